Source: an optimization exercise on an open RTL-to-GDS flow (aim: small area). Production flows keep margins and buffers that such runs may drop.
The RTL was checked by simulation tests, not by an equivalence proof against the original design.
Runs are listed by start time; runs that overlapped did not see each other's results, and the first one shown may already differ from the original design.
Not every run is shown, and edits may drop behaviour that the tests do not exercise.
Power and IR drop assume default switching activity.

==> flow/design.v <==
package rr_pkg;
    localparam int DATA_W     = 32;
    localparam int REG_ADDR_W = 5;
    localparam int NUM_REGS   = 32;
    typedef logic [DATA_W-1:0]     data_t;
    typedef logic [REG_ADDR_W-1:0] reg_addr_t;
    typedef logic [2*DATA_W-1:0]   dword_t;
    typedef struct packed {
        logic      wen;
        reg_addr_t waddr;
        data_t     wdata;
        logic      is_load;
    } stage_wr_t;
    typedef struct packed {
        logic      ren1;
        reg_addr_t raddr1;
        logic      ren2;
        reg_addr_t raddr2;
    } src_req_t;
    typedef struct packed {
        logic   wen_hi;
        logic   wen_lo;
        dword_t wdata;
    } hilo_wr_t;
    typedef logic [1:0] stall_t;
endpackage
`timescale 1ns/1ps
module gpr_file (
    input  logic              clk,
    input  logic              rst,
    input  rr_pkg::stage_wr_t wb_i,
    input  rr_pkg::reg_addr_t raddr1_i,
    input  rr_pkg::reg_addr_t raddr2_i,
    output rr_pkg::data_t     raw1_o,
    output rr_pkg::data_t     raw2_o
);
    typedef rr_pkg::data_t data_t;
    localparam int NUM_REGS = rr_pkg::NUM_REGS;
    data_t regs [NUM_REGS];
    always_ff @(posedge clk) begin
        if (!rst) begin
            for (int i = 0; i < NUM_REGS; i++) begin
                regs[i] <= '0;
            end
        end else if (wb_i.wen && (wb_i.waddr != '0)) begin
            regs[wb_i.waddr] <= wb_i.wdata;
        end
    end
    assign raw1_o = regs[raddr1_i];
    assign raw2_o = regs[raddr2_i];
endmodule
`timescale 1ns/1ps
module operand_bypass (
    input  rr_pkg::src_req_t  src_i,
    input  rr_pkg::data_t     imm_i,
    input  logic              is_store_i,
    input  rr_pkg::stage_wr_t ex_i,
    input  rr_pkg::stage_wr_t mem_i,
    input  rr_pkg::stage_wr_t wb_i,
    input  rr_pkg::data_t     raw1_i,
    input  rr_pkg::data_t     raw2_i,
    output rr_pkg::data_t     rdata1_o,
    output rr_pkg::data_t     rdata2_o,
    output rr_pkg::data_t     store_data_o
);
    typedef rr_pkg::data_t data_t;
    localparam int DATA_W     = rr_pkg::DATA_W;
    localparam int REG_ADDR_W = rr_pkg::REG_ADDR_W;
    function automatic logic stage_hit(
        input logic                  wen,
        input logic [REG_ADDR_W-1:0] waddr,
        input logic [REG_ADDR_W-1:0] addr
    );
        stage_hit = wen && (waddr != '0) && (waddr == addr);
    endfunction
    function automatic logic [DATA_W-1:0] forward(
        input logic [REG_ADDR_W-1:0] addr,
        input logic [DATA_W-1:0]     raw,
        input logic                  ex_wen,
        input logic [REG_ADDR_W-1:0] ex_waddr,
        input logic [DATA_W-1:0]     ex_wdata,
        input logic                  mem_wen,
        input logic [REG_ADDR_W-1:0] mem_waddr,
        input logic [DATA_W-1:0]     mem_wdata,
        input logic                  wb_wen,
        input logic [REG_ADDR_W-1:0] wb_waddr,
        input logic [DATA_W-1:0]     wb_wdata
    );
        logic [DATA_W-1:0] value;
        if (stage_hit(ex_wen, ex_waddr, addr)) begin
            value = ex_wdata;
        end else if (stage_hit(mem_wen, mem_waddr, addr)) begin
            value = mem_wdata;
        end else if (stage_hit(wb_wen, wb_waddr, addr)) begin
            value = wb_wdata;
        end else begin
            value = raw;
        end
        forward = value;
    endfunction
    data_t fwd1;
    data_t fwd2;
    logic  use_imm;
    always_comb begin
        fwd1 = forward(src_i.raddr1, raw1_i,
                       ex_i.wen, ex_i.waddr, ex_i.wdata,
                       mem_i.wen, mem_i.waddr, mem_i.wdata,
                       wb_i.wen, wb_i.waddr, wb_i.wdata);
        fwd2 = forward(src_i.raddr2, raw2_i,
                       ex_i.wen, ex_i.waddr, ex_i.wdata,
                       mem_i.wen, mem_i.waddr, mem_i.wdata,
                       wb_i.wen, wb_i.waddr, wb_i.wdata);
    end
    assign use_imm = is_store_i || !src_i.ren2;
    always_comb begin
        if (src_i.ren1) begin
            rdata1_o = fwd1;
        end else begin
            rdata1_o = '0;
        end
        if (use_imm) begin
            rdata2_o = imm_i;
        end else begin
            rdata2_o = fwd2;
        end
        if (is_store_i) begin
            store_data_o = fwd2;
        end else begin
            store_data_o = '0;
        end
    end
endmodule
`timescale 1ns/1ps
module load_hazard (
    input  logic              clk,
    input  logic              rst,
    input  rr_pkg::src_req_t  src_i,
    input  rr_pkg::stage_wr_t ex_i,
    input  rr_pkg::stage_wr_t mem_i,
    input  logic              load_done_i,
    output rr_pkg::stall_t    stall_o
);
    localparam int REG_ADDR_W = rr_pkg::REG_ADDR_W;
    rr_pkg::stall_t held_q;
    function automatic logic load_hit(
        input logic                  is_load,
        input logic                  wen,
        input logic [REG_ADDR_W-1:0] waddr,
        input logic [REG_ADDR_W-1:0] addr
    );
        load_hit = is_load && wen && (waddr != '0) && (waddr == addr);
    endfunction
    function automatic logic next_flag(
        input logic                  en,
        input logic [REG_ADDR_W-1:0] addr,
        input logic                  held,
        input logic                  ex_hit,
        input logic                  mem_hit,
        input logic                  done
    );
        logic flag;
        if (!en) begin
            flag = 1'b0;
        end else if (ex_hit || mem_hit) begin
            flag = 1'b1;
        end else if (done) begin
            flag = 1'b0;
        end else begin
            flag = held;
        end
        next_flag = flag;
    endfunction
    logic ex_hit1, mem_hit1, ex_hit2, mem_hit2;
    always_comb begin
        ex_hit1  = load_hit(ex_i.is_load, ex_i.wen, ex_i.waddr, src_i.raddr1);
        mem_hit1 = load_hit(mem_i.is_load, mem_i.wen, mem_i.waddr, src_i.raddr1);
        ex_hit2  = load_hit(ex_i.is_load, ex_i.wen, ex_i.waddr, src_i.raddr2);
        mem_hit2 = load_hit(mem_i.is_load, mem_i.wen, mem_i.waddr, src_i.raddr2);
        stall_o[1] = next_flag(src_i.ren1, src_i.raddr1, held_q[1], ex_hit1, mem_hit1, load_done_i);
        stall_o[0] = next_flag(src_i.ren2, src_i.raddr2, held_q[0], ex_hit2, mem_hit2, load_done_i);
    end
    always_ff @(posedge clk) begin
        if (!rst) begin
            held_q <= '0;
        end else begin
            held_q <= stall_o;
        end
    end
endmodule
`timescale 1ns/1ps
module hilo_unit (
    input  logic             clk,
    input  logic             rst,
    input  logic             flush_i,
    input  rr_pkg::hilo_wr_t hilo_wr_i,
    output rr_pkg::data_t    hi_o,
    output rr_pkg::data_t    lo_o
);
    typedef rr_pkg::data_t  data_t;
    typedef rr_pkg::dword_t dword_t;
    localparam int DATA_W = rr_pkg::DATA_W;
    dword_t hilo_q;
    data_t  new_hi;
    data_t  new_lo;
    assign new_hi = hilo_wr_i.wdata[2*DATA_W-1:DATA_W];
    assign new_lo = hilo_wr_i.wdata[DATA_W-1:0];
    always_ff @(posedge clk) begin
        if (!rst) begin
            hilo_q <= '0;
        end else if (!flush_i) begin
            if (hilo_wr_i.wen_hi) begin
                hilo_q[2*DATA_W-1:DATA_W] <= new_hi;
            end
            if (hilo_wr_i.wen_lo) begin
                hilo_q[DATA_W-1:0] <= new_lo;
            end
        end
    end
    assign hi_o = hilo_wr_i.wen_hi ? new_hi : hilo_q[2*DATA_W-1:DATA_W];
    assign lo_o = hilo_wr_i.wen_lo ? new_lo : hilo_q[DATA_W-1:0];
endmodule
`timescale 1ns/1ps
module read_reg_top (
    input  logic      clk,
    input  logic      rst,
    input  logic      flush_i,
    input  logic      load_done_i,
    input  rr_pkg::src_req_t  src_i,
    input  rr_pkg::data_t     imm_i,
    input  logic      is_store_i,
    input  rr_pkg::stage_wr_t ex_i,
    input  rr_pkg::stage_wr_t mem_i,
    input  rr_pkg::stage_wr_t wb_i,
    input  rr_pkg::hilo_wr_t  hilo_wr_i,
    output rr_pkg::data_t     rdata1_o,
    output rr_pkg::data_t     rdata2_o,
    output rr_pkg::data_t     store_data_o,
    output rr_pkg::data_t     hi_o,
    output rr_pkg::data_t     lo_o,
    output rr_pkg::stall_t    stall_o
);
    rr_pkg::data_t raw1;
    rr_pkg::data_t raw2;
    gpr_file gpr_file_i (
        .clk      (clk),
        .rst      (rst),
        .wb_i     (wb_i),
        .raddr1_i (src_i.raddr1),
        .raddr2_i (src_i.raddr2),
        .raw1_o   (raw1),
        .raw2_o   (raw2)
    );
    operand_bypass operand_bypass_i (
        .src_i        (src_i),
        .imm_i        (imm_i),
        .is_store_i   (is_store_i),
        .ex_i         (ex_i),
        .mem_i        (mem_i),
        .wb_i         (wb_i),
        .raw1_i       (raw1),
        .raw2_i       (raw2),
        .rdata1_o     (rdata1_o),
        .rdata2_o     (rdata2_o),
        .store_data_o (store_data_o)
    );
    load_hazard load_hazard_i (
        .clk         (clk),
        .rst         (rst),
        .src_i       (src_i),
        .ex_i        (ex_i),
        .mem_i       (mem_i),
        .load_done_i (load_done_i),
        .stall_o     (stall_o)
    );
    hilo_unit hilo_unit_i (
        .clk       (clk),
        .rst       (rst),
        .flush_i   (flush_i),
        .hilo_wr_i (hilo_wr_i),
        .hi_o      (hi_o),
        .lo_o      (lo_o)
    );
endmodule
==> flow/run.sh <==
#!/bin/bash
# synth_recipe.tcl (not shown) runs the flow's synth.tcl, then flattens the netlist and writes it again
# the make line also repeats each setting of config.mk as NAME=value (left out here)
make -C /OpenROAD-flow-scripts/flow DESIGN_CONFIG=/design/flow/config.mk WORK_HOME=/design/flow/orfs CLKGATE_MAP_FILE= SYNTH_SCRIPT=/design/flow/synth_recipe.tcl finish
==> flow/config.mk <==
export PLATFORM = sky130hd
export DESIGN_NAME = read_reg_top
export DESIGN_NICKNAME = read_reg_top
export VERILOG_FILES = /design/flow/design.v
export SDC_FILE = /design/flow/constraint.sdc
export NUM_CORES = 4
export LEC_CHECK = 0
export CAP_MARGIN = 20
export CORE_MARGIN = 2
export CORE_UTILIZATION = 40
export SLEW_MARGIN = 20
==> flow/constraint.sdc <==
create_clock -name core_clock -period 7.0 [get_ports {clk}]
set_input_delay 1.4000 -clock core_clock [delete_from_list [all_inputs] [get_ports {clk}]]
set_output_delay 1.4000 -clock core_clock [all_outputs]
set_load 0.01 [all_outputs]
==> results of run 1 <==
## worst max-delay path: cells and delay by family
kind                   cells  cell delay (ns)
buffers and inverters      5             2.13
AO/OA/AOI/OAI              2             0.54
AND/OR/NAND/NOR            4             1.32
## metrics by stage
| stage | area, µm² | power [µW] | std cells |
|---|---|---|---|
| 3_3_place_gp | 68840 | 10290 | 7073 |
| 4_1_cts | 72820 | 16630 | 7303 |
| 3_5_place_dp | 68920 | 10320 | 7076 |
| 2_1_floorplan | 61720 | 9112 | 4900 |
| 5_1_grt | 72810 | 17040 | 7304 |
| 6_report | 72870 | 16690 | 7328 |
## worst max path at each step
stage / end / slack, ns
2_1_floorplan: gpr_file_i.regs[10][0] / 1.86
3_3_place_gp: store_data_o[7] / 0.30
3_5_place_dp: store_data_o[7] / 0.30
4_1_cts: store_data_o[7] / 0.28
5_1_grt: store_data_o[7] / 0.17
6_report: store_data_o[7] / 0.18
## Yosys cell counts (6+ instances only)
library cell     n
xor2_1           7
nand2b_1         9
mux2i_1        627
or3_1           44
or2_2            6
mux2_2          96
nor2_1         160
a22oi_1        234
a2111oi_2       12
o22a_1          23
buf_2           72
buf_6           38
a211oi_1        14
nand2_1         99
mux4_2         192
nand4_1         33
nor2b_1         83
o31ai_1         31
edfxtp_1      1024
buf_1           18
nor3_1          66
o2bb2ai_1        6
dfxtp_1         66
and2_1         997
o221ai_1        32
o22ai_1         61
a2111oi_4       20
a21oi_1         70
a221o_1         32
nand3_1          8
a221oi_1        55
o21ai_0        126
clkbuf_1       326
buf_4           43
xnor2_1         23
nor3b_1         37
o32ai_1         23
## metal layers
| layer | GRT usage [%] | wire length (µm) |
|---|---|---|
| met3 | 10.71 | 37870 |
| met2 | 48.42 | 113800 |
| met4 | 14.22 | 13010 |
| met1 | 44.50 | 101000 |
| met5 | 0 | 97 |
## cell usage in the layout (no fill, tap or decap), types with 66 or more instances in the layout
cell and instances:
clkbuf_16 120, buf_4 200, nor2_1 123, mux2_2 96
mux4_2 192, clkdlybuf4s50_1 373, and2_1 994, o21ai_0 95
a22oi_1 234, nand2_1 99, edfxtp_1 1024, mux2i_1 627
a21oi_1 70, dfxtp_1 66, nor2b_1 80
## flip-flops by register name, indices dropped and copies added (netlist names)
signal                flops
gpr_file_i.regs        1024
hilo_unit_i.hilo_q       64
load_hazard_i.held_q      2
## area by class of cell
class / instances / area [µm²]
Fill cell: 13515 / 80640
Sequential cell: 1090 / 32070
Multi-Input combinational cell: 3300 / 27900
Timing Repair Buffer: 640 / 6374
Clock buffer: 136 / 3063
Tap cell: 2044 / 2557
Clock inverter: 91 / 834.6
Antenna cell: 24 / 60.06
Inverter: 3 / 13.76
## cell families (layout without fill, tap and decap cells)
family / after synthesis / count (layout) / synth area share (%)
buf+inv: 510 / 870 / 4.073
simple gates: 1569 / 1569 / 14.94
flops: 1090 / 1090 / 52.06
mux: 915 / 915 / 18.96
other cells: 1 / 56 / 0.006088
xor+xnor: 30 / 30 / 0.4265
compound gates: 754 / 754 / 9.532
## report_power, final
part	switching (µW)	internal, µW	total [µW]	leakage [µW]
sequential	196	7490	7690	0.0103
clock	2840	3580	6420	0.00190
combinational	1540	1040	2580	0.0141
==> metrics.md, run 1 <==
| Metric | Value |
|---|---|
| Number of synthesized flops with an enable pin | `1024` |
| Critical-path top delay cell | `clkdlybuf4s50_1` |
| Warnings, synthesis | `4` |
| Area of the core | `between 0.15 and 0.2 mm²` |
| Height of the die | `between 300 and 400 µm` |
| Die W | `396.4 µm` |
| Hold Vio Cnt, Final | `0` |
| RSZ-0062 raised after global routing | `no` |
| Total negative setup slack | `0 ns` |
| Main synth FF type | `edfxtp_1` |
| Arr. time, crit path | `5.42 ns` |
| Fin. max-slew vios | `0` |
| Core Util, Final | `47.47%` |
| Post-CTS setup buffer count | `0` |
| Cell chain of the critical path | `clkdlybuf4s50_1 > buf_4 > and4b_2 > buf_12 > a22oi_1 > nand2_1 > a2111oi_2 > nor2_1 > nor3b_1 > buf_4 > clkdlybuf4s50_1` |
| Hold slack | `0.5032 ns` |
| Setup violation total in the final timing report | `0` |
| Largest net degree at the start of global routing | `129` |
| Number of buffers added on ports | `392` |
| Post-synthesis cell type count | `69` |
| Least-Margin Pin Slew | `around 1.2 ns` |
| CP endpoint kind | `primary output` |
| Relative slew margins | `16.47%` |
| CTS tree | `built` |
| Worst r2r dst | `load_hazard_i.held_q[1]` |
| Most area-hungry cell type in the Yosys netlist | `edfxtp_1` |
| Crit Path Class | `in -> out` |
| Vias per inst | `6.445` |
| Final worst setup slack | `0.1791 ns` |
| Clk_skew | `0 ns` |
| Hpwl dp | `170.3 mm` |
| Syn Inst Count | `~5000` |
| # DRC | `0` |
| Required time of the critical path | `5.60 ns` |
| Status | `timing/DRC/antenna clean` |
| Peak supply drop | `between 0.2 and 0.25 mV` |
| Total GRT Usage | `between 30% and 40%` |
| Post-DR wirelength/cell | `36.26 µm` |
| Leakage power | `0.02629 µW` |
| Top cells by area, synth | `edfxtp_1, mux2i_1, and2_1, mux4_2, a22oi_1` |
| Yosys reg bits | `1090` |
| Initial antenna violation count | `33` |
| Mapped Area | `0.06160 mm²` |
| Dpl ws | `approximately 0.30 ns` |
| Power per cell area | `229.1 mW/mm²` |
| WHS Endpoint | `hilo_unit_i.hilo_q[42]` |
| Worst Hold Depth | `2` |
| Register area share after synthesis | `52.06%` |
| Share of the synthesized area in the top cell type | `49.92%` |
| Drt pass-1 iters | `6` |
| Clk latency of the worst-skew pair | `0.77 ns` |
| Max-cap violations | `0` |
| Slowest cell delay on critical path | `approximately 0.73 ns` |
| Congestion Overflow GR | `0` |
| Syn avg cell area | `12.65 µm²` |
| Root Buffer | `clkbuf_16` |
| Nets | `5386` |
| Cts-stage hold buffer count | `0` |
| Via Count | `47228` |
| GPL Wtd Cong | `about 0.96` |
| R2r worst-path depth | `3` |
| Post-layout min period | `6.821 ns` |
| Area grow syn2layout | `18.30%` |
| # rows | `144` |
| Initial Util | `40.13%` |
| Setup slack, reg-to-reg | `5.97 ns` |
| Fmax | `0.1466 GHz` |
| Period Utilization, post-route | `97.44%` |
| CP startpoint | `src_i[0]` |
| Hold Path Origin | `hilo_unit_i.hilo_q[42]` |
| Hold crit path type | `reg -> reg` |
| Startpoint types | `input pin` |
| Share of layout cells above drive strength 1 | `16.63%` |
| CTS HTree Levels | `3` |
| Detailed Route Iter0 Violations | `7675` |
| Post-cts sizing count | `0` |
| Post-route antenna net violation count | `0` |
| Max clock buf depth | `3` |
| Async set-reset flop share out of synthesis | `0%` |
| TritonCTS Sinks | `1090` |
| First-pass GRT wire length | `360.6 mm` |
| I/O pins | `394` |
| RR Startpoint | `load_hazard_i.held_q[1]` |
| CTS Buf Count | `between 100 and 150` |
| Max FO, Critical Path | `16` |
| Die ar. | `0.1572 mm²` |
| Worst-path clk slew | `0.06 ns` |
| Vias in the first global route | `between 40000 and 50000` |
| DRT Wirelength | `265.7 mm` |
==> inputs of run 2 (changes only) <==
==> flow/design.v (replaced) <==
package rr_pkg;
    localparam int DATA_W     = 32;
    localparam int REG_ADDR_W = 5;
    localparam int NUM_REGS   = 32;
    typedef logic [DATA_W-1:0]     data_t;
    typedef logic [REG_ADDR_W-1:0] reg_addr_t;
    typedef logic [2*DATA_W-1:0]   dword_t;
    typedef struct packed {
        logic      wen;
        reg_addr_t waddr;
        data_t     wdata;
        logic      is_load;
    } stage_wr_t;
    typedef struct packed {
        logic      ren1;
        reg_addr_t raddr1;
        logic      ren2;
        reg_addr_t raddr2;
    } src_req_t;
    typedef struct packed {
        logic   wen_hi;
        logic   wen_lo;
        dword_t wdata;
    } hilo_wr_t;
    typedef logic [1:0] stall_t;
endpackage
`timescale 1ns/1ps
module gpr_file (
    input  logic              rst,
    input  rr_pkg::stage_wr_t wb_i,
    output logic [31:1]       wen_o,
    output rr_pkg::data_t     wdata_o
);
    assign wdata_o = wb_i.wdata & {32{rst}};
    always_comb begin
        for (int i = 1; i < 32; i++) begin
            wen_o[i] = !rst || (wb_i.wen && (wb_i.waddr == i[4:0]));
        end
    end
endmodule
`timescale 1ns/1ps
module operand_bypass (
    input  logic              en_i,
    input  rr_pkg::reg_addr_t addr_i,
    input  rr_pkg::stage_wr_t ex_i,
    input  rr_pkg::stage_wr_t mem_i,
    input  rr_pkg::stage_wr_t wb_i,
    output logic [33:0]       sel_o
);
    logic hit_ex, hit_mem, hit_wb, s_rf;
    assign hit_ex  = ex_i.wen  && (ex_i.waddr  != '0) && (ex_i.waddr  == addr_i);
    assign hit_mem = mem_i.wen && (mem_i.waddr != '0) && (mem_i.waddr == addr_i);
    assign hit_wb  = wb_i.wen  && (wb_i.waddr  != '0) && (wb_i.waddr  == addr_i);
    assign sel_o[0] = en_i && hit_ex;
    assign sel_o[1] = en_i && !hit_ex && hit_mem;
    assign sel_o[2] = en_i && !hit_ex && !hit_mem && hit_wb;
    assign s_rf     = en_i && !hit_ex && !hit_mem && !hit_wb;
    always_comb begin
        for (int i = 1; i < 32; i++) begin
            sel_o[2+i] = s_rf && (addr_i == i[4:0]);
        end
    end
endmodule
module rd_bit (
    input  logic [33:0] sel_i,
    input  logic [33:0] d_i,
    output logic [2:0]  h_o
);
    logic [11:0] g;
    for (genvar k = 0; k < 11; k++) begin : g_aoi
        rr_aoi222 u (
            .a0(sel_i[3*k]),   .b0(d_i[3*k]),
            .a1(sel_i[3*k+1]), .b1(d_i[3*k+1]),
            .a2(sel_i[3*k+2]), .b2(d_i[3*k+2]),
            .y(g[k])
        );
    end
    rr_nand2 u_last (.a(sel_i[33]), .b(d_i[33]), .y(g[11]));
    for (genvar k = 0; k < 3; k++) begin : g_nand
        rr_nand4 u (.a(g[4*k]), .b(g[4*k+1]), .c(g[4*k+2]), .d(g[4*k+3]), .y(h_o[k]));
    end
endmodule
`timescale 1ns/1ps
module load_hazard (
    input  rr_pkg::src_req_t  src_i,
    input  rr_pkg::stage_wr_t ex_i,
    input  rr_pkg::stage_wr_t mem_i,
    input  logic              load_done_i,
    input  rr_pkg::stall_t    held_i,
    output rr_pkg::stall_t    stall_o
);
    logic lhit1, lhit2;
    assign lhit1 = (ex_i.is_load && ex_i.wen && (ex_i.waddr != '0) && (ex_i.waddr == src_i.raddr1))
                || (mem_i.is_load && mem_i.wen && (mem_i.waddr != '0) && (mem_i.waddr == src_i.raddr1));
    assign lhit2 = (ex_i.is_load && ex_i.wen && (ex_i.waddr != '0) && (ex_i.waddr == src_i.raddr2))
                || (mem_i.is_load && mem_i.wen && (mem_i.waddr != '0) && (mem_i.waddr == src_i.raddr2));
    assign stall_o[1] = src_i.ren1 && (lhit1 || (!load_done_i && held_i[1]));
    assign stall_o[0] = src_i.ren2 && (lhit2 || (!load_done_i && held_i[0]));
endmodule
`timescale 1ns/1ps
module rr_aoi222 (
    input  logic a0, b0, a1, b1, a2, b2,
    output logic y
);
    assign y = !((a0 & b0) | (a1 & b1) | (a2 & b2));
endmodule
module rr_nand2 (
    input  logic a, b,
    output logic y
);
    assign y = !(a & b);
endmodule
module rr_nand4 (
    input  logic a, b, c, d,
    output logic y
);
    assign y = !(a & b & c & d);
endmodule
module rr_or3 (
    input  logic a, b, c,
    output logic y
);
    assign y = a | b | c;
endmodule
module rr_nor3 (
    input  logic a, b, c,
    output logic y
);
    assign y = !(a | b | c);
endmodule
module rr_nor2 (
    input  logic a, b,
    output logic y
);
    assign y = !(a | b);
endmodule
module rr_a2bb2o (
    input  logic a1, a2, b1, b2,
    output logic y
);
    assign y = (!a1 & !a2) | (b1 & b2);
endmodule
module rr_a22o (
    input  logic a1, a2, b1, b2,
    output logic y
);
    assign y = (a1 & a2) | (b1 & b2);
endmodule
`timescale 1ns/1ps
module read_reg_top (
    input  logic      clk,
    input  logic      rst,
    input  logic      flush_i,
    input  logic      load_done_i,
    input  rr_pkg::src_req_t  src_i,
    input  rr_pkg::data_t     imm_i,
    input  logic      is_store_i,
    input  rr_pkg::stage_wr_t ex_i,
    input  rr_pkg::stage_wr_t mem_i,
    input  rr_pkg::stage_wr_t wb_i,
    input  rr_pkg::hilo_wr_t  hilo_wr_i,
    output rr_pkg::data_t     rdata1_o,
    output rr_pkg::data_t     rdata2_o,
    output rr_pkg::data_t     store_data_o,
    output rr_pkg::data_t     hi_o,
    output rr_pkg::data_t     lo_o,
    output rr_pkg::stall_t    stall_o
);
    typedef rr_pkg::data_t data_t;
    logic [31:1] wen;
    data_t       wdata_g;
    data_t       regs [1:31];
    gpr_file gpr_file_i (
        .rst     (rst),
        .wb_i    (wb_i),
        .wen_o   (wen),
        .wdata_o (wdata_g)
    );
    for (genvar i = 1; i < 32; i++) begin : g_reg
        always_ff @(posedge clk) begin
            if (wen[i]) begin
                regs[i] <= wdata_g;
            end
        end
    end
    logic [33:0] sel1, sel2;
    operand_bypass sel1_i (
        .en_i   (src_i.ren1),
        .addr_i (src_i.raddr1),
        .ex_i   (ex_i),
        .mem_i  (mem_i),
        .wb_i   (wb_i),
        .sel_o  (sel1)
    );
    operand_bypass sel2_i (
        .en_i   (is_store_i || src_i.ren2),
        .addr_i (src_i.raddr2),
        .ex_i   (ex_i),
        .mem_i  (mem_i),
        .wb_i   (wb_i),
        .sel_o  (sel2)
    );
    logic use_imm;
    assign use_imm = is_store_i || !src_i.ren2;
    for (genvar b = 0; b < 32; b++) begin : g_bit
        logic [33:0] d;
        logic [2:0]  h1, h2;
        logic        f2_n;
        assign d[0] = ex_i.wdata[b];
        assign d[1] = mem_i.wdata[b];
        assign d[2] = wb_i.wdata[b];
        for (genvar i = 1; i < 32; i++) begin : g_d
            assign d[2+i] = regs[i][b];
        end
        rd_bit rd1_i (.sel_i(sel1), .d_i(d), .h_o(h1));
        rd_bit rd2_i (.sel_i(sel2), .d_i(d), .h_o(h2));
        rr_or3    u_r1  (.a(h1[0]), .b(h1[1]), .c(h1[2]), .y(rdata1_o[b]));
        rr_nor3   u_f2  (.a(h2[0]), .b(h2[1]), .c(h2[2]), .y(f2_n));
        rr_nor2   u_st  (.a(f2_n), .b(!is_store_i), .y(store_data_o[b]));
        rr_a2bb2o u_r2  (.a1(f2_n), .a2(is_store_i), .b1(use_imm), .b2(imm_i[b]), .y(rdata2_o[b]));
    end
    rr_pkg::stall_t held_q;
    load_hazard load_hazard_i (
        .src_i       (src_i),
        .ex_i        (ex_i),
        .mem_i       (mem_i),
        .load_done_i (load_done_i),
        .held_i      (held_q),
        .stall_o     (stall_o)
    );
    always_ff @(posedge clk) begin
        held_q <= stall_o & {2{rst}};
    end
    data_t hi_q, lo_q;
    logic  hi_v, lo_v;
    logic  st_hi, st_lo;
    logic  show_hi, show_lo;
    assign st_hi = hilo_wr_i.wen_hi && !flush_i;
    assign st_lo = hilo_wr_i.wen_lo && !flush_i;
    always_ff @(posedge clk) begin
        if (st_hi) hi_q <= hilo_wr_i.wdata[63:32];
        if (st_lo) lo_q <= hilo_wr_i.wdata[31:0];
    end
    always_ff @(posedge clk) begin
        hi_v <= rst && (hi_v || st_hi);
        lo_v <= rst && (lo_v || st_lo);
    end
    assign show_hi = hi_v && !hilo_wr_i.wen_hi;
    assign show_lo = lo_v && !hilo_wr_i.wen_lo;
    for (genvar b = 0; b < 32; b++) begin : g_hilo
        rr_a22o u_hi (.a1(hilo_wr_i.wen_hi), .a2(hilo_wr_i.wdata[32+b]),
                      .b1(show_hi), .b2(hi_q[b]), .y(hi_o[b]));
        rr_a22o u_lo (.a1(hilo_wr_i.wen_lo), .a2(hilo_wr_i.wdata[b]),
                      .b1(show_lo), .b2(lo_q[b]), .y(lo_o[b]));
    end
endmodule
--- a/flow/config.mk
+++ b/flow/config.mk
@@ -9,3 +9,4 @@
 export CORE_MARGIN = 2
 export CORE_UTILIZATION = 40
 export SLEW_MARGIN = 20
+export SYNTH_HIERARCHICAL = 1
==> metrics.md, run 2 <==
| Metric | Value |
|---|---|
| Height of the die | `335.1 µm (-15%)` |
| Startpoint types | `input pin` |
| Fin. max-slew vios | `0 (unchanged)` |
| First-pass GRT wire length | `245.4 mm (-32%)` |
| Reg power frac | `53.2% (+7.2 points)` |
| Die W | `335.1 µm (-15%)` |
| CTS Buf Count | `107 (-10%)` |
| Arr. time, crit path | `5.61 ns (+0.19 ns)` |
| Via Count | `35253 (-25%)` |
| Crit Path Class | `in -> out` |
| Initial Util | `40.30% (+0.17 points)` |
| # DRC | `0 (unchanged)` |
| Post-route antenna net violation count | `0 (unchanged)` |
| Most frequent cells in the layout | `edfxtp_1, a222oi_1, clkdlybuf4s50_1` |
| Power per cell area | `261.7 mW/mm² (+14%)` |
| Mapped Area | `0.04386 mm² (-29%)` |
| Main synth FF type | `edfxtp_1` |
| Die ar. | `0.1123 mm² (-29%)` |
| Post-route cell area | `0.05641 mm² (-23%)` |
| Switching portion of total power | `24.67% (-2.8 points)` |
| Cell Int Power | `11120 µW (-8.2%)` |
| Detailed Route Iter0 Violations | `8646 (+13%)` |
| CTS HTree Levels | `3 (unchanged)` |
| Number of buffers added on ports | `392 (unchanged)` |
| Most area-hungry cell type in the Yosys netlist | `edfxtp_1` |
| Clk latency of the worst-skew pair | `0.72 ns (-0.05 ns)` |
| Least-Margin Pin Slew | `1.243 ns (-0.004907 ns)` |
| Syn avg cell area | `17.37 µm² (+37%)` |
| Most common cell in the netlist | `edfxtp_1` |
| Max FO, Critical Path | `18 (+2)` |
| RSZ-0062 raised after global routing | `yes` |
| Cell chain of the critical path | `clkdlybuf4s50_1 > buf_4 > nor4_1 > nor3_1 > o2111ai_4 > nor2_2 > buf_12 > a222oi_1 > nand4_1 > or3_4 > clkdlybuf4s50_1` |
| Syn Inst Count | `2525 (-48%)` |
| Congestion Overflow GR | `0 (unchanged)` |
| Root Buffer | `clkbuf_16` |
| Combinational share of power | `10.5% (-5.0 points)` |
| Hold crit path type | `reg -> reg` |
| Async set-reset flop share out of synthesis | `0% (unchanged)` |
| Register area share after synthesis | `72.48% (+20 points)` |
| CTS tree | `built` |
| Clk_skew | `0 ns (unchanged)` |
| Required time of the critical path | `5.60 ns (about the same)` |
| Share of layout cells above drive strength 1 | `18.58% (+1.9 points)` |
| Post-layout min period | `7.012 ns (+0.1914 ns)` |
| Max clock buf depth | `3 (unchanged)` |
| Vias per inst | `7.366 (+14%)` |
| Drt pass-1 iters | `13 (+7)` |
| I/O pins | `394 (unchanged)` |
| Fill count | `8801 (-35%)` |
| Peak supply drop | `0.2029 mV (-3.6%)` |
| Nets | `3515 (-35%)` |
| Initial antenna violation count | `3 (-91%)` |
| Period Utilization, post-route | `100.2% (+2.7 points)` |
| # rows | `121 (-16%)` |
| Top post-synthesis cells by count | `edfxtp_1, a222oi_1, nand4_1` |
| Leakage power | `0.01819 µW (-31%)` |
| Relative slew margins | `17.07% (+0.60 points)` |
| Top cells by area, synth | `edfxtp_1, a222oi_1, nand4_1, a22o_1, o2bb2ai_2` |
| Share of the synthesized area in the top cell type | `72.29% (+22 points)` |
| Most frequent CP cell | `clkdlybuf4s50_1` |
| Warnings, synthesis | `10 (+6)` |
| Area grow syn2layout | `28.59%` |
| Post-DR wirelength/cell | `37.79 µm (+4.2%)` |
| Critical-path top delay cell | `a222oi_1` |
| DRT Wirelength | `180.8 mm (-32%)` |
| Total GRT Usage | `30.51% (-2.4 points)` |
| Slowest cell delay on critical path | `0.73 ns (about the same)` |
| TritonCTS Sinks | `1060 (-2.8%)` |
| Hold Vio Cnt, Final | `0 (unchanged)` |
| Biggest register | `regs` |
| Max FFs per register | `992 (-3.1%)` |
| Cell family with the largest share of critical-path delay | `simple AND/OR/NAND/NOR gates` |
| Core Util, Final | `51.82% (+4.3 points)` |
| CP endpoint kind | `primary output` |
| Largest net degree at the start of global routing | `41 (-68%)` |
| Area of the core | `0.1089 mm² (-29%)` |
| Final worst setup slack | `-0.01226 ns (-0.1914 ns)` |
| Hpwl dp | `112.7 mm (-34%)` |
| NetSw | `3641 µW (-21%)` |
| GPL Wtd Cong | `0.9329 (-2.8%)` |
| Layout Check Fails | `setup timing` |
| Setup violation total in the final timing report | `1 (+1)` |
| Fmax | `0.1426 GHz (-2.7%)` |
| Largest regs | `regs (992), hi_q (32), lo_q (32)` |
| Vias in the first global route | `34224 (-24%)` |
| Worst-path clk slew | `0.05 ns (about the same)` |
| Yosys reg bits | `1060 (-2.8%)` |
| CP bufs+invs | `4 (-1)` |
| Clock share of power | `36.3% (-2.2 points)` |
| Status | `finished with violations` |
| Number of synthesized flops with an enable pin | `1056 (+3.1%)` |
| Max-cap violations | `0 (unchanged)` |
| Placement Cell Area | `0.05283 mm² (-23%)` |
| Post-synthesis cell type count | `41 (-41%)` |
| Most common cell after layout, fill and taps aside | `edfxtp_1` |
run 2: cell types whose count changed after synthesis, sizes merged, moves of 93 or more:
cell    change
a22oi     -234
nand4     +174
mux4      -192
buf       -165
clkbuf    -326
o21ai      -93
mux2       -96
mux2i     -627
and2      -961
a222oi    +702
run 2: path summary, 6_finish.rpt:
| check | depth (start not counted) | startpoint | slack, ns | end |
|---|---|---|---|---|
| worst max-delay path | 11 | ex_i[34] | -0.01 | rdata1_o[23] |
| worst min register to register | 1 | lo_v | 0.46 | lo_v |
| worst min-delay path | 1 | lo_v | 0.46 | lo_v |
| worst max register to register | 3 | held_q[0] | 5.99 | held_q[0] |
run 2: layer usage:
layer  vias to the layer above  global-route usage [%]  wire, µm
met2                      3265                   48.57     83160
met3                       654                   7.739     23380
met5                         -                  0.3474        13
li1                      13921                       -         -
met4                         2                   21.89     15050
met1                     17411                   36.08     59240
run 2: per-stage QoR:
step | total power (µW) | std cells | worst slack [ns] | hold slack [ns] | TNS (ns)
floorplan | 8468 | 2525 | 0.9468 | 0.4330 | 0
global placement | 9404 | 4571 | -0.03696 | 0.4422 | -0.06429
detailed placement | 9485 | 4572 | -0.04617 | 0.4503 | -0.1160
CTS | 14740 | 4768 | 0.02556 | 0.4676 | 0
global route | 15140 | 4784 | -0.07288 | 0.4839 | -0.5895
finish | 14760 | 4786 | -0.01226 | 0.4607 | -0.01226
run 2: power by group through the flow:
stage | sequential [µW] | combinational, µW | clock, µW
after floorplan | 7910 | 559 | 0
after global placement | 7920 | 1480 | 0
after detailed placement | 7980 | 1510 | 0
after CTS | 7840 | 1510 | 5380
after global routing | 7900 | 1590 | 5640
final | 7860 | 1550 | 5350
run 2: cells by family after synthesis:
| kind of cell | after synthesis | synth area share (%) |
|---|---|---|
| flip-flops | 1060 | 72.48 |
| AO/OA/AOI/OAI | 842 | 19.06 |
| AND/OR/NAND/NOR | 560 | 7.382 |
| XOR/XNOR | 44 | 0.8786 |
| buffers and inverters | 19 | 0.2025 |
run 2: final cells by class:
class | count | area, µm² | area share [%]
antenna | 2 | 5.005 | 0.008873
clock buffer | 146 | 2864 | 5.078
clock inverter | 50 | 377.9 | 0.6699
inverter | 3 | 11.26 | 0.01996
multi-input combinational | 1451 | 12780 | 22.65
sequential | 1060 | 31790 | 56.36
tap | 1414 | 1769 | 3.137
timing repair buffer | 660 | 6809 | 12.07
run 2: what timing repair did:
action                                 in CTS  in global routing
pin swaps                                   4                 14
gates cloned                                0                  5
hold buffers                                0                  0
gates resized for setup                     1                 17
setup endpoints to repair                   4                 69
endpoints found under the hold margin       0                  0
setup buffers                               0                  4
run 2: modules after synthesis (local to each module, per instance), a selection:
module          copies in the design  cell area, µm²  cells inside  flip-flops and latches
gpr_file                           1           503.0            85                       0
rr_nor3                           32           10.01             1                       0
load_hazard                        1           290.3            37                       0
operand_bypass                     2           519.2            90                       0
rr_nor2                           32           3.754             1                       0
rr_a2bb2o                         32           15.01             1                       0
rr_nand2                          64           3.754             1                       0
rr_or3                            32           6.256             1                       0
rr_aoi222                        704           10.01             1                       0
read_reg_top                       1           31860          1071                    1060
rr_a22o                           64           8.758             1                       0
rr_nand4                         192           6.256             1                       0
==> inputs of run 3 (changes only) <==
--- a/flow/design.v
+++ b/flow/design.v
@@ -45,19 +45,38 @@
     input  rr_pkg::stage_wr_t ex_i,
     input  rr_pkg::stage_wr_t mem_i,
     input  rr_pkg::stage_wr_t wb_i,
-    output logic [33:0]       sel_o
+    output logic [33:0]       sel_o,
+    output logic              hit_ex_o,
+    output logic              hit_mem_o
 );
     logic hit_ex, hit_mem, hit_wb, s_rf;
-    assign hit_ex  = ex_i.wen  && (ex_i.waddr  != '0) && (ex_i.waddr  == addr_i);
-    assign hit_mem = mem_i.wen && (mem_i.waddr != '0) && (mem_i.waddr == addr_i);
-    assign hit_wb  = wb_i.wen  && (wb_i.waddr  != '0) && (wb_i.waddr  == addr_i);
+    rr_hit u_ex  (.wen_i(ex_i.wen),  .waddr_i(ex_i.waddr),  .addr_i(addr_i), .hit_o(hit_ex));
+    rr_hit u_mem (.wen_i(mem_i.wen), .waddr_i(mem_i.waddr), .addr_i(addr_i), .hit_o(hit_mem));
+    rr_hit u_wb  (.wen_i(wb_i.wen),  .waddr_i(wb_i.waddr),  .addr_i(addr_i), .hit_o(hit_wb));
     assign sel_o[0] = en_i && hit_ex;
     assign sel_o[1] = en_i && !hit_ex && hit_mem;
     assign sel_o[2] = en_i && !hit_ex && !hit_mem && hit_wb;
     assign s_rf     = en_i && !hit_ex && !hit_mem && !hit_wb;
+    assign hit_ex_o  = hit_ex;
+    assign hit_mem_o = hit_mem;
+    rr_dec u_dec (.en_i(s_rf), .addr_i(addr_i), .dec_o(sel_o[33:3]));
+endmodule
+module rr_hit (
+    input  logic              wen_i,
+    input  rr_pkg::reg_addr_t waddr_i,
+    input  rr_pkg::reg_addr_t addr_i,
+    output logic              hit_o
+);
+    assign hit_o = wen_i && (waddr_i != '0) && (waddr_i == addr_i);
+endmodule
+module rr_dec (
+    input  logic              en_i,
+    input  rr_pkg::reg_addr_t addr_i,
+    output logic [31:1]       dec_o
+);
     always_comb begin
         for (int i = 1; i < 32; i++) begin
-            sel_o[2+i] = s_rf && (addr_i == i[4:0]);
+            dec_o[i] = en_i && (addr_i == i[4:0]);
         end
     end
 endmodule
@@ -83,17 +102,19 @@
 `timescale 1ns/1ps
 module load_hazard (
     input  rr_pkg::src_req_t  src_i,
-    input  rr_pkg::stage_wr_t ex_i,
-    input  rr_pkg::stage_wr_t mem_i,
+    input  logic              ex_load_i,
+    input  logic              mem_load_i,
+    input  logic              ex_hit1_i,
+    input  logic              mem_hit1_i,
+    input  logic              ex_hit2_i,
+    input  logic              mem_hit2_i,
     input  logic              load_done_i,
     input  rr_pkg::stall_t    held_i,
     output rr_pkg::stall_t    stall_o
 );
     logic lhit1, lhit2;
-    assign lhit1 = (ex_i.is_load && ex_i.wen && (ex_i.waddr != '0) && (ex_i.waddr == src_i.raddr1))
-                || (mem_i.is_load && mem_i.wen && (mem_i.waddr != '0) && (mem_i.waddr == src_i.raddr1));
-    assign lhit2 = (ex_i.is_load && ex_i.wen && (ex_i.waddr != '0) && (ex_i.waddr == src_i.raddr2))
-                || (mem_i.is_load && mem_i.wen && (mem_i.waddr != '0) && (mem_i.waddr == src_i.raddr2));
+    assign lhit1 = (ex_load_i && ex_hit1_i) || (mem_load_i && mem_hit1_i);
+    assign lhit2 = (ex_load_i && ex_hit2_i) || (mem_load_i && mem_hit2_i);
     assign stall_o[1] = src_i.ren1 && (lhit1 || (!load_done_i && held_i[1]));
     assign stall_o[0] = src_i.ren2 && (lhit2 || (!load_done_i && held_i[0]));
 endmodule
@@ -145,6 +166,12 @@
     output logic y
 );
     assign y = (a1 & a2) | (b1 & b2);
+endmodule
+module rr_and2 (
+    input  logic a, b,
+    output logic y
+);
+    assign y = a & b;
 endmodule
 `timescale 1ns/1ps
 module read_reg_top (
@@ -184,13 +211,16 @@
         end
     end
     logic [33:0] sel1, sel2;
+    logic        ex_hit1, mem_hit1, ex_hit2, mem_hit2;
     operand_bypass sel1_i (
         .en_i   (src_i.ren1),
         .addr_i (src_i.raddr1),
         .ex_i   (ex_i),
         .mem_i  (mem_i),
         .wb_i   (wb_i),
-        .sel_o  (sel1)
+        .sel_o     (sel1),
+        .hit_ex_o  (ex_hit1),
+        .hit_mem_o (mem_hit1)
     );
     operand_bypass sel2_i (
         .en_i   (is_store_i || src_i.ren2),
@@ -198,14 +228,16 @@
         .ex_i   (ex_i),
         .mem_i  (mem_i),
         .wb_i   (wb_i),
-        .sel_o  (sel2)
+        .sel_o     (sel2),
+        .hit_ex_o  (ex_hit2),
+        .hit_mem_o (mem_hit2)
     );
     logic use_imm;
     assign use_imm = is_store_i || !src_i.ren2;
     for (genvar b = 0; b < 32; b++) begin : g_bit
         logic [33:0] d;
         logic [2:0]  h1, h2;
-        logic        f2_n;
+        logic        f2;
         assign d[0] = ex_i.wdata[b];
         assign d[1] = mem_i.wdata[b];
         assign d[2] = wb_i.wdata[b];
@@ -215,15 +247,19 @@
         rd_bit rd1_i (.sel_i(sel1), .d_i(d), .h_o(h1));
         rd_bit rd2_i (.sel_i(sel2), .d_i(d), .h_o(h2));
         rr_or3    u_r1  (.a(h1[0]), .b(h1[1]), .c(h1[2]), .y(rdata1_o[b]));
-        rr_nor3   u_f2  (.a(h2[0]), .b(h2[1]), .c(h2[2]), .y(f2_n));
-        rr_nor2   u_st  (.a(f2_n), .b(!is_store_i), .y(store_data_o[b]));
-        rr_a2bb2o u_r2  (.a1(f2_n), .a2(is_store_i), .b1(use_imm), .b2(imm_i[b]), .y(rdata2_o[b]));
+        rr_or3    u_f2  (.a(h2[0]), .b(h2[1]), .c(h2[2]), .y(f2));
+        rr_and2   u_st  (.a(f2), .b(is_store_i), .y(store_data_o[b]));
+        rr_a22o   u_r2  (.a1(f2), .a2(!is_store_i), .b1(use_imm), .b2(imm_i[b]), .y(rdata2_o[b]));
     end
     rr_pkg::stall_t held_q;
     load_hazard load_hazard_i (
         .src_i       (src_i),
-        .ex_i        (ex_i),
-        .mem_i       (mem_i),
+        .ex_load_i   (ex_i.is_load),
+        .mem_load_i  (mem_i.is_load),
+        .ex_hit1_i   (ex_hit1),
+        .mem_hit1_i  (mem_hit1),
+        .ex_hit2_i   (ex_hit2),
+        .mem_hit2_i  (mem_hit2),
         .load_done_i (load_done_i),
         .held_i      (held_q),
         .stall_o     (stall_o)
==> flow/flow/run.sh (new file) <==
#!/bin/bash
# The standard layout (standard.sh) with two changes:
#  * the ports get the smallest buffer (buf_1) instead of the default one;
#  * the clock tree uses clkbuf_16 sink buffers, each driving a cluster of at
#    most 30 flip-flops within 60 um, without dummy balancing loads.
set -euo pipefail
export BUFFER_PORTS_ARGS="-buffer_cell sky130_fd_sc_hd__buf_1"
export CTS_ARGS="-sink_clustering_enable -repair_clock_nets -dont_use_dummy_load -buf_list sky130_fd_sc_hd__clkbuf_16 -sink_clustering_size 30 -sink_clustering_max_diameter 60"
bash standard.sh > flow_standard.log 2>&1
==> flow/standard.sh (new file) <==
#!/bin/bash
# synth_recipe.tcl (not shown) runs the flow's synth.tcl, then flattens the netlist and writes it again
# the make line also repeats each setting of config.mk as NAME=value (left out here)
make -C /OpenROAD-flow-scripts/flow DESIGN_CONFIG=/design/flow/config.mk WORK_HOME=/design/flow/orfs CLKGATE_MAP_FILE= SYNTH_SCRIPT=/design/flow/synth_recipe.tcl "${@:-finish}"
--- a/flow/config.mk
+++ b/flow/config.mk
@@ -7,6 +7,7 @@
 export LEC_CHECK = 0
 export CAP_MARGIN = 20
 export CORE_MARGIN = 2
-export CORE_UTILIZATION = 40
+export CORE_UTILIZATION = 60
+export SETUP_SLACK_MARGIN = 0.15
 export SLEW_MARGIN = 20
 export SYNTH_HIERARCHICAL = 1
removed: flow/run.sh
==> metrics.md, run 3 <==
| Metric | Value |
|---|---|
| Worst-path clk slew | `0.05 ns (about the same)` |
| Share of layout cells above drive strength 1 | `11.71% (-6.9 points)` |
| Relative slew margins | `23.00% (+5.9 points)` |
| Total power | `12650 µW (-14%)` |
| Main synth FF type | `edfxtp_1` |
| Cts-stage hold buffer count | `0 (unchanged)` |
| Post-DR wirelength/cell | `41.10 µm (+8.8%)` |
| CTS Buf Count | `67 (-37%)` |
| Drt pass-1 iters | `13 (unchanged)` |
| Most frequent cells in the layout | `edfxtp_1, a222oi_1, buf_1` |
| Clk_skew | `0 ns (unchanged)` |
| Max clock buf depth | `3 (unchanged)` |
| Hold Vio Cnt, Final | `0 (unchanged)` |
| Vias per inst | `8.469 (+15%)` |
| Total GRT Usage | `43.66% (+13 points)` |
| Most frequent CP cell | `buf_1` |
| Post-route antenna net violation count | `0 (unchanged)` |
| Power per cell area | `253.4 mW/mm² (-3.1%)` |
| Least-Margin Pin Slew | `1.155 ns (-0.08762 ns)` |
| Post-layout min period | `6.842 ns (-0.1699 ns)` |
| Post-route cell area | `0.04993 mm² (-11%)` |
| Arr. time, crit path | `5.44 ns (-0.17 ns)` |
| Cell family with the largest share of critical-path delay | `simple AND/OR/NAND/NOR gates` |
| Congestion Overflow GR | `0 (unchanged)` |
| Crit Path Class | `in -> out` |
| Fin. max-slew vios | `0 (unchanged)` |
| Final Non-Filler Cells | `4034 (-16%)` |
| Met3 WL | `25.65 mm (+9.7%)` |
| CTS HTree Levels | `3 (unchanged)` |
| Placement Cell Area | `0.04818 mm² (-8.8%)` |
| # DRC | `0 (unchanged)` |
| Peak supply drop | `0.2884 mV (+42%)` |
| Die W | `272.8 µm (-19%)` |
| Warnings, synthesis | `10 (unchanged)` |
| TritonCTS Sinks | `1060 (unchanged)` |
| Max-cap violations | `0 (unchanged)` |
| Required time of the critical path | `5.60 ns (about the same)` |
| Register area | `0.03179 mm² (unchanged)` |
| # rows | `98 (-19%)` |
| Area of the core | `0.07149 mm² (-34%)` |
| Critical-path top delay cell | `a222oi_1` |
| RR Startpoint | `held_q[1]` |
| Most common cell after layout, fill and taps aside | `edfxtp_1` |
| Register area share after synthesis | `73.35% (+0.87 points)` |
| Detailed Route Iter0 Violations | `8772 (+1.5%)` |
| Top cells by area, synth | `edfxtp_1, a222oi_1, nand4_1, a22o_1, and2_1` |
| Max FO, Critical Path | `18 (unchanged)` |
| Slowest cell delay on critical path | `0.60 ns (-0.13 ns)` |
| Biggest register | `regs` |
| Cell chain of the critical path | `buf_1 > xor2_1 > nor3_1 > and4_1 > and3b_1 > buf_4 > a222oi_1 > nand4_1 > or3_1 > buf_1` |
| Leakage power | `0.01577 µW (-13%)` |
| Number of synthesized flops with an enable pin | `1056 (unchanged)` |
| Most common cell in the netlist | `edfxtp_1` |
| Via Count | `34164 (-3.1%)` |
| Total negative setup slack | `0 ns (+0.01226 ns)` |
| Syn Inst Count | `2476 (-1.9%)` |
| Post-synthesis cell type count | `34 (-17%)` |
| Fmax | `0.1461 GHz (+2.5%)` |
| Nets | `3308 (-5.9%)` |
| Post-CTS setup buffer count | `0 (unchanged)` |
| Multi-input logic area | `0.01206 mm² (-5.6%)` |
| Startpoint types | `input pin` |
| Post-cts sizing count | `0 (-1)` |
| CP startpoint | `src_i[9]` |
| GPL Wtd Cong | `0.9370 (+0.44%)` |
| Mapped Area | `0.04334 mm² (-1.2%)` |
| Number of buffers added on ports | `392 (unchanged)` |
| CP bufs+invs | `3 (-1)` |
| Top post-synthesis cells by count | `edfxtp_1, a222oi_1, nand4_1` |
| Hpwl dp | `98.83 mm (-12%)` |
| Hold Path Origin | `hi_v` |
| Vias in the first global route | `33083 (-3.3%)` |
| Initial antenna violation count | `9 (+6)` |
| Metal-1 WL | `50.98 mm (-14%)` |
| Fill count | `4778 (-46%)` |
| Most area-hungry cell type in the Yosys netlist | `edfxtp_1` |
| Largest net degree at the start of global routing | `38 (-7.3%)` |
| Async set-reset flop share out of synthesis | `0% (unchanged)` |
| I/O pins | `394 (unchanged)` |
| CTS tree | `built` |
| Area grow syn2layout | `15.20%` |
| DRT Wirelength | `165.8 mm (-8.3%)` |
| Uppermost layer routed | `met5` |
| Dpl cells | `3957 (-13%)` |
| Setup violation total in the final timing report | `0 (-1)` |
| RSZ-0062 raised after global routing | `no` |
| Syn avg cell area | `17.51 µm² (+0.77%)` |
| Share of the synthesized area in the top cell type | `73.16% (+0.87 points)` |
| Status | `timing/DRC/antenna clean` |
| Period Utilization, post-route | `97.75% (-2.4 points)` |
| First-pass GRT wire length | `230.2 mm (-6.2%)` |
| Clk latency of the worst-skew pair | `0.61 ns (-0.11 ns)` |
| Initial Util | `60.63% (+20 points)` |
| CP endpoint kind | `primary output` |
| Met2 WL | `75.21 mm (-9.6%)` |
| Height of the die | `272.8 µm (-19%)` |
| Root Buffer | `clkbuf_16` |
| Die ar. | `0.07440 mm² (-34%)` |
| Max FFs per register | `992 (unchanged)` |
| Hold crit path type | `reg -> reg` |
| Largest regs | `regs (992), hi_q (32), lo_q (32)` |
| Yosys reg bits | `1060 (unchanged)` |
-- run 3: cell type report --
| class | instances | share of cell area (%) |
|---|---|---|
| diodes | 10 | 0.05012 |
| clock buffers | 67 | 3.358 |
| inverters | 2 | 0.01504 |
| multi-input cells | 1402 | 24.15 |
| flip-flops and latches | 1060 | 63.67 |
| well taps | 950 | 2.381 |
| repair buffers | 543 | 6.380 |
-- run 3: stage by stage --
step	utilization (%)	hold slack, ns	worst slack, ns
2_1_floorplan	-	0.4330	0.9621
5_1_grt	69.83	0.4987	0.2016
3_5_place_dp	67.40	0.4504	0.4639
6_report	69.85	0.4740	0.1576
4_1_cts	69.75	0.4635	0.4561
3_3_place_gp	67.40	0.4416	0.5583
-- run 3: cells by family (layout without fill, tap and decap cells) --
group | after synthesis | in the layout | share of synthesized area, %
other | 0 | 10 | 0
AOI/OAI and AO/OA | 842 | 842 | 18.71
DFF | 1060 | 1060 | 73.35
and+or+nand+nor | 536 | 536 | 7.338
xor gates and xnor gates | 24 | 24 | 0.4850
buffers and inverters | 14 | 612 | 0.1212
-- run 3: worst paths after layout --
check,endpoint,slack (ns),depth (start not counted)
worst min register to register,hi_v,0.47,1
worst min-delay path,hi_v,0.47,1
worst max-delay path,rdata1_o[26],0.16,10
worst max register to register,held_q[1],6.21,3
-- run 3: power breakdown --
part / leakage (µW) / total [µW] / switching, µW / internal [µW]
clock: 0.000826 / 3650 / 1940 / 1700
combinational: 0.00472 / 1170 / 841 / 327
sequential: 0.0102 / 7840 / 259 / 7580
-- run 3: layer usage --
layer  vias to the layer above  global-route usage [%]
li1                      13327                       -
met1                     16651                   54.61
met2                      3516                   67.45
met3                       666                   10.80
met4                         4                   30.64
met5                         -                       0
-- run 3: modules after synthesis (local to each module, per instance), excerpt --
module          flip-flops and latches  copies in the design
rr_a22o                              0                    96
operand_bypass                       0                     2
load_hazard                          0                     1
rr_nand2                             0                    64
rr_nand4                             0                   192
rr_and2                              0                    32
rr_aoi222                            0                   704
rr_dec                               0                     2
rr_or3                               0                    64
gpr_file                             0                     1
rr_hit                               0                     6
read_reg_top                      1060                     1
==> inputs of run 4 (changes only) <==
--- a/flow/config.mk
+++ b/flow/config.mk
@@ -7,7 +7,7 @@
 export LEC_CHECK = 0
 export CAP_MARGIN = 20
 export CORE_MARGIN = 2
-export CORE_UTILIZATION = 60
+export CORE_UTILIZATION = 68
 export SETUP_SLACK_MARGIN = 0.15
 export SLEW_MARGIN = 20
 export SYNTH_HIERARCHICAL = 1
==> metrics.md, run 4 <==
| Metric | Value |
|---|---|
| Clk_skew | `0 ns (unchanged)` |
| Worst Hold Depth | `1 (unchanged)` |
| Critical-path top delay cell | `nor4b_2` |
| Relative slew margins | `19.60% (-3.4 points)` |
| Most frequent cells in the layout | `edfxtp_1, a222oi_1, buf_1` |
| Syn avg cell area | `17.51 µm² (unchanged)` |
| DRT Wirelength | `164.0 mm (-1.1%)` |
| Total negative setup slack | `0 ns (unchanged)` |
| Hold Path Origin | `lo_v` |
| Top post-synthesis cells by count | `edfxtp_1, a222oi_1, nand4_1` |
| Fmax | `0.1493 GHz (+2.2%)` |
| CP endpoint kind | `primary output` |
| RR Startpoint | `held_q[1]` |
| Setup slack, reg-to-reg | `6.05 ns (-0.16 ns)` |
| Share of layout cells above drive strength 1 | `10.79% (-0.92 points)` |
| Most common cell after layout, fill and taps aside | `edfxtp_1` |
| Hpwl dp | `93.40 mm (-5.5%)` |
| CTS tree | `built` |
| Worst r2r dst | `held_q[1]` |
| Mapped Area | `0.04334 mm² (unchanged)` |
| Switching portion of total power | `24.41% (+0.36 points)` |
| Biggest register | `regs` |
| Initial antenna violation count | `6 (-3)` |
| Startpoint types | `input pin` |
| Fill count | `3593 (-25%)` |
| Register area share after synthesis | `73.35% (unchanged)` |
| Worst-path clk slew | `0.07 ns (+0.02 ns)` |
| Async set-reset flop share out of synthesis | `0% (unchanged)` |
| Slowest cell delay on critical path | `0.69 ns (+0.09 ns)` |
| Peak supply drop | `0.2875 mV (-0.31%)` |
| Syn Inst Count | `2476 (unchanged)` |
| RSZ-0062 raised after global routing | `no` |
| Root Buffer | `clkbuf_16` |
| Top cells by area, synth | `edfxtp_1, a222oi_1, nand4_1, a22o_1, and2_1` |
| Power per cell area | `248.7 mW/mm² (-1.9%)` |
| Dpl ws | `0.5257 ns (+0.06179 ns)` |
| Hold crit path type | `reg -> reg` |
| Reg power frac | `63.6% (+1.6 points)` |
| Total power | `12340 µW (-2.5%)` |
| WHS Endpoint | `lo_v` |
| Main synth FF type | `edfxtp_1` |
| Post-layout min period | `6.696 ns (-0.1464 ns)` |
| Crit Path Class | `in -> out` |
| Post-synthesis cell type count | `34 (unchanged)` |
| Least-Margin Pin Slew | `1.206 ns (+0.05098 ns)` |
| Congestion Overflow GR | `0 (unchanged)` |
| Clock share of power | `26.8% (-2.0 points)` |
| Cts-stage hold buffer count | `0 (unchanged)` |
| Post-route antenna net violation count | `0 (unchanged)` |
| Combinational share of power | `9.6% (+0.4 points)` |
| Drt pass-1 iters | `17 (+4)` |
| Vias per inst | `9.029 (+6.6%)` |
| Largest net degree at the start of global routing | `36 (-5.3%)` |
| I/O pins | `394 (unchanged)` |
| Most frequent CP cell | `buf_1` |
| First-pass GRT wire length | `229.6 mm (-0.27%)` |
| Largest regs | `regs (992), hi_q (32), lo_q (32)` |
| Clk latency of the worst-skew pair | `0.61 ns (about the same)` |
| Hold Vio Cnt, Final | `0 (unchanged)` |
| # rows | `92 (-6.1%)` |
| CTS HTree Levels | `2 (-1)` |
| CTS Buf Count | `56 (-16%)` |
| Period Utilization, post-route | `95.66% (-2.1 points)` |
| Vias in the first global route | `34330 (+3.8%)` |
| Die ar. | `0.06577 mm² (-12%)` |
| Most area-hungry cell type in the Yosys netlist | `edfxtp_1` |
| Warnings, synthesis | `10 (unchanged)` |
| Via Count | `35194 (+3.0%)` |
| Post-cts sizing count | `0 (unchanged)` |
| Max FFs per register | `992 (unchanged)` |
| Required time of the critical path | `5.60 ns (about the same)` |
| Max FO, Critical Path | `32 (+14)` |
| Post-DR wirelength/cell | `42.08 µm (+2.4%)` |
| Arr. time, crit path | `5.30 ns (-0.14 ns)` |
| Initial Util | `68.71% (+8.1 points)` |
| Detailed Route Iter0 Violations | `10564 (+20%)` |
| Final worst setup slack | `0.3040 ns (+0.1464 ns)` |
| Share of the synthesized area in the top cell type | `73.16% (unchanged)` |
| Status | `timing/DRC/antenna clean` |
| Die W | `256.5 µm (-6.0%)` |
| Most common cell in the netlist | `edfxtp_1` |
| Area of the core | `0.06308 mm² (-12%)` |
| TritonCTS Sinks | `1060 (unchanged)` |
| Post-CTS setup buffer count | `0 (unchanged)` |
| Area grow syn2layout | `14.46%` |
| # DRC | `0 (unchanged)` |
| Cell chain of the critical path | `buf_1 > xor2_1 > nor3_1 > and4_1 > nor4b_2 > nand4bb_1 > nor2_2 > buf_12 > a222oi_1 > nand4_1 > or3_1 > a22o_1 > buf_1` |
| Total GRT Usage | `48.89% (+5.2 points)` |
| R2r worst-path depth | `3 (unchanged)` |
| Cell Int Power | `9327 µW (-3.0%)` |
| Number of buffers added on ports | `392 (unchanged)` |
| NetSw | `3012 µW (-1.0%)` |
| Leakage power | `0.01560 µW (-1.1%)` |
| Fin. max-slew vios | `0 (unchanged)` |
| Height of the die | `256.5 µm (-6.0%)` |
| Nets | `3283 (-0.76%)` |
| Max clock buf depth | `3 (unchanged)` |
| Yosys reg bits | `1060 (unchanged)` |
| GPL Wtd Cong | `0.9488 (+1.3%)` |
| Setup violation total in the final timing report | `0 (unchanged)` |
| Number of synthesized flops with an enable pin | `1056 (unchanged)` |
| Max-cap violations | `0 (unchanged)` |
-- run 4: changes by cell type in the layout (fill, tap and decap cells not counted), moves of 2 or more --
cell,before,now
nor2_4,0,2
and2_2,23,18
and2_1,45,50
buf_12,46,62
diode_2,10,3
buf_4,105,74
nor2_2,62,60
clkbuf_16,67,56
-- run 4: power groups by stage --
stage          Sequential, µW  Combinational (µW)  Clock (µW)
4_1_cts                  7840                1120        3250
5_1_grt                  7900                1200        3480
3_5_place_dp             7980                1110           0
3_3_place_gp             7910                1090           0
2_1_floorplan            7910                 518           0
6_report                 7850                1190        3300
-- run 4: layout make-up --
class                           instances  area, µm²  area share [%]
Sequential cell                      1060      31790           64.08
Inverter                                2      7.507         0.01513
Timing Repair Buffer                  529       3284           6.621
Clock buffer                           56       1401           2.825
Tap cell                              846       1059           2.134
Antenna cell                            3      7.507         0.01513
Multi-Input combinational cell       1402      12060           24.31
-- run 4: metrics by stage --
stage	hold slack, ns	utilization, %	instance area [µm²]	std cells
floorplan	0.4330	-	43340	2476
global placement	0.4411	76.33	48150	3838
detailed placement	0.4585	76.33	48150	3838
CTS	0.4748	78.55	49550	3894
global route	0.5302	78.63	49600	3895
finish	0.4820	78.64	49610	3898
-- run 4: layer usage --
layer | part of all wire (%) | global-route usage (%)
met1 | 28 | 60.53
met2 | 43 | 71.48
met3 | 20 | 17.72
met4 | 9.7 | 35.92
met5 | 0.047 | 0
-- run 4: cells by family after synthesis --
kind of cell	count (synthesis)	synth area share [%]
flops	1060	73.35
compound gates	842	18.71
simple gates	536	7.338
xor+xnor	24	0.4850
buf+inv	14	0.1212
-- run 4: Yosys stat by module (local to each module, per instance), a selection --
| module | copies in the design | cell area [µm²] | cells inside |
|---|---|---|---|
| gpr_file | 1 | 503.0 | 85 |
| rr_nand4 | 192 | 6.256 | 1 |
| read_reg_top | 1 | 31860 | 1071 |
| operand_bypass | 2 | 42.54 | 4 |
| rr_nand2 | 64 | 3.754 | 1 |
| rr_or3 | 64 | 6.256 | 1 |
| load_hazard | 1 | 45.04 | 8 |
| rr_dec | 2 | 230.2 | 46 |
| rr_and2 | 32 | 6.256 | 1 |
| rr_aoi222 | 704 | 10.01 | 1 |
| rr_hit | 6 | 76.32 | 10 |
| rr_a22o | 96 | 8.758 | 1 |
-- run 4: critical path, delay by kind of cell --
family                 cells  cell delay [ns]
AO/OA/AOI/OAI              2             0.37
XOR/XNOR                   1             0.21
buffers and inverters      3             0.93
AND/OR/NAND/NOR            7             2.34
-- run 4: worst max-delay path by stage --
| stage | from | to | slack, ns | depth (start not counted) |
|---|---|---|---|---|
| finish | wb_i[35] | rdata2_o[9] | 0.30 | 13 |
| CTS | src_i[2] | rdata2_o[8] | 0.51 | 15 |
| global placement | wb_i[34] | rdata2_o[12] | 0.60 | 13 |
| global route | wb_i[33] | rdata2_o[9] | 0.27 | 13 |
| floorplan | ex_i[33] | rdata2_o[0] | 0.96 | 10 |
| detailed placement | wb_i[35] | rdata2_o[12] | 0.53 | 13 |
==> inputs of run 5 (changes only) <==
==> flow/flow/run.sh (replaced) <==
#!/bin/bash
# The standard layout (standard.sh) with two changes:
#  * the ports get the smallest buffer (buf_1) instead of the default one;
#  * the clock tree uses clkbuf_16 sink buffers, each driving a cluster of at
#    most 25 flip-flops within 70 um, without dummy balancing loads.
set -euo pipefail
export BUFFER_PORTS_ARGS="-buffer_cell sky130_fd_sc_hd__buf_1"
export CTS_ARGS="-sink_clustering_enable -repair_clock_nets -dont_use_dummy_load -buf_list sky130_fd_sc_hd__clkbuf_16 -sink_clustering_size 25 -sink_clustering_max_diameter 70"
bash standard.sh > flow_standard.log 2>&1
==> metrics.md, run 5 <==
| Metric | Value |
|---|---|
| Worst-path clk slew | `0.10 ns (+0.03 ns)` |
| Least-Margin Pin Slew | `1.211 ns (+0.005303 ns)` |
| Most common cell in the netlist | `edfxtp_1` |
| DRT Wirelength | `164.2 mm (+0.13%)` |
| # rows | `92 (unchanged)` |
| Syn avg cell area | `17.51 µm² (unchanged)` |
| Mapped Area | `0.04334 mm² (unchanged)` |
| Multi-input logic area | `0.01206 mm² (unchanged)` |
| Max clock buf depth | `3 (unchanged)` |
| First-pass GRT wire length | `229.5 mm (about the same)` |
| Post-cts sizing count | `0 (unchanged)` |
| Share of the synthesized area in the top cell type | `73.16% (unchanged)` |
| RSZ-0062 raised after global routing | `no` |
| CTS tree | `built` |
| Nets | `3277 (-0.18%)` |
| Max FO, Critical Path | `21 (-34%)` |
| Drt pass-1 iters | `14 (-3)` |
| Fin. max-slew vios | `0 (unchanged)` |
| Post-route cell area | `0.04948 mm² (-0.26%)` |
| # DRC | `0 (unchanged)` |
| Arr. time, crit path | `5.36 ns (+0.06 ns)` |
| Share of layout cells above drive strength 1 | `10.61% (-0.18 points)` |
| Post-synthesis cell type count | `34 (unchanged)` |
| Hold Vio Cnt, Final | `0 (unchanged)` |
| Fill count | `3589 (-0.11%)` |
| Clk_skew | `0 ns (unchanged)` |
| I/O pins | `394 (unchanged)` |
| TritonCTS Sinks | `1060 (unchanged)` |
| Yosys reg bits | `1060 (unchanged)` |
| Slowest cell delay on critical path | `0.57 ns (-0.12 ns)` |
| Switching portion of total power | `24.54% (+0.13 points)` |
| Cell Int Power | `9208 µW (-1.3%)` |
| Register area | `0.03179 mm² (unchanged)` |
| Warnings, synthesis | `10 (unchanged)` |
| Area of the core | `0.06308 mm² (unchanged)` |
| Period Utilization, post-route | `96.61% (+0.95 points)` |
| Setup slack, reg-to-reg | `6.09 ns (+0.04 ns)` |
| Most frequent cells in the layout | `edfxtp_1, a222oi_1, buf_1` |
| Area grow syn2layout | `14.15%` |
| Largest net degree at the start of global routing | `36 (unchanged)` |
| Cell family with the largest share of critical-path delay | `simple AND/OR/NAND/NOR gates` |
| Status | `timing/DRC/antenna clean` |
| Initial Util | `68.71% (unchanged)` |
| Clock share of power | `25.9% (-0.9 points)` |
| Setup violation total in the final timing report | `0 (unchanged)` |
| Number of buffers added on ports | `392 (unchanged)` |
| Total GRT Usage | `48.86% (about the same)` |
| Die W | `256.5 µm (unchanged)` |
| Vias per inst | `9.026 (about the same)` |
| Fmax | `0.1479 GHz (-0.98%)` |
| Clk latency of the worst-skew pair | `0.60 ns (about the same)` |
| Vias in the first global route | `34463 (+0.39%)` |
| CTS HTree Levels | `2 (unchanged)` |
| Cts-stage hold buffer count | `0 (unchanged)` |
| Leakage power | `0.01553 µW (-0.43%)` |
| Most common cell after layout, fill and taps aside | `edfxtp_1` |
| Detailed Route Iter0 Violations | `10693 (+1.2%)` |
| Peak supply drop | `0.2766 mV (-3.8%)` |
| Combinational share of power | `9.7% (about the same)` |
| Height of the die | `256.5 µm (unchanged)` |
| Power per cell area | `246.6 mW/mm² (-0.85%)` |
| Largest regs | `regs (992), hi_q (32), lo_q (32)` |
| NetSw | `2995 µW (-0.57%)` |
| Crit Path Class | `in -> out` |
| Root Buffer | `clkbuf_16` |
| Initial antenna violation count | `7 (+1)` |
| Max FFs per register | `992 (unchanged)` |
| Via Count | `35149 (-0.13%)` |
| Most area-hungry cell type in the Yosys netlist | `edfxtp_1` |
| Post-layout min period | `6.762 ns (+0.06634 ns)` |
| Post-DR wirelength/cell | `42.18 µm (+0.23%)` |
| Congestion Overflow GR | `0 (unchanged)` |
| Main synth FF type | `edfxtp_1` |
| Top post-synthesis cells by count | `edfxtp_1, a222oi_1, nand4_1` |
| Hpwl dp | `93.40 mm (unchanged)` |
| Max-cap violations | `0 (unchanged)` |
| CP endpoint kind | `primary output` |
| Relative slew margins | `19.25% (-0.35 points)` |
| GPL Wtd Cong | `0.9488 (unchanged)` |
| Cell chain of the critical path | `buf_1 > xor2_1 > nor3_1 > and4_1 > buf_4 > and4bb_2 > buf_4 > a222oi_1 > nand4_1 > or3_1 > a22o_1 > buf_1` |
| Top cells by area, synth | `edfxtp_1, a222oi_1, nand4_1, a22o_1, and2_1` |
| Biggest register | `regs` |
| CTS Buf Count | `51 (-8.9%)` |
| Post-route antenna net violation count | `0 (unchanged)` |
| Reg power frac | `64.3% (+0.7 points)` |
| Number of synthesized flops with an enable pin | `1056 (unchanged)` |
| Critical-path top delay cell | `a222oi_1` |
| Startpoint types | `input pin` |
| CP bufs+invs | `4 (+1)` |
| Post-CTS setup buffer count | `0 (unchanged)` |
| Hold crit path type | `reg -> reg` |
| Async set-reset flop share out of synthesis | `0% (unchanged)` |
| Placement Cell Area | `0.04815 mm² (unchanged)` |
| Required time of the critical path | `5.60 ns (about the same)` |
| Register area share after synthesis | `73.35% (unchanged)` |
| Total negative setup slack | `0 ns (unchanged)` |
| Die ar. | `0.06577 mm² (unchanged)` |
| Syn Inst Count | `2476 (unchanged)` |
-- run 5: cell counts after synthesis --
Identical to the previous run, type by type.
-- run 5: worst paths after layout --
check / to / startpoint / cells after the start
worst max-delay path: rdata2_o[28] / src_i[3] / 12
worst min-delay path: lo_v / lo_v / 1
worst max register to register: held_q[1] / held_q[1] / 3
worst min register to register: lo_v / lo_v / 1
-- run 5: cell families after synthesis --
family	Yosys count	synth area share, %
flops	1060	73.35
buf+inv	14	0.1212
simple gates	536	7.338
compound gates	842	18.71
xor+xnor	24	0.4850
-- run 5: final cells by class --
type,count,share of cell area [%]
diodes,5,0.02529
inverters,2,0.01517
well taps,846,2.139
multi-input cells,1402,24.37
flip-flops and latches,1060,64.25
clock buffers,51,2.579
repair buffers,528,6.615
-- run 5: layer usage --
metal  wire, µm  share of wire (%)  GRT usage, %  vias to the layer above
li1           -                  -             -                    13250
met1      46420                 28         59.62                    16590
met2      69730                 42         71.03                     4310
met3      32120                 20         18.74                      991
met4      15930                9.7         36.98                        8
met5         38              0.023             0                        -
-- run 5: modules after synthesis, one instance, submodules excluded, excerpt --
module,copies in the design,cells inside,flops+latches
read_reg_top,1,1071,1060
gpr_file,1,85,0
rr_hit,6,10,0
load_hazard,1,8,0
operand_bypass,2,4,0
rr_aoi222,704,1,0
rr_a22o,96,1,0
rr_and2,32,1,0
rr_nand4,192,1,0
rr_or3,64,1,0
rr_nand2,64,1,0
-- run 5: through the flow --
stage	utilization [%]	setup WS, ns	hold WS, ns	power [µW]	cells
finish	78.44	0.2376	0.4871	12200	3894
detailed placement	76.33	0.5257	0.4585	9091	3838
CTS	78.36	0.5075	0.4802	12060	3889
global route	78.42	0.2892	0.5362	12410	3889
floorplan	-	0.9621	0.4330	8426	2476
global placement	76.33	0.5968	0.4411	9000	3838
-- run 5: worst reg2reg max path, stage by stage (launching register included) --
cell and delay, ns:
dfxtp_1 0.33, nand2b_1 0.06, a31oi_1 0.30, and2_1 0.17
-- run 5: power by group through the flow --
stage | Combinational, µW | Clock [µW] | Sequential [µW]
after detailed placement | 1110 | 0 | 7980
final | 1190 | 3170 | 7850
after global placement | 1090 | 0 | 7910
after CTS | 1120 | 3110 | 7830
after global routing | 1200 | 3320 | 7890
after floorplan | 518 | 0 | 7910

==> separate check: timing with driven ports <==
In the flow no input, the clock included, has a driving cell. The finished layouts below were timed again as built, in two steps. Step 1 assumes that a clkbuf_16 drives the clock port and a buf_2 every other input. Step 2 times the ports against the registers' clock, not the clock port: input delays grow and output delays shrink by t, the midpoint of the rising clock arrivals with the driver on. Three values: ideal ports, drivers, drivers and shift; two values: the first two.
run | shift t [ns] | setup WS [ns] | slew at the worst register clock pin (ns) | worst slew at a driven data input, ns
run 1 | 0.859 | 0.179 / 0.152 / 0.152 | 0.07 / 0.07 | 0.15
run 2 | 0.787 | -0.012 / -0.033 / -0.033 | 0.07 / 0.07 | 0.06
run 3 | 0.689 | 0.158 / 0.131 / 0.131 | 0.10 / 0.10 | 0.14
run 4 | 0.707 | 0.304 / 0.279 / 0.279 | 0.11 / 0.11 | 0.08
run 5 | 0.700 | 0.238 / 0.212 / 0.212 | 0.10 / 0.10 | 0.07
